What follows belongs to an exercise in optimizing a design on an open flow for small area; a production flow would make more cautious choices. Function was checked by simulation only, so behaviour that the tests miss may differ from the original. Order is by start time. A run may have started before the one above it ended, and the first run may already hold edits. Not every run is shown, and edits may drop behaviour that the tests do not exercise. Power is estimated from default activity; no workload was simulated.

--- flow/design.v ---
package systolic_result_drain_pkg;
  localparam int unsigned DEF_N          = 8;
  localparam int unsigned DEF_DATA_WIDTH = 32;
  localparam int unsigned DEF_CNT_WIDTH  = $clog2(DEF_N + 1);
  typedef logic [DEF_DATA_WIDTH-1:0] result_row_t [DEF_N];
  typedef enum logic [1:0] {
    ST_IDLE = 2'd0,
    ST_RUN  = 2'd1,
    ST_DONE = 2'd2
  } drain_state_t;
  function automatic integer cnt_width;
    input integer n;
    cnt_width = $clog2(n + 1);
  endfunction
endpackage
module result_column_buffer
#(
  parameter int unsigned N          = 8,
  parameter int unsigned DATA_WIDTH = 32,
  parameter int unsigned CW         = systolic_result_drain_pkg::cnt_width(N),
  parameter int unsigned RW         = $clog2(N)
) (
  input  logic                  clk_i,
  input  logic                  rst_i,
  input  logic                  clear_i,
  input  logic                  wr_en_i,
  input  logic [DATA_WIDTH-1:0] wr_data_i,
  input  logic [RW-1:0]         rd_idx_i,
  output logic [DATA_WIDTH-1:0] rd_data_o,
  output logic [CW-1:0]         count_o,
  output logic                  drop_o
);
  localparam logic [CW-1:0] FULL = CW'(N);
  logic [DATA_WIDTH-1:0] mem [N];
  logic [CW-1:0]         cnt;
  always_ff @(posedge clk_i or posedge rst_i) begin
    if (rst_i) begin
      cnt <= '0;
      for (int unsigned i = 0; i < N; i++) mem[i] <= '0;
    end else if (clear_i) begin
      cnt <= '0;
    end else if (wr_en_i && (cnt < FULL)) begin
      mem[cnt[RW-1:0]] <= wr_data_i;
      cnt              <= cnt + CW'(1);
    end
  end
  assign rd_data_o = mem[rd_idx_i];
  assign count_o   = cnt;
  assign drop_o    = wr_en_i && (cnt == FULL);
endmodule
module systolic_result_drain
#(
  parameter int unsigned N          = 8,
  parameter int unsigned DATA_WIDTH = 32
) (
  input  logic                    clk_i,
  input  logic                    rst_i,
  input  logic                    start_i,
  input  logic [N*DATA_WIDTH-1:0] south_i,
  input  logic [N-1:0]            south_valid_i,
  output logic [N*DATA_WIDTH-1:0] out_data_o,
  output logic                    out_valid_o,
  input  logic                    out_ready_i,
  output logic [$clog2(N)-1:0]    out_row_o,
  output logic                    busy_o,
  output logic                    done_o,
  output logic                    overflow_o
);
  localparam int unsigned CW = systolic_result_drain_pkg::cnt_width(N);
  localparam int unsigned RW = $clog2(N);
  systolic_result_drain_pkg::drain_state_t          state;
  logic [RW-1:0]         row;
  logic                  overflow;
  logic [CW-1:0]         cnt     [N];
  logic [DATA_WIDTH-1:0] rd_data [N];
  logic [N-1:0]          drop;
  logic                  run;
  logic                  start_fire;
  logic                  accept;
  logic                  last_row;
  assign run        = (state == systolic_result_drain_pkg::ST_RUN);
  assign start_fire = (state == systolic_result_drain_pkg::ST_IDLE) && start_i;
  assign accept     = out_valid_o && out_ready_i;
  assign last_row   = (row == RW'(N - 1));
  for (genvar g = 0; g < N; g++) begin : g_col
    result_column_buffer #(
      .N          (N),
      .DATA_WIDTH (DATA_WIDTH),
      .CW         (CW),
      .RW         (RW)
    ) u_col (
      .clk_i     (clk_i),
      .rst_i     (rst_i),
      .clear_i   (start_fire),
      .wr_en_i   (run && south_valid_i[g]),
      .wr_data_i (south_i[g*DATA_WIDTH +: DATA_WIDTH]),
      .rd_idx_i  (row),
      .rd_data_o (rd_data[g]),
      .count_o   (cnt[g]),
      .drop_o    (drop[g])
    );
  end
  always_ff @(posedge clk_i or posedge rst_i) begin
    if (rst_i) begin
      state    <= systolic_result_drain_pkg::ST_IDLE;
      row      <= '0;
      overflow <= 1'b0;
    end else begin
      case (state)
        systolic_result_drain_pkg::ST_IDLE: begin
          if (start_i) begin
            state    <= systolic_result_drain_pkg::ST_RUN;
            row      <= '0;
            overflow <= 1'b0;
          end
        end
        systolic_result_drain_pkg::ST_RUN: begin
          if (|drop) overflow <= 1'b1;
          if (accept) begin
            if (last_row) state <= systolic_result_drain_pkg::ST_DONE;
            else          row   <= row + RW'(1);
          end
        end
        systolic_result_drain_pkg::ST_DONE: state <= systolic_result_drain_pkg::ST_IDLE;
        default: state <= systolic_result_drain_pkg::ST_IDLE;
      endcase
    end
  end
  always_comb begin
    out_valid_o = run;
    for (int unsigned j = 0; j < N; j++) begin
      if (!(cnt[j] > CW'(row))) out_valid_o = 1'b0;
    end
  end
  always_comb begin
    out_data_o = '0;
    for (int unsigned j = 0; j < N; j++) begin
      out_data_o[j*DATA_WIDTH +: DATA_WIDTH] = rd_data[j];
    end
  end
  assign out_row_o  = row;
  assign busy_o     = run;
  assign done_o     = (state == systolic_result_drain_pkg::ST_DONE);
  assign overflow_o = overflow;
endmodule
--- flow/constraint.sdc ---
create_clock -name core_clock -period 6.0 [get_ports {clk_i}]
set_input_delay 1.2000 -clock core_clock [delete_from_list [all_inputs] [get_ports {clk_i}]]
set_output_delay 1.2000 -clock core_clock [all_outputs]
set_load 0.01 [all_outputs]
--- flow/run.sh ---
#!/bin/bash
# synth_recipe.tcl (not shown) runs the flow's synth.tcl, then flattens the netlist and writes it again
# the make line also repeats each setting of config.mk as NAME=value (left out here)
make -C /OpenROAD-flow-scripts/flow DESIGN_CONFIG=/design/flow/config.mk WORK_HOME=/design/flow/orfs CLKGATE_MAP_FILE= SYNTH_SCRIPT=/design/flow/synth_recipe.tcl finish
--- flow/config.mk ---
export PLATFORM = sky130hd
export DESIGN_NAME = systolic_result_drain
export DESIGN_NICKNAME = systolic_result_drain
export VERILOG_FILES = /design/flow/design.v
export SDC_FILE = /design/flow/constraint.sdc
export NUM_CORES = 4
export LEC_CHECK = 0
export CAP_MARGIN = 20
export CORE_MARGIN = 2
export CORE_UTILIZATION = 40
export SLEW_MARGIN = 20
==> notes.md, run 1 <==
Yosys printed 5 warnings. The number of instances resized during post-cts repair is 0. The post-synth net total is 7077. The biggest area contributor in the post-synthesis netlist is sky130_fd_sc_hd__dfrtp_1.

The buffering stage count on the worst path with inverters included is 3. The critical path is of the flop to primary output type. The distinct cell type count after synthesis came out at 45. The worst voltage drop across the vdd grid came out at 0.408 mV.

The initial core utilization is 0.403. The number of antenna violations at the first check in global routing is 63. The relative area change from synthesis to final layout came out at 18.2%. The via count of the first global-routing pass came out at 63.0k. The total die area came out at 236000 sq um. Among cell families on the critical path, the largest total delay comes from buffers and inverters. The tree is rooted in a sky130_fd_sc_hd__clkbuf_16. The total routing resource utilization after global routing came out at 0.227. The die boundary width came out at 485 um. The synthesized area per cell came out at 13.8 sq um. After legalization and detailed placement, the total HPWL measured 159000 um.

The final-layout setup total negative slack came out at 0 ps. The number of endpoints failing setup at the final stage is 0. STA classifies the critical path endpoint as a primary output.

Of the available clock period, the critical path in the final layout requires 0.987. The number of placement rows is 176. The post-placement worst setup slack is 1050 ps. The remaining design rule violation count is 0. The global routing met3 resource utilization is 0.0496. The portion of the post-synthesis area used by sequential elements came out at 0.563. The placed instance count came out at 10.0k. In the synthesized netlist the async set-or-reset flop fraction comes to 1.00. The part of the total power dissipated in the clock network is 0.228. Of the cells placed in the final design, the portion with a size suffix greater than 1 is 0.411. The number of hold-slack violations in the final timing report is 0. In the post-synthesis netlist, the biggest area contributors are sky130_fd_sc_hd__dfrtp_1 (56%), sky130_fd_sc_hd__mux2_2 (29%), sky130_fd_sc_hd__a222oi_1 (2.8%), sky130_fd_sc_hd__nand2_1 (2.1%), sky130_fd_sc_hd__a41oi_1 (2.1%). The slew of the pin with the lowest slew margin is 1140 ps. The clock insertion delay at the later pin of the skew report came out at 890 ps. The number of buffers added to fix hold violations after cts is 0. The clock slew seen by the registers of the worst setup and hold paths is 60 ps.

The required arrival time at the worst endpoint is 4800 ps. The worst-path maximum fanout is 140. The data arrival time of the worst path came out at 4720 ps. For this run, the detailed router's first-pass iteration total came to 9. The number of ports placed on the die boundary is 531. After global routing the overflow that remains totals 0. No sink is reached through more buffers than the 3 on the longest clock path. After detailed routing, the number of vias per cell comes to 5.71. The total standard cell area after synthesis is 92700 sq um. The tool flagged a number of max-cap violations equal to 0. The number of nets in the layout is 7554. Setup repair after global routing left no endpoint under its margin. The max-slew violation total from the final report came out at 0.

The global routing usage on met2 is 0.372. The floorplan core area came out at 230000 sq um. The final non-filler cell total is 10.4k. The proportion of netlist area held by the largest area contributor is 0.563. The die is 485 um tall.

In this run the static leakage power is 47.2 nW. The count of state elements after synthesis is 2086. In this run the power density over the cells is 556 nW/um^2. The switching power came out at 19.8 mW. The share of total power dissipated in combinational logic is 0.375. The worst hold margin is 484 ps. The path class of the tightest hold or removal check is flop to flop. The kind of start point of the critical path is a flop.

The number of port buffers came out at 530. The routed via count is 59.5k. The number of antenna-violating nets in the routed design came out at 0. The congestion estimate from routability-driven global placement came to 0.771. The number of clock sinks seen by CTS came out at 2086. The largest net degree at the start of global routing came out at 158. The slack of the critical path is 80.1 ps. met2 is the most crowded layer. The CTS buffer count is 225.

Dividing the detail-routed wire length by the instance count gives 25.9 um. The most common cell in the synthesized netlist is sky130_fd_sc_hd__mux2_2. On the critical path, the stage with the largest delay is an instance of sky130_fd_sc_hd__buf_4. Traced cell by cell, the critical path runs through buf_12 > buf_4 > mux2_2 > nand2_1 > a41oi_1 > clkdlybuf4s50_1. In the synthesized netlist, the cells that appear most often are sky130_fd_sc_hd__mux2_2 (2424), sky130_fd_sc_hd__dfrtp_1 (2086), sky130_fd_sc_hd__nand2_1 (521). The net switching fraction of the power came out at 0.325. The internal power consumption is 41.1 mW. The largest stage delay on the critical path is 900 ps. The relative slew slack came out at 0.243. The worst clock skew is 54.4 ps. The first routing iteration left 4022 violations. Among all flip-flop cells after synthesis, the most frequent one is sky130_fd_sc_hd__dfrtp_1.

In this run the number of H-tree levels came out at 4. The met1 demand-to-capacity share in global routing came out at 0.303. The number of enable-type register cells in the synthesized netlist is 0. The wire length of the first global-routing pass is 409000 um. The number of cells produced by synthesis is 6731.

The final critical path time including I/O delays and setup is 5920 ps. The top achievable clock speed is 169 MHz. The flow ran to the end and the layout has no timing, DRC or antenna violations. The wire length after detailed routing is 270000 um.

The share of power burned in registers is 0.397. The post-CTS setup buffer count is 0. TritonCTS built the clock tree.
## flip-flops by register name, indices dropped and copies added, names as in the netlist
register / flops
g_col.u_col.mem: 2048
state: 2
g_col.u_col.cnt: 32
row: 3
overflow: 1
## layout make-up
class / count / area, sq um
Multi-Input combinational cell: 4146 / 38700
Inverter: 37 / 144
Fill cell: 20143 / 121000
Clock inverter: 76 / 975
Timing Repair Buffer: 712 / 7340
Tap cell: 3026 / 3790
Antenna cell: 22 / 55.1
Clock buffer: 320 / 6440
Sequential cell: 2086 / 52200
## through the flow
step | area (sq um) | utilization | total power, mW
global route | 110000 | 0.476 | 64.4
finish | 110000 | 0.476 | 60.9
floorplan | 92700 | - | 38.1
CTS | 109000 | 0.476 | 61.5
detailed placement | 102000 | 0.443 | 47.3
global placement | 102000 | 0.443 | 46.4
## kinds of logic after synthesis
logic type | after synthesis | share of synthesized area
AO/OA/AOI/OAI | 675 | 0.0634
adder cells (fa/ha/maj) | 78 | 0.0105
buffers and inverters | 499 | 0.0228
flip-flops | 2086 | 0.563
multiplexers | 2471 | 0.300
AND/OR/NAND/NOR | 922 | 0.0398
## path summary, 6_finish.rpt
| kind | start | to | slack [ps] | depth (start not counted) |
|---|---|---|---|---|
| worst min register to register | g_col[5].u_col.mem[1][0] | g_col[5].u_col.mem[1][0] | 480 | 1 |
| worst max-delay path | row[2] | out_data_o[234] | 80 | 6 |
| min in group asynchronous | rst_i | g_col[4].u_col.mem[6][19] | 720 | 2 |
| worst max register to register | state[1] | g_col[6].u_col.mem[6][1] | 2490 | 7 |
| worst min-delay path | g_col[5].u_col.mem[1][0] | g_col[5].u_col.mem[1][0] | 480 | 1 |
| max in group asynchronous | rst_i | g_col[2].u_col.mem[2][21] | 3690 | 5 |
## power by group through the flow
| stage | Combinational [mW] | Sequential, mW | Clock [mW] |
|---|---|---|---|
| 2_1_floorplan | 14.3 | 23.8 | 0 |
| 3_3_place_gp | 22.5 | 23.9 | 0 |
| 3_5_place_dp | 23.0 | 24.4 | 0 |
| 4_1_cts | 23.1 | 24.1 | 14.2 |
| 5_1_grt | 24.6 | 25.0 | 14.8 |
| 6_report | 22.9 | 24.2 | 13.9 |
## per-layer routing
| layer | wire length (um) | part of all wire |
|---|---|---|
| met3 | 16600 | 0.061 |
| met4 | 7470 | 0.028 |
| met2 | 128000 | 0.47 |
| met1 | 118000 | 0.44 |
| met5 | 387 | 0.0014 |
## cells in the final DEF, fill, tap and decap left out, drive strengths merged, types with 34 or more instances in the layout
| master | synthesis | routed |
|---|---|---|
| ha | 78 | 78 |
| a222oi | 259 | 259 |
| nor2 | 302 | 302 |
| clkinv | 0 | 50 |
| dfrtp | 2086 | 2086 |
| a31oi | 34 | 34 |
| nand3 | 40 | 40 |
| mux2 | 2469 | 2469 |
| a221oi | 37 | 37 |
| inv | 37 | 41 |
| clkdlybuf4s50 | 0 | 528 |
| a41oi | 223 | 223 |
| clkbuf | 250 | 320 |
| nand2 | 521 | 521 |
| buf | 212 | 184 |
==> inputs of run 2 (changes only) <==
==> flow/design.v (replaced) <==
package systolic_result_drain_pkg;
  localparam int unsigned DEF_N          = 8;
  localparam int unsigned DEF_DATA_WIDTH = 32;
  localparam int unsigned DEF_CNT_WIDTH  = $clog2(DEF_N + 1);
  typedef logic [DEF_DATA_WIDTH-1:0] result_row_t [DEF_N];
  typedef enum logic [1:0] {
    ST_IDLE = 2'd0,
    ST_RUN  = 2'd1,
    ST_DONE = 2'd2
  } drain_state_t;
  function automatic integer cnt_width;
    input integer n;
    cnt_width = $clog2(n + 1);
  endfunction
endpackage
module result_column_buffer
#(
  parameter int unsigned N          = 8,
  parameter int unsigned DATA_WIDTH = 32,
  parameter int unsigned CW         = systolic_result_drain_pkg::cnt_width(N),
  parameter int unsigned RW         = $clog2(N)
) (
  input  logic                  clk_i,
  input  logic                  rst_i,
  input  logic                  clear_i,
  input  logic                  wr_en_i,
  input  logic [DATA_WIDTH-1:0] wr_data_i,
  input  logic [N-1:0]          rd_sel_i,
  output logic [DATA_WIDTH-1:0] rd_data_o,
  output logic                  avail_o,
  output logic                  drop_o
);
  localparam logic [CW-1:0] FULL = CW'(N);
  logic [DATA_WIDTH-1:0] mem [N];
  logic [CW-1:0]         cnt;
  logic                  wr;
  assign wr = wr_en_i && (cnt < FULL);
  always_ff @(posedge clk_i or posedge rst_i) begin
    if (rst_i)        cnt <= '0;
    else if (clear_i) cnt <= '0;
    else if (wr)      cnt <= cnt + CW'(1);
  end
  always_ff @(posedge clk_i) begin
    if (wr) mem[cnt[RW-1:0]] <= wr_data_i;
  end
  always_comb begin
    rd_data_o = '0;
    avail_o   = 1'b0;
    for (int unsigned i = 0; i < N; i++) begin
      rd_data_o = rd_data_o | (mem[i] & {DATA_WIDTH{rd_sel_i[i]}});
      if (rd_sel_i[i] && (cnt > CW'(i))) avail_o = 1'b1;
    end
  end
  assign drop_o = wr_en_i && (cnt == FULL);
endmodule
module systolic_result_drain
#(
  parameter int unsigned N          = 8,
  parameter int unsigned DATA_WIDTH = 32
) (
  input  logic                    clk_i,
  input  logic                    rst_i,
  input  logic                    start_i,
  input  logic [N*DATA_WIDTH-1:0] south_i,
  input  logic [N-1:0]            south_valid_i,
  output logic [N*DATA_WIDTH-1:0] out_data_o,
  output logic                    out_valid_o,
  input  logic                    out_ready_i,
  output logic [$clog2(N)-1:0]    out_row_o,
  output logic                    busy_o,
  output logic                    done_o,
  output logic                    overflow_o
);
  localparam int unsigned CW = systolic_result_drain_pkg::cnt_width(N);
  localparam int unsigned RW = $clog2(N);
  logic                  run;
  logic                  done;
  logic [N-1:0]          row_oh;
  logic                  overflow;
  logic [N-1:0]          avail;
  logic [N-1:0]          drop;
  logic                  start_fire;
  logic                  accept;
  assign start_fire = !run && !done && start_i;
  assign accept     = out_valid_o && out_ready_i;
  for (genvar g = 0; g < N; g++) begin : g_col
    result_column_buffer #(
      .N          (N),
      .DATA_WIDTH (DATA_WIDTH),
      .CW         (CW),
      .RW         (RW)
    ) u_col (
      .clk_i     (clk_i),
      .rst_i     (rst_i),
      .clear_i   (start_fire),
      .wr_en_i   (run && south_valid_i[g]),
      .wr_data_i (south_i[g*DATA_WIDTH +: DATA_WIDTH]),
      .rd_sel_i  (row_oh),
      .rd_data_o (out_data_o[g*DATA_WIDTH +: DATA_WIDTH]),
      .avail_o   (avail[g]),
      .drop_o    (drop[g])
    );
  end
  always_ff @(posedge clk_i or posedge rst_i) begin
    if (rst_i) begin
      run      <= 1'b0;
      done     <= 1'b0;
      row_oh   <= N'(1);
      overflow <= 1'b0;
    end else begin
      done <= 1'b0;
      if (start_fire) begin
        run      <= 1'b1;
        row_oh   <= N'(1);
        overflow <= 1'b0;
      end
      if (run) begin
        if (|drop) overflow <= 1'b1;
        if (accept) begin
          if (row_oh[N-1]) begin
            run  <= 1'b0;
            done <= 1'b1;
          end else begin
            row_oh <= row_oh << 1;
          end
        end
      end
    end
  end
  assign out_valid_o = run && (&avail);
  always_comb begin
    out_row_o = '0;
    for (int unsigned i = 0; i < N; i++)
      if (row_oh[i]) out_row_o = out_row_o | RW'(i);
  end
  assign busy_o     = run;
  assign done_o     = done;
  assign overflow_o = overflow;
endmodule
==> notes.md, run 2 <==
Status: no timing/DRC/antenna violations (unchanged). The post-CTS setup buffer count is 0 (unchanged). The global routing usage on met2 came to 0.337 (was 0.372). The number of cells produced by synthesis is 3978 (was 6731). The final clock period utilization by the worst path came out at 0.900 (was 0.987). The number of placement rows came out at 158 (was 176).

The slew of the pin with the lowest slew margin is 1370 ps (was 1140 ps). The post-detailed-route via-to-cell ratio was 5.73 (was 5.71). The number of enable-type register cells in the synthesized netlist is 2048 (was 0). The number of nets in the layout was 4863 (was 7554). The final-layout setup total negative slack came out at 0 ps (unchanged). The number of antenna-violating nets in the routed design came out at 0 (unchanged).

The number of buffers between clock root and the deepest sink is 3 (unchanged). The number of H-tree branching levels is 4 (unchanged). The largest area contributor in the synthesized netlist was sky130_fd_sc_hd__edfxtp_1 (was sky130_fd_sc_hd__dfrtp_1). The critical path class is flop to primary output (unchanged). The number of hold-slack violations in the final timing report is 0 (unchanged). The die boundary width is 437 um (was 485 um). The required arrival time at the worst endpoint came out at 4800 ps (about the same). The number of port buffers is 530 (unchanged). The die height is 437 um (was 485 um). The number of search-and-repair iterations in the first detailed-routing pass came out at 6 (was 9). The number of maximum-capacitance violations is 0 (unchanged). The clock slew seen by the registers of the worst setup and hold paths is 60 ps (about the same). Most frequent cells in the layout: sky130_fd_sc_hd__edfxtp_1 (2048), sky130_fd_sc_hd__a22oi_1 (1024), sky130_fd_sc_hd__clkdlybuf4s50_1 (530) (was sky130_fd_sc_hd__mux2_2 (2424), sky130_fd_sc_hd__dfrtp_1 (2085), sky130_fd_sc_hd__clkdlybuf4s50_1 (528)).

The routed via count is 41.5k (was 59.5k). The root buffer cell is sky130_fd_sc_hd__clkbuf_16 (unchanged). The clock insertion delay at the later pin of the skew report is 830 ps (was 890 ps). The total die area came out at 191000 sq um (was 236000 sq um). Main area contributors after synthesis: sky130_fd_sc_hd__edfxtp_1 (82%), sky130_fd_sc_hd__a22oi_1 (10%), sky130_fd_sc_hd__nand4_1 (2.1%), sky130_fd_sc_hd__dfrtp_1 (1.4%), sky130_fd_sc_hd__clkbuf_1 (1.1%) (was sky130_fd_sc_hd__dfrtp_1 (56%), sky130_fd_sc_hd__mux2_2 (29%), sky130_fd_sc_hd__a222oi_1 (2.8%), sky130_fd_sc_hd__nand2_1 (2.1%), sky130_fd_sc_hd__a41oi_1 (2.1%)). The class of the tightest hold or removal check is flop to flop (unchanged). The placed wire-length estimate after detailed placement was 113000 um (was 159000 um). The peak-usage layer in the global routing report is met2 (unchanged). The critical path endpoint category is a primary output (unchanged). The number of endpoints failing setup at the final stage is 0 (unchanged). The total routing resource utilization after global routing came to 0.210 (was 0.227). The global routing met3 resource utilization came out at 0.0418 (was 0.0496). The leakage component of the power came out at 27.7 nW (was 47.2 nW).

The worst voltage drop across the vdd grid is 0.357 mV (was 0.408 mV). The via count of the first global-routing pass is 41.6k (was 63.0k). Commonest cells in the netlist: sky130_fd_sc_hd__edfxtp_1 (2048), sky130_fd_sc_hd__a22oi_1 (1024), sky130_fd_sc_hd__nand4_1 (257) (was sky130_fd_sc_hd__mux2_2 (2424), sky130_fd_sc_hd__dfrtp_1 (2086), sky130_fd_sc_hd__nand2_1 (521)). The synthesized area per cell is 18.8 sq um (was 13.8 sq um). The CTS buffer count is 206 (was 225). The floorplan core area came out at 186000 sq um (was 230000 sq um).

The weighted congestion at the end of routability-driven global placement came out at 0.772 (was 0.771). The number of buffers added to fix hold violations after cts is 0 (unchanged). The fraction of final layout cells sized beyond drive strength 1 came out at 0.103 (was 0.411).

The total power per unit cell area came out at 486 nW/um^2 (was 556 nW/um^2). The final critical path time including I/O delays and setup came out at 5400 ps (was 5920 ps). The post-synth net total came out at 4270 (was 7077). The proportion of synthesized flip-flops having asynchronous set or reset is 0.0206 (was 1.00). The number of instances resized during post-cts repair is 0 (unchanged). The relative area change from synthesis to final layout came out at 20.7% (was 18.2%). The initial core utilization came out at 0.403 (about the same).

The kind of start point of the critical path was a flop (unchanged). The max-slew violation total from the final report is 0 (unchanged). The total overflow reported by the global router came out at 0 (unchanged). The number of ports placed on the die boundary is 531 (unchanged). The most frequently used cell type in the post-synthesis netlist was sky130_fd_sc_hd__edfxtp_1 (was sky130_fd_sc_hd__mux2_2). The core occupancy in the finished layout came out at 0.487 (was 0.476). Unrepaired setup endpoints after global routing: no (unchanged).

The predominant post-synthesis flop cell is sky130_fd_sc_hd__edfxtp_1 (was sky130_fd_sc_hd__dfrtp_1). The total power consumption of the routed design came out at 43.9 mW (was 60.9 mW). The met1 demand-to-capacity share in global routing is 0.273 (was 0.303). The wire length after detailed routing came to 204000 um (was 270000 um). The final routed wire length divided by cell count came out at 28.1 um (was 25.9 um). The worst clock skew came out at 26.0 ps (was 54.4 ps).

The distinct cell type count after synthesis is 48 (was 45). The proportion of netlist area held by the largest area contributor came out at 0.822 (was 0.563). The top achievable clock speed was 185 MHz (was 169 MHz).

The relative slew slack came out at 0.0877 (was 0.243). The number of synthesis warnings came to 2 (was 5). The number of clock sinks seen by CTS is 2091 (was 2086).

The number of flip-flops in the largest register came out at 2048 (unchanged). The wire length of the first global-routing pass is 294000 um (was 409000 um). The total standard cell area after synthesis is 74800 sq um (was 92700 sq um). The number of antenna violations at the first check in global routing came out at 59 (was 63). The clock tree from TritonCTS is built (unchanged). The number of DRC violations after detailed-routing iteration 0 came out at 3422 (was 4022). The count of state elements after synthesis came to 2091 (was 2086). The worst-path maximum fanout came to 46 (was 140). The data arrival time of the worst path came out at 4200 ps (was 4720 ps). The most frequent standard cell in the layout excluding fill and tap cells is sky130_fd_sc_hd__edfxtp_1 (was sky130_fd_sc_hd__mux2_2).

The remaining design rule violation count is 0 (unchanged). The worst hold margin came out at 534 ps (was 484 ps). The largest net degree at the start of global routing came out at 136 (was 158).

The portion of the post-synthesis area used by sequential elements came out at 0.836 (was 0.563).
[run 2: cell count changes in the layout (fill, tap and decap cells not counted), sizes merged, moves of 219 or more]
cell | before | now
mux2 | 2469 | 1
edfxtp | 0 | 2048
dfrtp | 2086 | 42
a22oi | 13 | 1025
nand2 | 521 | 74
a222oi | 259 | 0
nand4 | 11 | 258
a41oi | 223 | 0
nor2 | 302 | 83
[run 2: worst paths after layout]
| check | from | slack, ps | cells past startpoint | end |
|---|---|---|---|---|
| max | row_oh[2] | 600 | 7 | out_valid_o |
| min | overflow | 530 | 2 | overflow |
| max reg2reg | row_oh[2] | 2690 | 7 | row_oh[4] |
| min reg2reg | overflow | 530 | 2 | overflow |
| max in group asynchronous | rst_i | 4390 | 2 | row_oh[5] |
| min in group asynchronous | rst_i | 900 | 2 | g_col[0].u_col.cnt[0] |
[run 2: through the flow]
| stage | instance area [sq um] | setup slack, ps | instances |
|---|---|---|---|
| floorplan | 74800 | 1720 | 3978 |
| global placement | 83500 | 1390 | 6841 |
| detailed placement | 83600 | 1390 | 6842 |
| CTS | 90200 | 435 | 7220 |
| global route | 90300 | 360 | 7249 |
| finish | 90300 | 599 | 7253 |
[run 2: logic make-up (layout without fill, tap and decap cells)]
logic type / after synthesis / after routing / share of synthesized area
DFF: 2091 / 2091 / 0.836
and+or+nand+nor: 470 / 470 / 0.0343
other: 0 / 32 / 0
xor gates and xnor gates: 8 / 8 / 0.000936
AOI/OAI and AO/OA: 1102 / 1102 / 0.109
adders and majority gates: 24 / 24 / 0.00401
muxes: 6 / 6 / 0.000869
buffers and inverters: 277 / 1040 / 0.0145
[run 2: power by group]
part	internal, mW	total, mW	switching, mW	leakage, nW
logic	4.81	12.3	7.52	5.38
clock network	7.26	12.7	5.45	3.27
registers	18.0	18.8	0.878	19.1
[run 2: critical path, cell delays in order (launching register included)]
cell and delay, ps:
sky130_fd_sc_hd__dfrtp_4 900, sky130_fd_sc_hd__buf_4 640, sky130_fd_sc_hd__a21oi_1 140, sky130_fd_sc_hd__o32ai_1 250, sky130_fd_sc_hd__a221o_1 170, sky130_fd_sc_hd__nand4_1 170, sky130_fd_sc_hd__nor2_1 300, sky130_fd_sc_hd__clkdlybuf4s50_1 760
[run 2: metal layers]
layer  routed length [um]  vias to the layer above
met2                99000                     1414
met3                12500                      378
met4                 8700                       40
met5                  254                        -
met1                83100                    21731
li1                     -                    17978
[run 2: layout make-up]
cell class / instances / area (sq um)
Timing Repair Buffer: 634 / 6160
Clock inverter: 123 / 1220
Multi-Input combinational cell: 1610 / 11600
Inverter: 28 / 105
Fill cell: 15195 / 95300
Antenna cell: 32 / 80.1
Tap cell: 2480 / 3100
Sequential cell: 2091 / 62600
Clock buffer: 255 / 5430
==> inputs of run 3 (changes only) <==
--- a/flow/design.v
+++ b/flow/design.v
@@ -15,41 +15,8 @@
 endpackage
-module result_column_buffer
-#(
-  parameter int unsigned N          = 8,
-  parameter int unsigned DATA_WIDTH = 32,
-  parameter int unsigned CW         = systolic_result_drain_pkg::cnt_width(N),
-  parameter int unsigned RW         = $clog2(N)
-) (
-  input  logic                  clk_i,
-  input  logic                  rst_i,
-  input  logic                  clear_i,
-  input  logic                  wr_en_i,
-  input  logic [DATA_WIDTH-1:0] wr_data_i,
-  input  logic [N-1:0]          rd_sel_i,
-  output logic [DATA_WIDTH-1:0] rd_data_o,
-  output logic                  avail_o,
-  output logic                  drop_o
+module result_and_nor3 (
+  input  logic [2:0] a_i,
+  input  logic [2:0] s_i,
+  output logic       y_no
 );
-  localparam logic [CW-1:0] FULL = CW'(N);
-  logic [DATA_WIDTH-1:0] mem [N];
-  logic [CW-1:0]         cnt;
-  logic                  wr;
-  assign wr = wr_en_i && (cnt < FULL);
-  always_ff @(posedge clk_i or posedge rst_i) begin
-    if (rst_i)        cnt <= '0;
-    else if (clear_i) cnt <= '0;
-    else if (wr)      cnt <= cnt + CW'(1);
-  end
-  always_ff @(posedge clk_i) begin
-    if (wr) mem[cnt[RW-1:0]] <= wr_data_i;
-  end
-  always_comb begin
-    rd_data_o = '0;
-    avail_o   = 1'b0;
-    for (int unsigned i = 0; i < N; i++) begin
-      rd_data_o = rd_data_o | (mem[i] & {DATA_WIDTH{rd_sel_i[i]}});
-      if (rd_sel_i[i] && (cnt > CW'(i))) avail_o = 1'b1;
-    end
-  end
-  assign drop_o = wr_en_i && (cnt == FULL);
+  assign y_no = ~|(a_i & s_i);
 endmodule
@@ -75,2 +42,3 @@
   localparam int unsigned RW = $clog2(N);
+  localparam logic [CW-1:0] FULL = CW'(N);
   logic                  run;
@@ -86,18 +54,35 @@
   for (genvar g = 0; g < N; g++) begin : g_col
-    result_column_buffer #(
-      .N          (N),
-      .DATA_WIDTH (DATA_WIDTH),
-      .CW         (CW),
-      .RW         (RW)
-    ) u_col (
-      .clk_i     (clk_i),
-      .rst_i     (rst_i),
-      .clear_i   (start_fire),
-      .wr_en_i   (run && south_valid_i[g]),
-      .wr_data_i (south_i[g*DATA_WIDTH +: DATA_WIDTH]),
-      .rd_sel_i  (row_oh),
-      .rd_data_o (out_data_o[g*DATA_WIDTH +: DATA_WIDTH]),
-      .avail_o   (avail[g]),
-      .drop_o    (drop[g])
-    );
+    logic [DATA_WIDTH-1:0] mem [N];
+    logic [CW-1:0]         cnt;
+    logic                  wr;
+    logic [DATA_WIDTH-1:0] rd_n0, rd_n1, rd_n2;
+    assign wr      = run && south_valid_i[g] && (cnt < FULL);
+    assign drop[g] = run && south_valid_i[g] && (cnt == FULL);
+    always_ff @(posedge clk_i or posedge rst_i) begin
+      if (rst_i)           cnt <= '0;
+      else if (start_fire) cnt <= '0;
+      else if (wr)         cnt <= cnt + CW'(1);
+    end
+    always_ff @(posedge clk_i) begin
+      if (wr) mem[cnt[RW-1:0]] <= south_i[g*DATA_WIDTH +: DATA_WIDTH];
+    end
+    for (genvar b = 0; b < DATA_WIDTH; b++) begin : g_rd
+      result_and_nor3 u_n0 (
+        .a_i ({mem[2][b], mem[1][b], mem[0][b]}),
+        .s_i (row_oh[2:0]),
+        .y_no(rd_n0[b])
+      );
+      result_and_nor3 u_n1 (
+        .a_i ({mem[5][b], mem[4][b], mem[3][b]}),
+        .s_i (row_oh[5:3]),
+        .y_no(rd_n1[b])
+      );
+    end
+    assign rd_n2 = ~((mem[6] & {DATA_WIDTH{row_oh[6]}}) | (mem[7] & {DATA_WIDTH{row_oh[7]}}));
+    assign out_data_o[g*DATA_WIDTH +: DATA_WIDTH] = ~(rd_n0 & rd_n1 & rd_n2);
+    always_comb begin
+      avail[g] = 1'b0;
+      for (int unsigned i = 0; i < N; i++)
+        if (row_oh[i] && (cnt > CW'(i))) avail[g] = 1'b1;
+    end
   end
==> flow/flow/run.sh (new file) <==
#!/bin/bash
# The standard layout, with the port buffers made from the smallest buffer
# and a clock tree built from mid-sized buffers and no dummy loads.
set -euo pipefail
export BUFFER_PORTS_ARGS="-buffer_cell sky130_fd_sc_hd__buf_1"
export CTS_ARGS="-sink_clustering_enable -repair_clock_nets -sink_clustering_size 16 -sink_clustering_max_diameter 60 -buf_list sky130_fd_sc_hd__clkbuf_8 -dont_use_dummy_load"
bash standard.sh > standard.log 2>&1
==> flow/standard.sh (new file) <==
#!/bin/bash
# synth_recipe.tcl (not shown) runs the flow's synth.tcl, then flattens the netlist and writes it again
# the make line also repeats each setting of config.mk as NAME=value (left out here)
make -C /OpenROAD-flow-scripts/flow DESIGN_CONFIG=/design/flow/config.mk WORK_HOME=/design/flow/orfs CLKGATE_MAP_FILE= SYNTH_SCRIPT=/design/flow/synth_recipe.tcl "${@:-finish}"
--- a/flow/config.mk
+++ b/flow/config.mk
@@ -9,3 +9,7 @@
 export CORE_MARGIN = 2
-export CORE_UTILIZATION = 40
+export CORE_UTILIZATION = 50
+export CTS_BUF_LIST = sky130_fd_sc_hd__clkbuf_8
+export CTS_CLUSTER_DIAMETER = 60
+export CTS_CLUSTER_SIZE = 16
 export SLEW_MARGIN = 20
+export SYNTH_HIERARCHICAL = 1
removed: flow/run.sh
==> notes.md, run 3 <==
The worst hold margin was 446 ps (was 534 ps). The relative slew slack came to 0.235 (was 0.0877). The data arrival time of the worst path was 3500 ps (was 4200 ps). The routed via count came out at 39.5k (was 41.5k). The number of search-and-repair iterations in the first detailed-routing pass is 10 (was 6). The number of cells produced by synthesis is 3556 (was 3978). The final clock period utilization by the worst path was 0.783 (was 0.900). The most frequently used cell type in the post-synthesis netlist is sky130_fd_sc_hd__edfxtp_1 (unchanged).

The proportion of synthesized flip-flops having asynchronous set or reset is 0.0206 (unchanged). The post-CTS setup buffer count was 0 (unchanged). The final critical path time including I/O delays and setup was 4700 ps (was 5400 ps).

The number of DRC violations after detailed-routing iteration 0 is 4841 (was 3422). The number of H-tree branching levels was 4 (unchanged). The wire length of the first global-routing pass came out at 264000 um (was 294000 um). The number of buffers between clock root and the deepest sink is 3 (unchanged). The internal power consumption is 22.7 mW (was 30.0 mW). Most frequent cells in the layout: sky130_fd_sc_hd__edfxtp_1 (2048), sky130_fd_sc_hd__buf_1 (530), sky130_fd_sc_hd__a222oi_1 (512) (was sky130_fd_sc_hd__edfxtp_1 (2048), sky130_fd_sc_hd__a22oi_1 (1024), sky130_fd_sc_hd__clkdlybuf4s50_1 (530)). The number of instances resized during post-cts repair is 0 (unchanged). The slowest cell on the critical path is sky130_fd_sc_hd__dfrtp_4 (unchanged). Status: no timing/DRC/antenna violations (unchanged). The die height is 387 um (was 437 um).

The class of the tightest hold or removal check was input pin to async pin (was flop to flop). The distinct cell type count after synthesis was 47 (was 48). The share of power burned in combinational logic is 0.252 (was 0.281). The portion of the post-synthesis area used by sequential elements came to 0.854 (was 0.836). The count of state elements after synthesis was 2091 (unchanged).

The worst clock skew is 85.0 ps (was 26.0 ps). The number of placement rows came out at 140 (was 158). The predominant post-synthesis flop cell is sky130_fd_sc_hd__edfxtp_1 (unchanged). The clock insertion delay at the later pin of the skew report is 900 ps (was 830 ps). The switching power is 11.0 mW (was 13.8 mW). The buffering stage count on the worst path with inverters included is 1 (was 2). The total power per unit cell area is 417 nW/um^2 (was 486 nW/um^2). The largest area contributor in the synthesized netlist is sky130_fd_sc_hd__edfxtp_1 (unchanged). The number of endpoints failing setup at the final stage is 0 (unchanged). The clock slew seen by the registers of the worst setup and hold paths was 100 ps (was 60 ps). The cell family contributing the most delay on the critical path was simple AND/OR/NAND/NOR gates (was buffers and inverters). The critical path endpoint category was a primary output (unchanged). The number of nets in the layout came to 4557 (was 4863). The fraction of final layout cells sized beyond drive strength 1 is 0.0798 (was 0.103). The required arrival time at the worst endpoint was 4800 ps (about the same). The max-slew violation total from the final report came to 0 (unchanged). The worst voltage drop across the vdd grid is 0.286 mV (was 0.357 mV). The clock tree from TritonCTS is built (unchanged). The number of ports placed on the die boundary is 531 (unchanged).

The via count of the first global-routing pass came out at 38.5k (was 41.6k). The share of power burned in registers was 0.554 (was 0.429). The number of maximum-capacitance violations is 0 (unchanged). The number of flip-flops in the largest register came out at 2048 (unchanged). The number of buffers added to fix hold violations after cts is 0 (unchanged).

The top achievable clock speed is 213 MHz (was 185 MHz). The post-synth net total came out at 3848 (was 4270). The critical path class is flop to primary output (unchanged). The placed wire-length estimate after detailed placement came out at 96400 um (was 113000 um). The die boundary width came out at 387 um (was 437 um). The slew of the pin with the lowest slew margin came to 1150 ps (was 1370 ps). The number of port buffers came out at 530 (unchanged). The worst-path maximum fanout came to 36 (was 46). The final routed wire length divided by cell count came out at 29.5 um (was 28.1 um). The relative area change from synthesis to final layout is 10.3% (was 20.7%). The number of enable-type register cells in the synthesized netlist is 2048 (unchanged). The number of clock sinks seen by CTS is 2091 (unchanged).

The final-layout setup total negative slack is 0 ps (unchanged). The number of antenna-violating nets in the routed design came out at 0 (unchanged). Main area contributors after synthesis: sky130_fd_sc_hd__edfxtp_1 (84%), sky130_fd_sc_hd__a222oi_1 (7.0%), sky130_fd_sc_hd__a22oi_1 (2.6%), sky130_fd_sc_hd__nand3_1 (1.8%), sky130_fd_sc_hd__dfrtp_1 (1.4%) (was sky130_fd_sc_hd__edfxtp_1 (82%), sky130_fd_sc_hd__a22oi_1 (10%), sky130_fd_sc_hd__nand4_1 (2.1%), sky130_fd_sc_hd__dfrtp_1 (1.4%), sky130_fd_sc_hd__clkbuf_1 (1.1%)). The largest net degree at the start of global routing came out at 137 (was 136).

The proportion of netlist area held by the largest area contributor came out at 0.840 (was 0.822). Unrepaired setup endpoints after global routing: no (unchanged). The total standard cell area after synthesis came out at 73200 sq um (was 74800 sq um).

The post-detailed-route via-to-cell ratio is 6.36 (was 5.73). Cell breakdown of the critical path: or4_4 > o31a_1 > o31ai_1 > a221oi_1 > and4b_4 > buf_1 (was buf_4 > a21oi_1 > o32ai_1 > a221o_1 > nand4_1 > nor2_1 > clkdlybuf4s50_1). The initial core utilization is 0.503 (was 0.403).

The net switching fraction of the power came out at 0.325 (was 0.316). The root buffer cell is sky130_fd_sc_hd__clkbuf_8 (was sky130_fd_sc_hd__clkbuf_16). The total routing resource utilization after global routing is 0.240 (was 0.210). Commonest cells in the netlist: sky130_fd_sc_hd__edfxtp_1 (2048), sky130_fd_sc_hd__a222oi_1 (512), sky130_fd_sc_hd__nand3_1 (257) (was sky130_fd_sc_hd__edfxtp_1 (2048), sky130_fd_sc_hd__a22oi_1 (1024), sky130_fd_sc_hd__nand4_1 (257)). The synthesized area per cell is 20.6 sq um (was 18.8 sq um).

The total overflow reported by the global router came out at 0 (unchanged). The total die area came out at 150000 sq um (was 191000 sq um). The remaining design rule violation count came out at 0 (unchanged). The floorplan core area was 146000 sq um (was 186000 sq um).

The CTS buffer count is 161 (was 206). The number of hold-slack violations in the final timing report came out at 0 (unchanged). The leakage component of the power is 24.3 nW (was 27.7 nW). The kind of start point of the critical path was a flop (unchanged). The most frequent standard cell in the layout excluding fill and tap cells is sky130_fd_sc_hd__edfxtp_1 (unchanged).

The largest stage delay on the critical path came out at 710 ps (was 900 ps). The wire length after detailed routing is 183000 um (was 204000 um). The number of synthesis warnings is 7 (was 2). The part of the total power dissipated in the clock network came out at 0.194 (was 0.290).

The weighted congestion at the end of routability-driven global placement is 0.738 (was 0.772). The number of antenna violations at the first check in global routing came out at 43 (was 59).
==> run 3: changes by cell type in the layout (fill, tap and decap cells not counted), sizes merged, moves of 11 or more <==
| cell | change |
|---|---|
| a222oi | +512 |
| a22oi | -770 |
| buf | +522 |
| bufinv | -19 |
| clkbuf | -94 |
| clkdlybuf4s50 | -530 |
| clkinv | -86 |
| diode | -11 |
| inv | -19 |
| nand3 | +256 |
| nand4 | -257 |
==> run 3: cell families (layout without fill, tap and decap cells) <==
group | count (synthesis) | in the layout | share of synthesized area
mux | 6 | 6 | 0.00109
buf+inv | 102 | 809 | 0.00554
simple gates | 481 | 481 | 0.0314
flops | 2091 | 2091 | 0.854
compound gates | 844 | 844 | 0.102
xor+xnor | 8 | 8 | 0.000957
fa+ha+maj | 24 | 24 | 0.00410
other cells | 0 | 21 | 0
==> run 3: area by class of cell <==
type                    count  area, sq um
fillers                 11161        64800
flip-flops and latches   2091        62600
multi-input cells        1363        10700
repair buffers            626         2740
well taps                1917         2400
clock buffers             161         2220
inverters                  22         83.8
diodes                     21         52.6
==> run 3: power by group through the flow <==
| stage | Combinational, mW | Sequential (mW) | Clock [mW] |
|---|---|---|---|
| final | 8.48 | 18.7 | 6.53 |
| after global routing | 9.12 | 18.8 | 7.22 |
| after CTS | 8.62 | 18.7 | 6.76 |
| after detailed placement | 8.60 | 19.0 | 0 |
| after global placement | 8.56 | 18.9 | 0 |
| after floorplan | 4.22 | 19.2 | 0 |
==> run 3: modules after synthesis (local to each module, per instance) <==
| module | copies in the design | flip-flops and latches | cells | area (sq um) |
|---|---|---|---|---|
| systolic_result_drain | 1 | 2091 | 3044 | 68100 |
| result_and_nor3 | 512 | 0 | 1 | 10.0 |
==> run 3: through the flow <==
stage          instances  power [mW]  setup slack, ps  cell area, sq um   util
6_report            6201        33.7             1300             80800  0.555
2_1_floorplan       3556        23.4             1090             73200      -
5_1_grt             6190        35.2             1200             80800  0.555
3_5_place_dp        6019        27.6             2200             78500  0.539
3_3_place_gp        6019        27.5             2240             78500  0.539
4_1_cts             6180        34.1             1230             80700  0.555
==> run 3: final timing paths <==
check                           slack (ps)  depth (start not counted)         endpoint  startpoint
worst max register to register        2960                          7        row_oh[6]   row_oh[3]
worst min register to register         510                          2         overflow    overflow
worst max-delay path                  1300                          6      out_valid_o   row_oh[3]
min in group core_clock                510                          2         overflow    overflow
worst min-delay path                   450                          2  g_col[2].cnt[3]       rst_i
max in group asynchronous             4940                          2        row_oh[4]       rst_i
==> run 3: routing by layer <==
layer / GRT usage / share of wire / up-vias / wire length [um]
met4: 0.0627 / 0.021 / 48 / 3810
li1: - / - / 17098 / -
met3: 0.0640 / 0.099 / 266 / 18100
met2: 0.381 / 0.48 / 1704 / 87800
met1: 0.331 / 0.40 / 20343 / 72700
met5: 0 / 0.0017 / - / 309
==> inputs of run 4 (changes only) <==
==> flow/flow/run.sh (replaced) <==
#!/bin/bash
# The standard layout, with the port buffers made from the smallest buffer
# and a clock tree built from mid-sized buffers and no dummy loads.
set -euo pipefail
export BUFFER_PORTS_ARGS="-buffer_cell sky130_fd_sc_hd__buf_1"
export CTS_ARGS="-sink_clustering_enable -repair_clock_nets -sink_clustering_size 10 -sink_clustering_max_diameter 50 -buf_list sky130_fd_sc_hd__clkbuf_4 -dont_use_dummy_load"
bash standard.sh > standard.log 2>&1
--- a/flow/config.mk
+++ b/flow/config.mk
@@ -10,5 +10,5 @@
 export CORE_UTILIZATION = 50
-export CTS_BUF_LIST = sky130_fd_sc_hd__clkbuf_8
-export CTS_CLUSTER_DIAMETER = 60
-export CTS_CLUSTER_SIZE = 16
+export CTS_BUF_LIST = sky130_fd_sc_hd__clkbuf_4
+export CTS_CLUSTER_DIAMETER = 50
+export CTS_CLUSTER_SIZE = 10
 export SLEW_MARGIN = 20
==> notes.md, run 4 <==
Unrepaired setup endpoints after global routing: no (unchanged). The final routed wire length divided by cell count came out at 29.3 um (was 29.5 um). The number of cells produced by synthesis is 3556 (unchanged). The data arrival time of the worst path was 3780 ps (was 3500 ps). The number of endpoints failing setup at the final stage came to 0 (unchanged). The number of buffers between clock root and the deepest sink came out at 3 (unchanged). The buffering stage count on the worst path with inverters included came out at 1 (unchanged). The relative slew slack came out at 0.251 (was 0.235). The final-layout setup total negative slack came out at 0 ps (unchanged). The simple logic cell fraction of the synthesized area is 0.0314 (unchanged). Status: no timing/DRC/antenna violations (unchanged). The clock tree from TritonCTS was built (unchanged).

The number of instances resized during post-cts repair is 0 (unchanged). The final critical path time including I/O delays and setup came out at 4980 ps (was 4700 ps). The count of state elements after synthesis is 2091 (unchanged). The slew of the pin with the lowest slew margin is 1120 ps (was 1150 ps). The distinct cell type count after synthesis is 47 (unchanged). The class of the tightest hold or removal check is input pin to async pin (unchanged).

Main area contributors after synthesis: sky130_fd_sc_hd__edfxtp_1 (84%), sky130_fd_sc_hd__a222oi_1 (7.0%), sky130_fd_sc_hd__a22oi_1 (2.6%), sky130_fd_sc_hd__nand3_1 (1.8%), sky130_fd_sc_hd__dfrtp_1 (1.4%) (unchanged). The portion of the post-synthesis area used by sequential elements is 0.854 (unchanged). The number of port buffers is 530 (unchanged).

The synthesized-area fraction occupied by xor and xnor cells came out at 0.000957 (unchanged). The total standard cell area after synthesis came out at 73200 sq um (unchanged). The number of clock sinks seen by CTS is 2091 (unchanged). The number of ports placed on the die boundary is 531 (unchanged). The routed via count is 40.0k (was 39.5k). The number of antenna-violating nets in the routed design came to 0 (unchanged). The remaining design rule violation count came out at 0 (unchanged). The largest net degree at the start of global routing was 137 (unchanged). The worst reg-to-reg path cell count is 7 (unchanged). The slowest cell on the critical path is sky130_fd_sc_hd__dfrtp_4 (unchanged).

The largest stage delay on the critical path came out at 710 ps (about the same). The max-slew violation total from the final report came to 0 (unchanged). The critical path endpoint category is a primary output (unchanged). The critical path class is flop to primary output (unchanged).

The number of DRC violations after detailed-routing iteration 0 is 4950 (was 4841). The number of enable-type register cells in the synthesized netlist is 2048 (unchanged). The net switching fraction of the power is 0.332 (was 0.325). The fraction of final layout cells sized beyond drive strength 1 came out at 0.0959 (was 0.0798). The share of power burned in registers came out at 0.564 (was 0.554). The worst-path maximum fanout came out at 36 (unchanged).

The leakage component of the power came out at 24.2 nW (was 24.3 nW). The via count of the first global-routing pass is 39.4k (was 38.5k). Commonest cells in the netlist: sky130_fd_sc_hd__edfxtp_1 (2048), sky130_fd_sc_hd__a222oi_1 (512), sky130_fd_sc_hd__nand3_1 (257) (unchanged). The relative area change from synthesis to final layout came out at 9.77% (was 10.3%). The total power consumption of the routed design came out at 33.1 mW (was 33.7 mW). The cell area after layout came to 80400 sq um (was 80800 sq um). Cell breakdown of the critical path: or4_4 > o31a_1 > o31ai_1 > a221oi_1 > and4b_4 > buf_1 (unchanged). The proportion of synthesized flip-flops having asynchronous set or reset is 0.0206 (unchanged). The post-detailed-route via-to-cell ratio came out at 6.37 (was 6.36). The worst hold margin was 143 ps (was 446 ps). The final clock period utilization by the worst path came out at 0.830 (was 0.783).

The number of search-and-repair iterations in the first detailed-routing pass came out at 9 (was 10). The total routing resource utilization after global routing came to 0.242 (was 0.240). The required arrival time at the worst endpoint came out at 4800 ps (about the same). The share of power burned in combinational logic is 0.256 (was 0.252).

The clock slew seen by the registers of the worst setup and hold paths is 90 ps (was 100 ps). The number of flip-flops in the largest register came out at 2048 (unchanged). The number of buffers added to fix hold violations after cts came out at 0 (unchanged). The number of nets in the layout is 4633 (was 4557). The total overflow reported by the global router is 0 (unchanged). The compound-gate portion of the synthesized area came to 0.102 (unchanged).

The post-synthesis mux area share is 0.00109 (unchanged). The root buffer cell is sky130_fd_sc_hd__clkbuf_4 (was sky130_fd_sc_hd__clkbuf_8). The number of placement rows is 140 (unchanged). The adder-cell share of the synthesized area came out at 0.00410 (unchanged).

The placed wire-length estimate after detailed placement is 96400 um (unchanged). The number of antenna violations at the first check in global routing came out at 35 (was 43). The wire length of the first global-routing pass came out at 268000 um (was 264000 um). The part of the total power dissipated in the clock network came out at 0.181 (was 0.194).

The cell family contributing the most delay on the critical path is simple AND/OR/NAND/NOR gates (unchanged). The CTS buffer count came out at 237 (was 161). The floorplan core area is 146000 sq um (unchanged).

The worst voltage drop across the vdd grid is 0.286 mV (about the same). The number of hold-slack violations in the final timing report is 0 (unchanged). The weighted congestion at the end of routability-driven global placement is 0.738 (unchanged).

The die height is 387 um (unchanged). The internal power consumption is 22.1 mW (was 22.7 mW). The count of cell instances traversed by the critical path is 6 (unchanged). The proportion of netlist area held by the largest area contributor is 0.840 (unchanged). The worst clock skew is 130 ps (was 85.0 ps). The number of synthesis warnings was 7 (unchanged). The initial core utilization was 0.503 (unchanged). Most frequent cells in the layout: sky130_fd_sc_hd__edfxtp_1 (2048), sky130_fd_sc_hd__buf_1 (530), sky130_fd_sc_hd__a222oi_1 (512) (unchanged). The total die area came out at 150000 sq um (unchanged). The largest area contributor in the synthesized netlist was sky130_fd_sc_hd__edfxtp_1 (unchanged). The post-CTS setup buffer count is 0 (unchanged). The wire length after detailed routing is 184000 um (was 183000 um). The die boundary width is 387 um (unchanged). The most frequent standard cell in the layout excluding fill and tap cells is sky130_fd_sc_hd__edfxtp_1 (unchanged).

The synthesized area per cell came to 20.6 sq um (unchanged). The post-synth net total came out at 3848 (unchanged). The clock insertion delay at the later pin of the skew report came out at 1250 ps (was 900 ps). The dominant combinational cell family by area after synthesis is compound AO/OA/AOI/OAI gates (unchanged). The switching power was 11.0 mW (about the same).

The kind of start point of the critical path is a flop (unchanged). The predominant post-synthesis flop cell is sky130_fd_sc_hd__edfxtp_1 (unchanged). The number of maximum-capacitance violations came out at 0 (unchanged).

The area of placed instances is 78500 sq um (unchanged). The most frequently used cell type in the post-synthesis netlist is sky130_fd_sc_hd__edfxtp_1 (unchanged). The top achievable clock speed came out at 201 MHz (was 213 MHz). The number of H-tree branching levels is 4 (unchanged). The total power per unit cell area was 412 nW/um^2 (was 417 nW/um^2).
run 4: kinds of logic (layout without fill, tap and decap cells):
| family | count (synthesis) | after routing |
|---|---|---|
| xor+xnor | 8 | 8 |
| mux | 6 | 6 |
| buf+inv | 102 | 885 |
| flops | 2091 | 2091 |
| compound gates | 844 | 844 |
| other cells | 0 | 35 |
| fa+ha+maj | 24 | 24 |
| simple gates | 481 | 481 |
run 4: final timing paths:
check	slack, ps	startpoint	to
max	1020	row_oh[3]	out_valid_o
min	140	rst_i	g_col[4].cnt[3]
max reg2reg	2970	row_oh[3]	row_oh[6]
min reg2reg	520	overflow	overflow
max in group asynchronous	5240	rst_i	row_oh[6]
min in group core_clock	280	south_i[234]	g_col[7].mem[4][10]
run 4: per-stage QoR:
| stage | worst slack [ps] | utilization | instances |
|---|---|---|---|
| 2_1_floorplan | 1090 | - | 3556 |
| 3_3_place_gp | 2240 | 0.539 | 6019 |
| 3_5_place_dp | 2200 | 0.539 | 6019 |
| 4_1_cts | 811 | 0.552 | 6256 |
| 5_1_grt | 738 | 0.552 | 6274 |
| 6_report | 1020 | 0.552 | 6291 |
run 4: worst register-to-register path, stage by stage, from the launching register on:
cell	delay, ps
sky130_fd_sc_hd__dfrtp_4	710
sky130_fd_sc_hd__or4_4	610
sky130_fd_sc_hd__o31a_1	310
sky130_fd_sc_hd__o31ai_1	420
sky130_fd_sc_hd__a221oi_1	110
sky130_fd_sc_hd__and4b_4	260
sky130_fd_sc_hd__and2_4	190
sky130_fd_sc_hd__mux2_4	300
run 4: area by class of cell:
class | count | area, sq um
fill | 11275 | 65200
sequential | 2091 | 62600
multi-input combinational | 1363 | 10700
timing repair buffer | 626 | 2740
tap | 1917 | 2400
clock buffer | 237 | 1780
antenna | 35 | 87.6
inverter | 22 | 83.8
run 4: power groups by stage:
| stage | Sequential (mW) | Clock [mW] | Combinational (mW) |
|---|---|---|---|
| 6_report | 18.7 | 5.99 | 8.47 |
| 3_3_place_gp | 18.9 | 0 | 8.56 |
| 2_1_floorplan | 19.2 | 0 | 4.22 |
| 4_1_cts | 18.7 | 6.23 | 8.62 |
| 5_1_grt | 18.8 | 6.75 | 9.12 |
| 3_5_place_dp | 19.0 | 0 | 8.60 |
run 4: metal layers:
metal | share of wire | wire (um) | track usage
met1 | 0.40 | 73700 | 0.337
met2 | 0.48 | 88500 | 0.387
met3 | 0.098 | 18100 | 0.0620
met4 | 0.019 | 3490 | 0.0591
met5 | 0.0011 | 196 | 0
run 4: Yosys stat by module, one instance, submodules excluded:
module	copies in the design	cell area [sq um]	flops+latches
result_and_nor3	512	10.0	0
systolic_result_drain	1	68100	2091
==> inputs of run 5 (changes only) <==
--- a/flow/flow/run.sh
+++ b/flow/flow/run.sh
@@ -2,3 +2,3 @@
 # The standard layout, with the port buffers made from the smallest buffer
-# and a clock tree built from mid-sized buffers and no dummy loads.
+# and a clock tree built from small buffers in small clusters, with no dummy loads.
 set -euo pipefail
--- a/flow/config.mk
+++ b/flow/config.mk
@@ -7,5 +7,5 @@
 export LEC_CHECK = 0
-export CAP_MARGIN = 20
+export CAP_MARGIN = 5
 export CORE_MARGIN = 2
-export CORE_UTILIZATION = 50
+export CORE_UTILIZATION = 45
 export CTS_BUF_LIST = sky130_fd_sc_hd__clkbuf_4
@@ -13,3 +13,3 @@
 export CTS_CLUSTER_SIZE = 10
-export SLEW_MARGIN = 20
+export SLEW_MARGIN = 5
 export SYNTH_HIERARCHICAL = 1
==> notes.md, run 5 <==
The placed wire-length estimate after detailed placement is 97300 um (was 96400 um). The proportion of netlist area held by the largest area contributor came out at 0.840 (unchanged). The CTS buffer count was 274 (was 237). The most frequent standard cell in the layout excluding fill and tap cells is sky130_fd_sc_hd__edfxtp_1 (unchanged). The worst-path maximum fanout is 64 (was 36).

The largest area contributor in the synthesized netlist was sky130_fd_sc_hd__edfxtp_1 (unchanged). The die height came out at 407 um (was 387 um). The cell area after layout was 81000 sq um (was 80400 sq um). The number of antenna violations at the first check in global routing came out at 48 (was 35).

The number of port buffers is 530 (unchanged). The number of enable-type register cells in the synthesized netlist came out at 2048 (unchanged). The clock insertion delay at the later pin of the skew report is 1350 ps (was 1250 ps). The worst voltage drop across the vdd grid is 0.297 mV (was 0.286 mV). The total power per unit cell area is 415 nW/um^2 (was 412 nW/um^2). The number of H-tree branching levels came to 5 (was 4). The wire length after detailed routing is 187000 um (was 184000 um). The synthesized area per cell came out at 20.6 sq um (unchanged). The number of synthesis warnings is 7 (unchanged). The remaining design rule violation count came out at 0 (unchanged). The critical path class was flop to primary output (unchanged). The total routing resource utilization after global routing came out at 0.219 (was 0.242). The number of clock sinks seen by CTS came to 2091 (unchanged). The weighted congestion at the end of routability-driven global placement is 0.735 (was 0.738). Cell breakdown of the critical path: or4_4 > nand2b_1 > nand2_1 > a221oi_1 > and4b_4 > buf_1 (was or4_4 > o31a_1 > o31ai_1 > a221oi_1 > and4b_4 > buf_1). The number of DRC violations after detailed-routing iteration 0 came out at 5427 (was 4950).

The total overflow reported by the global router came out at 0 (unchanged). The largest net degree at the start of global routing is 174 (was 137). The distinct cell type count after synthesis came out at 47 (unchanged). The die boundary width is 407 um (was 387 um).

The final-layout setup total negative slack came out at 0 ps (unchanged). Main area contributors after synthesis: sky130_fd_sc_hd__edfxtp_1 (84%), sky130_fd_sc_hd__a222oi_1 (7.0%), sky130_fd_sc_hd__a22oi_1 (2.6%), sky130_fd_sc_hd__nand3_1 (1.8%), sky130_fd_sc_hd__dfrtp_1 (1.4%) (unchanged). The proportion of synthesized flip-flops having asynchronous set or reset came out at 0.0206 (unchanged).

The number of cells produced by synthesis came out at 3556 (unchanged). The critical path endpoint category is a primary output (unchanged). The final clock period utilization by the worst path came out at 0.893 (was 0.830). The data arrival time of the worst path came out at 4160 ps (was 3780 ps). The final routed wire length divided by cell count came out at 28.4 um (was 29.3 um). The class of the tightest hold or removal check is input pin to flop (was input pin to async pin). The number of flip-flops in the largest register was 2048 (unchanged). Status: no timing/DRC/antenna violations (unchanged). The post-synth net total is 3848 (unchanged).

The area of placed instances came to 78800 sq um (was 78500 sq um). The most frequently used cell type in the post-synthesis netlist is sky130_fd_sc_hd__edfxtp_1 (unchanged). The relative area change from synthesis to final layout came out at 10.6% (was 9.77%). The number of antenna-violating nets in the routed design is 0 (unchanged). The total die area is 166000 sq um (was 150000 sq um). The relative slew slack is 0.208 (was 0.251). The routed via count is 40.5k (was 40.0k). The wire length of the first global-routing pass is 269000 um (was 268000 um). Most frequent cells in the layout: sky130_fd_sc_hd__edfxtp_1 (2048), sky130_fd_sc_hd__buf_1 (530), sky130_fd_sc_hd__a222oi_1 (512) (unchanged). The kind of start point of the critical path was a flop (unchanged).

The via count of the first global-routing pass came out at 39.7k (was 39.4k). The floorplan core area came out at 162000 sq um (was 146000 sq um). The final critical path time including I/O delays and setup is 5360 ps (was 4980 ps). The leakage component of the power is 24.4 nW (was 24.2 nW). The number of buffers between clock root and the deepest sink is 4 (was 3).

The total standard cell area after synthesis is 73200 sq um (unchanged). The root buffer cell is sky130_fd_sc_hd__clkbuf_4 (unchanged). The portion of the post-synthesis area used by sequential elements is 0.854 (unchanged). The max-slew violation total from the final report came out at 0 (unchanged). The number of hold-slack violations in the final timing report came to 0 (unchanged). The slowest cell on the critical path was sky130_fd_sc_hd__dfstp_4 (was sky130_fd_sc_hd__dfrtp_4). The slack of the critical path came to 640 ps (was 1020 ps). The clock slew seen by the registers of the worst setup and hold paths came out at 110 ps (was 90 ps). The number of nets in the layout came out at 4671 (was 4633). The number of maximum-capacitance violations was 0 (unchanged). The number of endpoints failing setup at the final stage is 0 (unchanged). Commonest cells in the netlist: sky130_fd_sc_hd__edfxtp_1 (2048), sky130_fd_sc_hd__a222oi_1 (512), sky130_fd_sc_hd__nand3_1 (257) (unchanged). The largest stage delay on the critical path came out at 1320 ps (was 710 ps). The clock tree from TritonCTS is built (unchanged). The post-placement worst setup slack came to 1960 ps (was 2200 ps).

The top achievable clock speed was 187 MHz (was 201 MHz). The fraction of final layout cells sized beyond drive strength 1 came out at 0.103 (was 0.0959). The post-CTS setup buffer count is 0 (unchanged). The number of placement rows came out at 148 (was 140). The number of search-and-repair iterations in the first detailed-routing pass came out at 13 (was 9). The predominant post-synthesis flop cell is sky130_fd_sc_hd__edfxtp_1 (unchanged).

The post-detailed-route via-to-cell ratio is 6.15 (was 6.37). Unrepaired setup endpoints after global routing: no (unchanged). The required arrival time at the worst endpoint was 4800 ps (about the same).

The initial core utilization came to 0.451 (was 0.503). The slew of the pin with the lowest slew margin is 1190 ps (was 1120 ps). The number of ports placed on the die boundary came to 531 (unchanged).

The worst clock skew is 137 ps (was 130 ps). The count of state elements after synthesis is 2091 (unchanged).
-- run 5: modules after synthesis (local to each module, per instance) --
module / flops+latches / copies in the design / area, sq um
result_and_nor3: 0 / 512 / 10.0
systolic_result_drain: 2091 / 1 / 68100
-- run 5: final cells by class --
type / count / area [sq um]
multi-input combinational: 1363 / 10700
antenna: 23 / 57.6
tap: 2175 / 2720
fill: 13444 / 81200
sequential: 2091 / 62600
clock buffer: 274 / 2060
inverter: 22 / 82.6
timing repair buffer: 627 / 2750
-- run 5: per-layer routing --
metal | vias up | share of wire | track usage
met2 | 1967 | 0.46 | 0.337
li1 | 17453 | - | -
met5 | - | 0.0017 | 0
met3 | 309 | 0.10 | 0.0639
met4 | 52 | 0.022 | 0.0640
met1 | 20676 | 0.41 | 0.305
-- run 5: through the flow --
| stage | hold slack (ps) | total power, mW | utilization | instances |
|---|---|---|---|---|
| floorplan | 510 | 23.4 | - | 3556 |
| global placement | 481 | 27.5 | 0.486 | 6275 |
| detailed placement | 493 | 27.6 | 0.486 | 6275 |
| CTS | 0.522 | 34.0 | 0.499 | 6552 |
| global route | 70.3 | 35.2 | 0.499 | 6562 |
| finish | 191 | 33.6 | 0.499 | 6575 |
-- run 5: power breakdown --
part	internal [mW]	switching, mW	total [mW]
sequential	17.9	0.857	18.8
combinational	2.39	5.99	8.38
clock	2.11	4.36	6.47
total	22.4	11.2	33.6
-- run 5: worst max-delay path, delay by kind of cell, from the launching register on --
kind	cells	cell delay, ps
flip-flops	1	1320
buffers and inverters	1	190
AND/OR/NAND/NOR	4	1020
AO/OA/AOI/OAI	1	340
-- run 5: final timing paths --
check,depth (start not counted),slack [ps],to,from
worst min register to register,2,500,overflow,overflow
min in group asynchronous,3,240,row_oh[7],rst_i
worst max register to register,7,2580,row_oh[4],row_oh[0]
worst min-delay path,1,190,g_col[7].mem[5][3],south_i[227]
max in group asynchronous,3,5220,row_oh[1],rst_i
worst max-delay path,6,640,out_valid_o,row_oh[0]
-- run 5: timing repair --
item	4_1_cts	5_1_grt
gates resized for setup	0	0
endpoints found under the hold margin	12	0
hold buffers	3	0
-- run 5: kinds of logic after synthesis --
group                      count (synthesis)  synth area share
DFF                                     2091             0.854
buffers and inverters                    102           0.00554
AOI/OAI and AO/OA                        844             0.102
xor gates and xnor gates                   8          0.000957
muxes                                      6           0.00109
adders and majority gates                 24           0.00410
and+or+nand+nor                          481            0.0314
==> inputs of run 6 (changes only) <==
==> flow/flow/run.sh (replaced) <==
#!/bin/bash
# The standard layout, with the port buffers made from the smallest buffer
# and a clock tree built from mid-sized buffers in small clusters, with no dummy loads.
set -euo pipefail
export BUFFER_PORTS_ARGS="-buffer_cell sky130_fd_sc_hd__buf_1"
export CTS_ARGS="-sink_clustering_enable -repair_clock_nets -sink_clustering_size 16 -sink_clustering_max_diameter 60 -buf_list sky130_fd_sc_hd__clkbuf_8 -dont_use_dummy_load"
bash standard.sh > standard.log 2>&1
==> flow/config.mk (replaced) <==
export PLATFORM = sky130hd
export DESIGN_NAME = systolic_result_drain
export DESIGN_NICKNAME = systolic_result_drain
export VERILOG_FILES = /design/flow/design.v
export SDC_FILE = /design/flow/constraint.sdc
export NUM_CORES = 4
export LEC_CHECK = 0
export CAP_MARGIN = 20
export CORE_MARGIN = 2
export CORE_UTILIZATION = 50
export CTS_BUF_LIST = sky130_fd_sc_hd__clkbuf_8
export CTS_CLUSTER_DIAMETER = 60
export CTS_CLUSTER_SIZE = 16
export SLEW_MARGIN = 20
export SYNTH_HIERARCHICAL = 1
==> notes.md, run 6 <==
The number of clock sinks seen by CTS was 2091 (unchanged). Status: no timing/DRC/antenna violations (unchanged). The most frequent standard cell in the layout excluding fill and tap cells is sky130_fd_sc_hd__edfxtp_1 (unchanged). The number of antenna-violating nets in the routed design is 0 (unchanged).

The clock slew seen by the registers of the worst setup and hold paths is 100 ps (was 110 ps). The number of antenna violations at the first check in global routing is 43 (was 48). The number of port buffers came out at 530 (unchanged).

The worst hold margin was 446 ps (was 191 ps). The remaining design rule violation count was 0 (unchanged). The root buffer cell was sky130_fd_sc_hd__clkbuf_8 (was sky130_fd_sc_hd__clkbuf_4). The routed via count is 39.5k (was 40.5k). The share of power burned in registers is 0.554 (was 0.558). The number of enable-type register cells in the synthesized netlist was 2048 (unchanged). The beginning of the critical path is row_oh[3] (was row_oh[0]). The startpoint of the most critical register-to-register path is row_oh[3] (was row_oh[0]).

The most frequently used cell type in the post-synthesis netlist is sky130_fd_sc_hd__edfxtp_1 (unchanged). The area of placed instances is 78500 sq um (was 78800 sq um). The top achievable clock speed is 213 MHz (was 187 MHz).

The final clock period utilization by the worst path is 0.783 (was 0.893). The total power per unit cell area came out at 417 nW/um^2 (was 415 nW/um^2). The number of H-tree branching levels came out at 4 (was 5). The clock insertion delay at the later pin of the skew report is 900 ps (was 1350 ps). The area taken by flip-flops and latches is 62600 sq um (unchanged).

The CTS buffer count is 161 (was 274). The distinct cell type count after synthesis is 47 (unchanged). The number of buffers added to fix hold violations after cts was 0 (was 3).

Unrepaired setup endpoints after global routing: no (unchanged). The internal power consumption is 22.7 mW (was 22.4 mW). The final-layout setup total negative slack came out at 0 ps (unchanged). The proportion of synthesized flip-flops having asynchronous set or reset came to 0.0206 (unchanged). The post-synth net total is 3848 (unchanged). The class of the tightest hold or removal check is input pin to async pin (was input pin to flop). Main area contributors after synthesis: sky130_fd_sc_hd__edfxtp_1 (84%), sky130_fd_sc_hd__a222oi_1 (7.0%), sky130_fd_sc_hd__a22oi_1 (2.6%), sky130_fd_sc_hd__nand3_1 (1.8%), sky130_fd_sc_hd__dfrtp_1 (1.4%) (unchanged). The post-CTS setup buffer count is 0 (unchanged). The data arrival time of the worst path came out at 3500 ps (was 4160 ps).

The number of endpoints failing setup at the final stage came out at 0 (unchanged). The largest area contributor in the synthesized netlist is sky130_fd_sc_hd__edfxtp_1 (unchanged). The die height came out at 387 um (was 407 um). The number of placement rows came out at 140 (was 148).

The placed wire-length estimate after detailed placement is 96400 um (was 97300 um). The number of flip-flops in the largest register came out at 2048 (unchanged). The switching power was 11.0 mW (was 11.2 mW). The worst reg-to-reg path cell count came to 7 (unchanged). The number of nets in the layout is 4557 (was 4671). The number of ports placed on the die boundary is 531 (unchanged). The number of synthesis warnings is 7 (unchanged). The slew of the pin with the lowest slew margin is 1150 ps (was 1190 ps).

The post-placement worst setup slack is 2200 ps (was 1960 ps). The number of cells produced by synthesis came out at 3556 (unchanged). The slack of the critical path was 1300 ps (was 640 ps).

Most frequent cells in the layout: sky130_fd_sc_hd__edfxtp_1 (2048), sky130_fd_sc_hd__buf_1 (530), sky130_fd_sc_hd__a222oi_1 (512) (unchanged). The proportion of netlist area held by the largest area contributor is 0.840 (unchanged). The final critical path time including I/O delays and setup is 4700 ps (was 5360 ps). The number of buffers between clock root and the deepest sink came out at 3 (was 4).

The largest net degree at the start of global routing was 137 (was 174). The leakage component of the power came out at 24.3 nW (was 24.4 nW). The total routing resource utilization after global routing came out at 0.240 (was 0.219). The total die area is 150000 sq um (was 166000 sq um). Commonest cells in the netlist: sky130_fd_sc_hd__edfxtp_1 (2048), sky130_fd_sc_hd__a222oi_1 (512), sky130_fd_sc_hd__nand3_1 (257) (unchanged). The count of state elements after synthesis is 2091 (unchanged).

The wire length after detailed routing was 183000 um (was 187000 um). The clock tree from TritonCTS is built (unchanged). The critical path class is flop to primary output (unchanged).

The number of hold-slack violations in the final timing report is 0 (unchanged). The part of the total power dissipated in the clock network is 0.194 (was 0.192). The slowest cell on the critical path is sky130_fd_sc_hd__dfrtp_4 (was sky130_fd_sc_hd__dfstp_4). The total overflow reported by the global router is 0 (unchanged). The core occupancy in the finished layout is 0.555 (was 0.499). The number of search-and-repair iterations in the first detailed-routing pass came to 10 (was 13). The buffering stage count on the worst path with inverters included came out at 1 (unchanged). The number of DRC violations after detailed-routing iteration 0 was 4841 (was 5427).

The fraction of final layout cells sized beyond drive strength 1 is 0.0798 (was 0.103). The critical path endpoint category is a primary output (unchanged). The worst-path maximum fanout is 36 (was 64). The capturing point of the worst reg2reg path is row_oh[6] (was row_oh[4]).

The number of instances resized during post-cts repair is 0 (unchanged). The kind of start point of the critical path was a flop (unchanged). The total standard cell area after synthesis is 73200 sq um (unchanged).

The synthesized area per cell is 20.6 sq um (unchanged). The total area of multi-input combinational cells is 10700 sq um (unchanged). The floorplan core area is 146000 sq um (was 162000 sq um). The share of power burned in combinational logic is 0.252 (was 0.249). The net switching fraction of the power came to 0.325 (was 0.333). The portion of the post-synthesis area used by sequential elements was 0.854 (unchanged). The cell area after layout came to 80800 sq um (was 81000 sq um). The initial core utilization came out at 0.503 (was 0.451). Cell breakdown of the critical path: or4_4 > o31a_1 > o31ai_1 > a221oi_1 > and4b_4 > buf_1 (was or4_4 > nand2b_1 > nand2_1 > a221oi_1 > and4b_4 > buf_1). The cell family contributing the most delay on the critical path is simple AND/OR/NAND/NOR gates (was flip-flops). The required arrival time at the worst endpoint is 4800 ps (about the same). The max-slew violation total from the final report came out at 0 (unchanged). The post-detailed-route via-to-cell ratio is 6.36 (was 6.15). The worst voltage drop across the vdd grid came out at 0.286 mV (was 0.297 mV). The largest stage delay on the critical path came out at 710 ps (was 1320 ps). The setup slack on the worst flop-to-flop path came out at 2960 ps (was 2580 ps). The final routed wire length divided by cell count is 29.5 um (was 28.4 um). The weighted congestion at the end of routability-driven global placement is 0.738 (was 0.735). The worst clock skew is 85.0 ps (was 137 ps). The number of maximum-capacitance violations is 0 (unchanged). The via count of the first global-routing pass came to 38.5k (was 39.7k). The count of fill cells added during filler insertion came out at 11.2k (was 13.4k). The relative area change from synthesis to final layout is 10.3% (was 10.6%). The wire length of the first global-routing pass came out at 264000 um (was 269000 um). The relative slew slack is 0.235 (was 0.208). The die boundary width came out at 387 um (was 407 um). The predominant post-synthesis flop cell is sky130_fd_sc_hd__edfxtp_1 (unchanged).
-- run 6: power by group through the flow --
stage          sequential (mW)  clock [mW]  combinational (mW)
2_1_floorplan             19.2           0                4.22
3_3_place_gp              18.9           0                8.56
3_5_place_dp              19.0           0                8.60
4_1_cts                   18.7        6.76                8.62
5_1_grt                   18.8        7.22                9.12
6_report                  18.7        6.53                8.48
-- run 6: how the worst max path moves through the flow --
| stage | slack [ps] | cells past startpoint | endpoint |
|---|---|---|---|
| 6_report | 1300 | 6 | out_valid_o |
| 5_1_grt | 1200 | 6 | out_valid_o |
| 4_1_cts | 1230 | 4 | out_data_o[168] |
| 3_5_place_dp | 2200 | 4 | out_data_o[168] |
| 3_3_place_gp | 2240 | 6 | out_valid_o |
| 2_1_floorplan | 1090 | 7 | out_valid_o |
-- run 6: logic make-up (layout without fill, tap and decap cells) --
family / after synthesis / after routing / share of synthesized area
XOR/XNOR: 8 / 8 / 0.000957
AO/OA/AOI/OAI: 844 / 844 / 0.102
multiplexers: 6 / 6 / 0.00109
other: 0 / 21 / 0
buffers and inverters: 102 / 809 / 0.00554
AND/OR/NAND/NOR: 481 / 481 / 0.0314
adder cells (fa/ha/maj): 24 / 24 / 0.00410
flip-flops: 2091 / 2091 / 0.854
-- run 6: final cells by class --
class	count	share of cell area
antenna	21	0.000650
clock buffer	161	0.0274
inverter	22	0.00104
multi-input combinational	1363	0.132
sequential	2091	0.775
tap	1917	0.0297
timing repair buffer	626	0.0339
-- run 6: modules after synthesis (local to each module, per instance) --
module / times used / area (sq um) / flip-flops and latches
result_and_nor3: 512 / 10.0 / 0
systolic_result_drain: 1 / 68100 / 2091
-- run 6: layer usage --
metal	up-vias	global-route usage	part of all wire
li1	17098	-	-
met1	20343	0.331	0.40
met2	1704	0.381	0.48
met3	266	0.0640	0.099
met4	48	0.0627	0.021
met5	-	0	0.0017
-- run 6: stage by stage --
stage	std cells	total power, mW
finish	6201	33.7
global route	6190	35.2
CTS	6180	34.1
detailed placement	6019	27.6
global placement	6019	27.5
floorplan	3556	23.4

## afterwards: timing with drivers on the ports
Ports are ideal in the flow. The routed layouts listed here were re-timed in OpenROAD. Step 1: set_driving_cell puts a clkbuf_16 on clk_i and a buf_2 on each other input, an assumption about the parent block. Step 2, shift: input delay + t, output delay - t, t = (earliest + latest rising clock arrival at the registers) / 2. This alone moves slack from input paths to output paths. Slacks: ideal / step 1 / step 2; pairs: ideal / step 1.
run | shift t [ns] | setup slack, ns | worst setup path at the end | clock arrival spread, ns | slew at the worst register clock pin (ns)
run 1 | 0.951 | 0.080 / -0.012 / 0.939 | register to output | 0.065 / 0.066 | 0.07 / 0.07
run 2 | 0.908 | 0.599 / 0.514 / 1.422 | register to output | 0.032 / 0.032 | 0.07 / 0.07
run 3 | 0.942 | 1.305 / 1.225 / 2.167 | register to output | 0.090 / 0.090 | 0.10 / 0.10
run 4 | 1.256 | 1.021 / 0.946 / 2.201 | register to output | 0.158 / 0.157 | 0.12 / 0.12
run 5 | 1.343 | 0.640 / 0.559 / 1.902 | register to output | 0.190 / 0.190 | 0.11 / 0.11
run 6 | 0.942 | 1.305 / 1.225 / 2.167 | register to output | 0.090 / 0.090 | 0.10 / 0.10
After both steps setup and hold are still met in every run listed.
